From an optimization exercise on the open Yosys and OpenROAD flow, aimed at small area; shortcuts taken in it are not production practice.
Only simulation tests tie the RTL to the original design; equivalence was not proved.
Runs are listed by start time; runs that overlapped did not see each other's results, and the first one shown may already differ from the original design.
Not every run is shown, and edits may drop behaviour that the tests do not exercise.
No driver is modelled on the clock port, so clocking that relies on it looks cheaper here than on a real chip.
Power and IR drop assume default switching activity.

$ cat flow/config.mk
export PLATFORM = sky130hd
export DESIGN_NAME = decode_stage
export DESIGN_NICKNAME = decode_stage
export VERILOG_FILES = /design/flow/design.v
export SDC_FILE = /design/flow/constraint.sdc
export NUM_CORES = 4
export LEC_CHECK = 0
export CAP_MARGIN = 20
export CORE_MARGIN = 2
export CORE_UTILIZATION = 40
export SLEW_MARGIN = 20
$ cat flow/constraint.sdc
create_clock -name core_clock -period 5.0 [get_ports {clk_i}]
set_input_delay 1.0000 -clock core_clock [delete_from_list [all_inputs] [get_ports {clk_i}]]
set_output_delay 1.0000 -clock core_clock [all_outputs]
set_load 0.01 [all_outputs]
$ cat flow/design.v
package decode_pkg;
    typedef enum logic [2:0] {
        UNIT_ALU    = 3'd0,
        UNIT_MEM    = 3'd1,
        UNIT_BRANCH = 3'd2,
        UNIT_MUL    = 3'd3,
        UNIT_DIV    = 3'd4
    } unit_e;
    typedef enum logic [5:0] {
        OP_ADD = 6'd0, OP_SUB, OP_SLL, OP_SLT, OP_SLTU,
        OP_XOR, OP_SRL, OP_SRA, OP_OR, OP_AND,
        OP_ADDI, OP_SLTI, OP_SLTIU, OP_XORI, OP_ORI,
        OP_ANDI, OP_SLLI, OP_SRLI, OP_SRAI,
        OP_LUI, OP_AUIPC,
        OP_LB, OP_LH, OP_LW, OP_LBU, OP_LHU,
        OP_SB, OP_SH, OP_SW,
        OP_BEQ, OP_BNE, OP_BLT, OP_BGE, OP_BLTU, OP_BGEU,
        OP_JAL, OP_JALR,
        OP_MUL, OP_MULH, OP_MULHSU, OP_MULHU,
        OP_DIV, OP_DIVU, OP_REM, OP_REMU
    } op_e;
    typedef enum logic [2:0] {
        IMM_NONE  = 3'd0,
        IMM_I     = 3'd1,
        IMM_S     = 3'd2,
        IMM_B     = 3'd3,
        IMM_U     = 3'd4,
        IMM_J     = 3'd5,
        IMM_SHAMT = 3'd6
    } imm_fmt_e;
    typedef struct packed {
        logic [6:0]             funct7;
        logic [5-1:0] rs2;
        logic [5-1:0] rs1;
        logic [2:0]             funct3;
        logic [5-1:0] rd;
        logic [6:0]             opcode;
    } r_fmt_t;
    typedef struct packed {
        logic [11:0]            imm_11_0;
        logic [5-1:0] rs1;
        logic [2:0]             funct3;
        logic [5-1:0] rd;
        logic [6:0]             opcode;
    } i_fmt_t;
    typedef struct packed {
        logic [6:0]             imm_11_5;
        logic [5-1:0] rs2;
        logic [5-1:0] rs1;
        logic [2:0]             funct3;
        logic [4:0]             imm_4_0;
        logic [6:0]             opcode;
    } s_fmt_t;
    typedef struct packed {
        logic                   imm_12;
        logic [5:0]             imm_10_5;
        logic [5-1:0] rs2;
        logic [5-1:0] rs1;
        logic [2:0]             funct3;
        logic [3:0]             imm_4_1;
        logic                   imm_11;
        logic [6:0]             opcode;
    } b_fmt_t;
    typedef struct packed {
        logic [19:0]            imm_31_12;
        logic [5-1:0] rd;
        logic [6:0]             opcode;
    } u_fmt_t;
    typedef struct packed {
        logic                   imm_20;
        logic [9:0]             imm_10_1;
        logic                   imm_11;
        logic [7:0]             imm_19_12;
        logic [5-1:0] rd;
        logic [6:0]             opcode;
    } j_fmt_t;
    typedef union packed {
        r_fmt_t r_fmt;
        i_fmt_t i_fmt;
        s_fmt_t s_fmt;
        b_fmt_t b_fmt;
        u_fmt_t u_fmt;
        j_fmt_t j_fmt;
    } instr_u;
endpackage
import decode_pkg::*;
module op_decoder (
    input  decode_pkg::instr_u   instr_i,
    output logic [2:0]           unit_o,
    output logic [5:0]           op_o,
    output logic [2:0]           imm_fmt_o,
    output logic     illegal_o
);
    logic [6:0] opcode;
    logic [2:0] funct3;
    logic [6:0] funct7;
    logic       bad;
    assign opcode = instr_i.r_fmt.opcode;
    assign funct3 = instr_i.r_fmt.funct3;
    assign funct7 = instr_i.r_fmt.funct7;
    function automatic logic [5:0] alu_op(input logic [2:0] f3, input logic use_imm);
        logic [5:0] op;
        op = OP_ADD;
        case (f3)
            3'd0:  op = use_imm ? OP_ADDI  : OP_ADD;
            3'd1:  op = use_imm ? OP_SLLI  : OP_SLL;
            3'd2:  op = use_imm ? OP_SLTI  : OP_SLT;
            3'd3: op = use_imm ? OP_SLTIU : OP_SLTU;
            3'd4:  op = use_imm ? OP_XORI  : OP_XOR;
            3'd5:   op = use_imm ? OP_SRLI  : OP_SRL;
            3'd6:   op = use_imm ? OP_ORI   : OP_OR;
            3'd7:  op = use_imm ? OP_ANDI  : OP_AND;
            default:  op = OP_ADD;
        endcase
        alu_op = op;
    endfunction
    always_comb begin
        unit_o    = UNIT_ALU;
        op_o      = OP_ADD;
        imm_fmt_o = IMM_NONE;
        bad       = 1'b0;
        case (opcode)
            7'b0110011: begin
                case (funct7)
                    7'b0000000: op_o = alu_op(funct3, 1'b0);
                    7'b0100000: begin
                        if (funct3 == 3'd0) begin
                            op_o = OP_SUB;
                        end else if (funct3 == 3'd5) begin
                            op_o = OP_SRA;
                        end else begin
                            bad = 1'b1;
                        end
                    end
                    7'b0000001: begin
                        unit_o = funct3[2] ? UNIT_DIV : UNIT_MUL;   
                        case (funct3)
                            3'd0:    op_o = OP_MUL;
                            3'd1:   op_o = OP_MULH;
                            3'd2: op_o = OP_MULHSU;
                            3'd3:  op_o = OP_MULHU;
                            3'd4:    op_o = OP_DIV;
                            3'd5:   op_o = OP_DIVU;
                            3'd6:    op_o = OP_REM;
                            3'd7:   op_o = OP_REMU;
                        endcase
                    end
                    default: bad = 1'b1;
                endcase
            end
            7'b0010011: begin
                op_o      = alu_op(funct3, 1'b1);
                imm_fmt_o = IMM_I;
                if (funct3 == 3'd1 || funct3 == 3'd5) begin
                    imm_fmt_o = IMM_SHAMT;
                    if (funct3 == 3'd5 && funct7 == 7'b0100000) begin
                        op_o = OP_SRAI;
                    end else if (funct7 != 7'b0000000) begin
                        bad = 1'b1;   
                    end
                end
            end
            7'b0000011: begin
                unit_o    = UNIT_MEM;
                imm_fmt_o = IMM_I;
                case (funct3)
                    3'd0:   op_o = OP_LB;
                    3'd1:   op_o = OP_LH;
                    3'd2:   op_o = OP_LW;
                    3'd4:  op_o = OP_LBU;
                    3'd5:  op_o = OP_LHU;
                    default: bad = 1'b1;
                endcase
            end
            7'b0100011: begin
                unit_o    = UNIT_MEM;
                imm_fmt_o = IMM_S;
                case (funct3)
                    3'd0:   op_o = OP_SB;
                    3'd1:   op_o = OP_SH;
                    3'd2:   op_o = OP_SW;
                    default: bad = 1'b1;
                endcase
            end
            7'b1100011: begin
                unit_o    = UNIT_BRANCH;
                imm_fmt_o = IMM_B;
                case (funct3)
                    3'd0:  op_o = OP_BEQ;
                    3'd1:  op_o = OP_BNE;
                    3'd4:  op_o = OP_BLT;
                    3'd5:  op_o = OP_BGE;
                    3'd6: op_o = OP_BLTU;
                    3'd7: op_o = OP_BGEU;
                    default:  bad = 1'b1;
                endcase
            end
            7'b1101111: begin
                unit_o    = UNIT_BRANCH;
                op_o      = OP_JAL;
                imm_fmt_o = IMM_J;
            end
            7'b1100111: begin
                unit_o    = UNIT_BRANCH;
                op_o      = OP_JALR;
                imm_fmt_o = IMM_I;
                bad       = (funct3 != 3'd0);
            end
            7'b0110111: begin
                op_o      = OP_LUI;
                imm_fmt_o = IMM_U;
            end
            7'b0010111: begin
                op_o      = OP_AUIPC;
                imm_fmt_o = IMM_U;
            end
            default: bad = 1'b1;
        endcase
        if (bad) begin   
            unit_o    = UNIT_ALU;
            op_o      = OP_ADD;
            imm_fmt_o = IMM_NONE;
        end
    end
    assign illegal_o = bad;
endmodule
import decode_pkg::*;
module imm_gen (
    input  decode_pkg::instr_u   instr_i,
    input  logic [2:0]           fmt_i,
    output logic [32-1:0]    imm_o,
    output logic [5-1:0] shamt_o
);
    always_comb begin
        case (fmt_i)
            IMM_I, IMM_SHAMT: begin
                imm_o = {{(32-12){instr_i.i_fmt.imm_11_0[11]}},
                         instr_i.i_fmt.imm_11_0};
            end
            IMM_S: begin
                imm_o = {{(32-12){instr_i.s_fmt.imm_11_5[6]}},
                         instr_i.s_fmt.imm_11_5,
                         instr_i.s_fmt.imm_4_0};
            end
            IMM_B: begin
                imm_o = {{(32-12){instr_i.b_fmt.imm_12}},
                         instr_i.b_fmt.imm_11,
                         instr_i.b_fmt.imm_10_5,
                         instr_i.b_fmt.imm_4_1,
                         1'b0};                       
            end
            IMM_U: begin
                imm_o = {instr_i.u_fmt.imm_31_12, 12'b0};
            end
            IMM_J: begin
                imm_o = {{(32-20){instr_i.j_fmt.imm_20}},
                         instr_i.j_fmt.imm_19_12,
                         instr_i.j_fmt.imm_11,
                         instr_i.j_fmt.imm_10_1,
                         1'b0};
            end
            default: imm_o = '0;                      
        endcase
    end
    assign shamt_o = (fmt_i == IMM_SHAMT) ? instr_i.i_fmt.imm_11_0[5-1:0] : '0;
endmodule
module int_reg_file (
    input  logic                   clk_i,
    input  logic                   rst_i,
    input  logic                   we_i,
    input  logic [5-1:0] waddr_i,
    input  logic [32-1:0]       wdata_i,
    input  logic [5-1:0] raddr1_i,
    input  logic [5-1:0] raddr2_i,
    output logic [32-1:0]       rdata1_o,
    output logic [32-1:0]       rdata2_o
);
    logic [32-1:0] regs [32];
    always_ff @(posedge clk_i) begin
        if (rst_i) begin
            for (int i = 0; i < 32; i++) begin
                regs[i] <= '0;
            end
        end else if (we_i && waddr_i != '0) begin   
            regs[waddr_i] <= wdata_i;
        end
    end
    assign rdata1_o = regs[raddr1_i];
    assign rdata2_o = regs[raddr2_i];
endmodule
import decode_pkg::*;
module decode_stage (
    input  logic                   clk_i,
    input  logic                   rst_i,
    input  logic                   enable_i,
    input  logic                   stall_i,
    input  logic [32-1:0]       instr_i,
    input  logic [32-1:0]       pc_i,
    input  logic                   wb_en_i,
    input  logic [5-1:0] wb_addr_i,
    input  logic [32-1:0]       wb_data_i,
    output logic                   valid_o,
    output logic                   illegal_o,
    output logic [2:0]             unit_o,
    output logic [5:0]             op_o,
    output logic [32-1:0]       imm_o,
    output logic [5-1:0]    shamt_o,
    output logic [32-1:0]       rs1_data_o,
    output logic [32-1:0]       rs2_data_o,
    output logic [5-1:0] rd_o,
    output logic [32-1:0]       pc_o
);
    decode_pkg::instr_u    word;
    logic [2:0]            unit_d;
    logic [5:0]            op_d;
    logic [2:0]            fmt_d;
    logic                  illegal_d;
    logic [32-1:0]      imm_d;
    logic [5-1:0]   shamt_d;
    logic [32-1:0]      rs1_d;
    logic [32-1:0]      rs2_d;
    assign word = instr_i;
    op_decoder u_op_decoder (
        .instr_i   (word),
        .unit_o    (unit_d),
        .op_o      (op_d),
        .imm_fmt_o (fmt_d),
        .illegal_o (illegal_d)
    );
    imm_gen u_imm_gen (
        .instr_i (word),
        .fmt_i   (fmt_d),
        .imm_o   (imm_d),
        .shamt_o (shamt_d)
    );
    int_reg_file u_int_reg_file (
        .clk_i    (clk_i),
        .rst_i    (rst_i),
        .we_i     (wb_en_i),
        .waddr_i  (wb_addr_i),
        .wdata_i  (wb_data_i),
        .raddr1_i (word.r_fmt.rs1),
        .raddr2_i (word.r_fmt.rs2),
        .rdata1_o (rs1_d),
        .rdata2_o (rs2_d)
    );
    always_ff @(posedge clk_i) begin
        if (rst_i) begin
            valid_o    <= 1'b0;
            illegal_o  <= 1'b0;
            unit_o     <= UNIT_ALU;
            op_o       <= OP_ADD;
            imm_o      <= '0;
            shamt_o    <= '0;
            rs1_data_o <= '0;
            rs2_data_o <= '0;
            rd_o       <= '0;
            pc_o       <= '0;
        end else if (!stall_i) begin         
            valid_o <= enable_i;
            if (enable_i) begin
                illegal_o  <= illegal_d;
                unit_o     <= unit_d;
                op_o       <= op_d;
                imm_o      <= imm_d;
                shamt_o    <= shamt_d;
                rs1_data_o <= rs1_d;
                rs2_data_o <= rs2_d;
                rd_o       <= word.r_fmt.rd;
                pc_o       <= pc_i;
            end
        end
    end
endmodule
$ cat flow/run.sh
#!/bin/bash
# synth_recipe.tcl (not shown) runs the flow's synth.tcl, then flattens the netlist and writes it again
# the make line also repeats each setting of config.mk as NAME=value (left out here)
make -C /OpenROAD-flow-scripts/flow DESIGN_CONFIG=/design/flow/config.mk WORK_HOME=/design/flow/orfs CLKGATE_MAP_FILE= SYNTH_SCRIPT=/design/flow/synth_recipe.tcl finish
==> out/metrics.csv, run 1 <==
metric;value;unit
die_w;390;µm
grt_pass1_wl;288;mm
fin_cells;6070;
cp_slowest_stage_delay;0.82;ns
tns;0;ns
finalHoldViolations;0;
synth_seq_cells;1173;
critPathBufInv;3;
clkPwrFrac;41.3;%
p_sw_share;24.3;%
worstSetupStartpointType;input port;
cp_data_required_time;5.45;ns
drive_gt1_share;25.9;%
async_reset_ff_share;0;%
finish.utilization;46.8;%
tightestPinTransition;1.10;ns
grt.overflow.total;0;
use_met1;37.4;%
dp_hpwl;119;mm
design_area;0.0691;mm²
status;timing/DRC/antenna clean;
fin_crit_sh;67.2;%
ys_warn_count;4;
io_buffers;254;
max_freq;298;MHz
skew;0.0273;ns
regToRegStartpoint;u_int_reg_file.regs[15][31];
p_switching;0.00586;W
p_leak;23.2;nW
synth_area_per_cell;15.4;µm²
dr_total_vias;37700;
crit_type;in -> reg;
routabilityCongestion;0.873;
r2r_end;rs2_data_o[31];
drc_errors;0;
drt_iter0_drc;5669;
nets;4131;
cts_made_buffers;132;
period_minus_slack;3.36;ns
wl_per_cell;33.8;µm
clk_pin_slew;0.06;ns
path_depth;7;
synth_cell_types;62;
grt_usage;27.0;%
antenna_left;0;
cp_top_family;simple AND/OR/NAND/NOR gates;
first_pass_iters;6;
cts.sinks;1173;
final_common_cell;edfxtp_1;
holdPathEnd;imm_o[16];
cts_tree;built;
worst_ep_arrival_time;3.81;ns
syn_area;0.0596;mm²
io-pin-count;255;
hp-class;reg -> reg;
dp.cells;5815;
critPathMaxFanout;21;
rsz0062_at_grt;no;
synth_cells;3873;
finalHoldWorstSlack;0.448;ns
p_int;0.0183;W
final-max-slew-violation-count;0;
peakVddDrop;0.269;mV
min_path_cells;2;
synth_seq_area_share;56.6;%
relSlewSlack;26.5;%
ctsHoldBuffers;0;
rows;141;
ctsLongestPathBuffers;3;
crit_top_cell;buf_4;
endpoint_kind;flip-flop;
first_global_vias;37500;
post_dp_cell_area;0.0647;mm²
pwr-share-seq;47.5;%
die_area;0.152;mm²
maxCapViolCount;0;
synth_area_leaders;edfxtp_1 52%, mux4_2 24%, and2_1 10%, dfxtp_1 5.0%, clkbuf_1 2.0%;
final_cell_mix;1024 x edfxtp_1, 994 x and2_1, 641 x mux4_2;
synthToLayoutAreaGrowth;16.0;%
worstHoldStart;imm_o[16];
synth.top_cell.area_share;51.6;%
grt_max_degree;69;
routed_wl;205;mm
clock_latency;0.77;ns
worstPathCellList;clkdlybuf4s50_1 -> or3_1 -> nand4bb_1 -> buf_4 -> nor2_4 -> or2_2 -> buf_4;
antenna_found_initial;36;
yosysTopAreaCell;edfxtp_1;
crit_path_top_delay_cell;or2_2;
cts_resized;0;
die_h;390;µm
power_density;349;mW/mm²
regToRegSetupSlack;2.90;ns
vias_per_cell;6.21;
synthFlopType;edfxtp_1;
gr-usage-met2;42.0;%
clock-root-buffer;clkbuf_16;
cts_max_level;4;
setup_viol;0;
core_area;0.148;mm²
synth_edf_count;1024;
gr-max-usage-layer;met2;
use_met3;6.32;%
combPwrFrac;11.2;%
initial_utilization;40.3;%
r2r_cells;4;
post_cts_buffers;0;
==> worst max path at each step <==
| stage | slack, ns | startpoint | endpoint |
|---|---|---|---|
| 4_1_cts | 1.68 | wb_addr_i[4] | u_int_reg_file.regs[20][3] |
| 3_3_place_gp | 0.89 | wb_en_i | u_int_reg_file.regs[20][11] |
| 2_1_floorplan | 2.07 | instr_i[13] | unit_o[1] |
| 5_1_grt | 1.46 | instr_i[13] | imm_o[14] |
| 6_report | 1.64 | wb_addr_i[4] | u_int_reg_file.regs[20][11] |
| 3_5_place_dp | 0.86 | wb_addr_i[4] | u_int_reg_file.regs[20][11] |
==> state kept, by name (all words and copies together), names as in the netlist <==
signal,flops
rs1_data_o,32
shamt_o,5
imm_o,32
u_int_reg_file.regs,1024
rs2_data_o,32
unit_o,3
illegal_o,1
op_o,6
pc_o,32
rd_o,5
valid_o,1
==> worst reg2reg max path: stages (launching register included) <==
cell	delay [ns]
edfxtp_1	0.38
mux4_2	0.49
mux4_2	0.54
o22ai_1	0.44
nor3_1	0.10
==> cell type report <==
class,count,area [µm²]
inverters,10,37.5
fillers,12600,78700
clock buffers,177,3690
repair buffers,389,4020
diodes,12,30.0
well taps,1930,2410
clock inverters,66,698
flip-flops and latches,1173,33700
multi-input cells,2313,24500
==> logic make-up after synthesis <==
group	after synthesis	synth area share, %
simple gates	1414	13.8
flops	1173	56.6
mux	643	24.3
buf+inv	418	2.90
compound gates	217	2.27
fa+ha+maj	6	0.126
other cells	1	0.00629
xor+xnor	1	0.0147
==> metal layers <==
metal	vias to the layer above	part of all wire (%)
li1	15100	-
met1	19700	39
met2	2426	46
met3	424	12
met4	22	3.7
met5	-	0.062
==> through the flow <==
| step | setup slack (ns) | total power, W |
|---|---|---|
| finish | 1.64 | 0.0241 |
| floorplan | 2.07 | 0.0132 |
| global placement | 0.891 | 0.0143 |
| detailed placement | 0.856 | 0.0143 |
| CTS | 1.68 | 0.0242 |
| global route | 1.46 | 0.0247 |
==> synthesized netlist by cell type, drive strengths merged, types with 3 or more instances <==
library cell	number
o211ai	4
clkbuf	312
or2	33
mux4	641
a21o	3
nand2b	8
nand4	15
edfxtp	1024
a31oi	6
nand3	11
nor3	74
a22o	10
o21ai	22
nor4	5
and2	994
o31ai	3
or3	6
nand2	127
a21oi	73
nor2	114
nand3b	7
inv	10
ha	6
a22oi	14
dfxtp	149
buf	96
o22ai	65
nor2b	8
==> power groups by stage <==
stage,clock [W],sequential [W],combinational (W)
4_1_cts,0.0100,0.0115,0.00270
5_1_grt,0.0104,0.0115,0.00280
3_3_place_gp,0,0.0116,0.00268
3_5_place_dp,0,0.0117,0.00269
6_report,0.00996,0.0115,0.00270
2_1_floorplan,0,0.0115,0.00165
==> inputs of run 2 (changes only) <==
==> flow/design.v (replaced) <==
package decode_pkg;
    localparam logic [3:0] CL_ILL    = 4'd0;
    localparam logic [3:0] CL_OP     = 4'd1;
    localparam logic [3:0] CL_OPIMM  = 4'd2;
    localparam logic [3:0] CL_LOAD   = 4'd3;
    localparam logic [3:0] CL_STORE  = 4'd4;
    localparam logic [3:0] CL_BRANCH = 4'd5;
    localparam logic [3:0] CL_JAL    = 4'd6;
    localparam logic [3:0] CL_JALR   = 4'd7;
    localparam logic [3:0] CL_LUI    = 4'd8;
    localparam logic [3:0] CL_AUIPC  = 4'd9;
endpackage
module op_decoder (
    input  logic [31:0] instr_i,
    output logic [3:0]  cls_o
);
    logic [6:0] opcode;
    logic [2:0] funct3;
    logic [6:0] funct7;
    assign opcode = instr_i[6:0];
    assign funct3 = instr_i[14:12];
    assign funct7 = instr_i[31:25];
    always_comb begin
        cls_o = decode_pkg::CL_ILL;
        case (opcode)
            7'b0110011: begin
                if (funct7 == 7'b0000000 || funct7 == 7'b0000001 ||
                    (funct7 == 7'b0100000 && (funct3 == 3'd0 || funct3 == 3'd5)))
                    cls_o = decode_pkg::CL_OP;
            end
            7'b0010011: begin
                if (funct3 == 3'd1) begin
                    if (funct7 == 7'b0000000) cls_o = decode_pkg::CL_OPIMM;
                end else if (funct3 == 3'd5) begin
                    if (funct7 == 7'b0000000 || funct7 == 7'b0100000) cls_o = decode_pkg::CL_OPIMM;
                end else begin
                    cls_o = decode_pkg::CL_OPIMM;
                end
            end
            7'b0000011:   if (funct3 != 3'd3 && funct3 != 3'd6 && funct3 != 3'd7) cls_o = decode_pkg::CL_LOAD;
            7'b0100011:  if (funct3 == 3'd0 || funct3 == 3'd1 || funct3 == 3'd2) cls_o = decode_pkg::CL_STORE;
            7'b1100011: if (funct3 != 3'd2 && funct3 != 3'd3) cls_o = decode_pkg::CL_BRANCH;
            7'b1101111:    cls_o = decode_pkg::CL_JAL;
            7'b1100111:   if (funct3 == 3'd0) cls_o = decode_pkg::CL_JALR;
            7'b0110111:    cls_o = decode_pkg::CL_LUI;
            7'b0010111:  cls_o = decode_pkg::CL_AUIPC;
            default:     cls_o = decode_pkg::CL_ILL;
        endcase
    end
endmodule
module imm_gen (
    input  logic [3:0]  cls_i,
    input  logic [31:7] w_i,
    output logic        illegal_o,
    output logic [2:0]  unit_o,
    output logic [5:0]  op_o,
    output logic [31:0] imm_o,
    output logic [4:0]  shamt_o
);
    logic [2:0] f3;
    logic       f7_alt;
    logic       f7_md;
    logic       s;
    assign f3     = w_i[14:12];
    assign f7_alt = w_i[30];
    assign f7_md  = w_i[25];
    assign s      = w_i[31];
    always_comb begin
        illegal_o = 1'b0;
        unit_o    = 3'd0;
        op_o      = 6'd0;
        imm_o     = 32'd0;
        shamt_o   = 5'd0;
        case (cls_i)
            decode_pkg::CL_OP: begin
                if (f7_md) begin
                    unit_o = f3[2] ? 3'd4 : 3'd3;
                    op_o   = 6'd37 + {3'd0, f3};
                end else begin
                    case (f3)
                        3'd0: op_o = f7_alt ? 6'd1 : 6'd0;
                        3'd1: op_o = 6'd2;
                        3'd2: op_o = 6'd3;
                        3'd3: op_o = 6'd4;
                        3'd4: op_o = 6'd5;
                        3'd5: op_o = f7_alt ? 6'd7 : 6'd6;
                        3'd6: op_o = 6'd8;
                        default: op_o = 6'd9;
                    endcase
                end
            end
            decode_pkg::CL_OPIMM: begin
                imm_o = {{20{s}}, w_i[31:20]};
                case (f3)
                    3'd0: op_o = 6'd10;
                    3'd1: op_o = 6'd16;
                    3'd2: op_o = 6'd11;
                    3'd3: op_o = 6'd12;
                    3'd4: op_o = 6'd13;
                    3'd5: op_o = f7_alt ? 6'd18 : 6'd17;
                    3'd6: op_o = 6'd14;
                    default: op_o = 6'd15;
                endcase
                if (f3 == 3'd1 || f3 == 3'd5) shamt_o = w_i[24:20];
            end
            decode_pkg::CL_LOAD: begin
                unit_o = 3'd1;
                imm_o  = {{20{s}}, w_i[31:20]};
                op_o   = f3[2] ? (6'd24 + {5'd0, f3[0]}) : (6'd21 + {4'd0, f3[1:0]});
            end
            decode_pkg::CL_STORE: begin
                unit_o = 3'd1;
                imm_o  = {{20{s}}, w_i[31:25], w_i[11:7]};
                op_o   = 6'd26 + {4'd0, f3[1:0]};
            end
            decode_pkg::CL_BRANCH: begin
                unit_o = 3'd2;
                imm_o  = {{20{s}}, w_i[7], w_i[30:25], w_i[11:8], 1'b0};
                op_o   = f3[2] ? (6'd31 + {4'd0, f3[1:0]}) : (6'd29 + {5'd0, f3[0]});
            end
            decode_pkg::CL_JAL: begin
                unit_o = 3'd2;
                imm_o  = {{12{s}}, w_i[19:12], w_i[20], w_i[30:21], 1'b0};
                op_o   = 6'd35;
            end
            decode_pkg::CL_JALR: begin
                unit_o = 3'd2;
                imm_o  = {{20{s}}, w_i[31:20]};
                op_o   = 6'd36;
            end
            decode_pkg::CL_LUI: begin
                imm_o = {w_i[31:12], 12'd0};
                op_o  = 6'd19;
            end
            decode_pkg::CL_AUIPC: begin
                imm_o = {w_i[31:12], 12'd0};
                op_o  = 6'd20;
            end
            default: illegal_o = 1'b1;
        endcase
    end
endmodule
module int_reg_file (
    input  logic                   clk_i,
    input  logic                   rst_i,
    input  logic                   we_i,
    input  logic [5-1:0] waddr_i,
    input  logic [32-1:0]       wdata_i,
    input  logic [5-1:0] raddr1_i,
    input  logic [5-1:0] raddr2_i,
    output logic [32-1:0]       rdata1_o,
    output logic [32-1:0]       rdata2_o
);
    logic [32-1:0] regs [1:32-1];
    logic [32-1:1] vld;
    logic [32-1:1] wsel;
    logic [32-1:1] rsel1;
    logic [32-1:1] rsel2;
    always_comb begin
        for (int i = 1; i < 32; i++) begin
            wsel[i]  = we_i && (waddr_i == i[5-1:0]);
            rsel1[i] = vld[i] && (raddr1_i == i[5-1:0]);
            rsel2[i] = vld[i] && (raddr2_i == i[5-1:0]);
        end
    end
    always_ff @(posedge clk_i) begin
        if (rst_i) begin
            vld <= '0;
        end else begin
            vld <= vld | wsel;
        end
    end
    always_ff @(posedge clk_i) begin
        for (int i = 1; i < 32; i++) begin
            regs[i] <= (regs[i] & {32{~wsel[i]}}) | (wdata_i & {32{wsel[i]}});
        end
    end
    logic [32-1:0] rfull [32];
    always_comb begin
        rfull[0] = '0;
        for (int i = 1; i < 32; i++) rfull[i] = regs[i];
    end
    logic [32-1:0] vfull;
    assign vfull = {vld, 1'b0};
    assign rdata1_o = rfull[raddr1_i] & {32{vfull[raddr1_i]}};
    assign rdata2_o = rfull[raddr2_i] & {32{vfull[raddr2_i]}};
endmodule
module decode_stage (
    input  logic                   clk_i,
    input  logic                   rst_i,
    input  logic                   enable_i,
    input  logic                   stall_i,
    input  logic [32-1:0]       instr_i,
    input  logic [32-1:0]       pc_i,
    input  logic                   wb_en_i,
    input  logic [5-1:0] wb_addr_i,
    input  logic [32-1:0]       wb_data_i,
    output logic                   valid_o,
    output logic                   illegal_o,
    output logic [2:0]             unit_o,
    output logic [5:0]             op_o,
    output logic [32-1:0]       imm_o,
    output logic [5-1:0]    shamt_o,
    output logic [32-1:0]       rs1_data_o,
    output logic [32-1:0]       rs2_data_o,
    output logic [5-1:0] rd_o,
    output logic [32-1:0]       pc_o
);
    logic [3:0]       cls_d;
    logic [32-1:0] rs1_d;
    logic [32-1:0] rs2_d;
    logic [3:0]       cls_q;
    logic [31:7]      w_q;
    op_decoder u_op_decoder (
        .instr_i (instr_i),
        .cls_o   (cls_d)
    );
    int_reg_file u_int_reg_file (
        .clk_i    (clk_i),
        .rst_i    (rst_i),
        .we_i     (wb_en_i),
        .waddr_i  (wb_addr_i),
        .wdata_i  (wb_data_i),
        .raddr1_i (instr_i[19:15]),
        .raddr2_i (instr_i[24:20]),
        .rdata1_o (rs1_d),
        .rdata2_o (rs2_d)
    );
    always_ff @(posedge clk_i) begin
        if (rst_i) begin
            valid_o <= 1'b0;
        end else if (!stall_i) begin
            valid_o <= enable_i;
        end
    end
    always_ff @(posedge clk_i) begin
        if (!stall_i) begin
            cls_q      <= cls_d;
            w_q        <= instr_i[31:7];
            rs1_data_o <= rs1_d;
            rs2_data_o <= rs2_d;
            pc_o       <= pc_i;
        end
    end
    assign rd_o = w_q[11:7];
    imm_gen u_imm_gen (
        .cls_i     (cls_q),
        .w_i       (w_q),
        .illegal_o (illegal_o),
        .unit_o    (unit_o),
        .op_o      (op_o),
        .imm_o     (imm_o),
        .shamt_o   (shamt_o)
    );
endmodule
==> run 2 against run 1 <==
Against the previous run: still clean on timing, DRC and antenna; register-to-register slack worse by 0.94 ns; clock skew rose by 0.015 ns; maximum frequency fell by 24%; clock-buffer cell count down 20; sequential power fell by 5%; total power shrank 5.0%; via count rose by 24%; core utilization rose by 2.1 points; cell area down 9.9%; critical endpoint is now op_o[3]; highest routed layer unchanged.
==> out/metrics.csv, run 2 <==
metric;value;unit;change
async_reset_ff_share;0;%;unchanged
setup_viol;0;;unchanged
synth_seq_area_share;66.6;%;+10 points
fill_cells;11000;;-13%
synthFlopType;edfxtp_1;;
pwr-share-seq;47.5;%;about the same
power_density;368;mW/mm²;+5.4%
hp-class;reg -> reg;;
crit_type;reg -> out;;
final_common_cell;edfxtp_1;;
fin_crit_sh;88.7;%;+22 points
rows;131;;-7.1%
clock_latency;0.80;ns;+0.03 ns
io-pin-count;255;;unchanged
antenna_left;0;;unchanged
regArea;0.0342;mm²;+1.3%
yosysTopAreaCell;edfxtp_1;;
synthToLayoutAreaGrowth;21.4;%;
p_switching;0.00564;W;-3.7%
cts_tree;built;;
maxCapViolCount;0;;unchanged
dr_total_vias;46900;;+24%
clkPwrFrac;43.8;%;+2.5 points
tns;0;ns;unchanged
final_cell_mix;1117 x edfxtp_1, 377 x a22oi_1, 375 x nand3_1;;
p_int;0.0173;W;-5.4%
grt_pass1_wl;383;mm;+33%
total_power;0.0229;W;-5.0%
relSlewSlack;12.3;%;-14 points
final-max-slew-violation-count;0;;unchanged
core_area;0.128;mm²;-14%
die_w;362;µm;-7.1%
clk_pin_slew;0.06;ns;about the same
synth_cells;3737;;-3.5%
routabilityCongestion;1.05;;+20%
critPathBufInv;2;;-1
cts_resized;0;;unchanged
p_leak;20.3;nW;-13%
worst_ep_arrival_time;3.43;ns;-0.38 ns
post_cts_buffers;0;;unchanged
max_freq;226;MHz;-24%
synth_cell_types;79;;+27%
grt_usage;43.7;%;+17 points
period_minus_slack;4.43;ns;+1.08 ns
peakVddDrop;0.316;mV;+18%
preCtsSetupSlack;0.627;ns;-0.228 ns
die_h;362;µm;-7.1%
finalHoldWorstSlack;0.495;ns;+0.0464 ns
cp_slowest_stage_delay;0.62;ns;-0.20 ns
cts.sinks;1149;;-2.0%
drt_iter0_drc;12200;;+120%
cts_made_buffers;131;;-0.76%
die_area;0.131;mm²;-14%
drive_gt1_share;17.0;%;-8.9 points
p_sw_share;24.6;%;+0.32 points
ctsLongestPathBuffers;3;;unchanged
endpoint_kind;output port;;
post_dp_cell_area;0.0579;mm²;-11%
tightestPinTransition;1.31;ns;+0.213 ns
wl_per_cell;49.6;µm;+47%
multi_input_area;0.0164;mm²;-33%
critPathMaxFanout;10;;-52%
ys_warn_count;6;;+2
synth.most_common_cell;edfxtp_1;;
crit_path_top_delay_cell;edfxtp_1;;
clock-root-buffer;clkbuf_16;;
worstPathCellList;inv_1 -> ha_1 -> nor3_1 -> nor2_1 -> or3b_2 -> a211o_1 -> clkdlybuf4s50_1;;
status;timing/DRC/antenna clean;;
worstSetupStartpointType;flip-flop;;
grt.overflow.total;0;;unchanged
synth_common_cells;1117 x edfxtp_1, 377 x a22oi_1, 375 x nand3_1, 181 x nor2_1, 175 x and3_1;;
syn_area;0.0513;mm²;-14%
design_area;0.0623;mm²;-9.9%
vias_per_cell;7.91;;+27%
antenna_found_initial;29;;-19%
fin_ws;0.566;ns;-1.08 ns
cp_top_family;simple AND/OR/NAND/NOR gates;;
synth_area_per_cell;13.7;µm²;-11%
finalHoldViolations;0;;unchanged
first_pass_iters;14;;+8
cts_max_level;4;;unchanged
synth_area_leaders;edfxtp_1 65%, a22oi_1 5.5%, nand3_1 3.7%, and3_1 2.1%, a22o_1 2.0%;;
combPwrFrac;8.7;%;-2.5 points
drc_errors;0;;unchanged
initial_utilization;40.3;%;-0.057 points
rsz0062_at_grt;no;;
cp_data_required_time;4.00;ns;-1.45 ns
synth_seq_cells;1149;;-2.0%
synth.top_cell.area_share;65.3;%;+14 points
io_buffers;254;;unchanged
synth_edf_count;1117;;+9.1%
nets;4241;;+2.7%
grt_max_degree;66;;-4.3%
routed_wl;294;mm;+43%
first_global_vias;42300;;+13%
dp_hpwl;182;mm;+53%
ctsHoldBuffers;0;;unchanged
skew;0.0424;ns;+0.0151 ns
## run 2: per-layer routing
layer  GRT usage (%)  vias to the layer above  share of wire, %
li1                -                    16300                 -
met1            53.6                    22700                33
met2            58.6                     6125                39
met3            22.4                     1792                18
met4            31.3                       30               9.3
met5           0.481                        -             0.092
## run 2: through the flow
step	instances	util (%)
6_report	5928	48.9
5_1_grt	5890	48.8
3_3_place_gp	5654	45.4
4_1_cts	5887	48.8
3_5_place_dp	5655	45.4
2_1_floorplan	3737	-
## run 2: final cells by class
cell class,instances,share of cell area (%)
sequential,1149,54.9
multi-input combinational,2269,26.3
timing repair buffer,558,8.22
clock buffer,157,5.62
tap,1662,3.34
clock inverter,75,1.40
antenna,41,0.165
inverter,17,0.110
## run 2: cell families after synthesis
kind of cell,count (synthesis),synth area share (%)
simple gates,1230,13.6
flops,1149,66.6
compound gates,870,13.2
buf+inv,319,2.75
mux,159,3.68
fa+ha+maj,9,0.219
xor+xnor,1,0.0171
## run 2: tightest hold or removal path, cell delays in order (launching register included)
cell and delay, ns:
dfxtp_1 0.32, mux2i_1 0.07, nor2_1 0.07
## run 2: path summary, 6_finish.rpt
check / from / end / slack (ns) / depth (start not counted)
max: w_q[12] / op_o[3] / 0.57 / 7
min reg2reg: valid_o / valid_o / 0.49 / 2
max reg2reg: flip-flop / rs1_data_o[28] / 1.96 / 4
min: valid_o / valid_o / 0.49 / 2
## run 2: power groups by stage
stage / clock network (W) / logic, W / registers, W
2_1_floorplan: 0 / 0.000713 / 0.0110
3_3_place_gp: 0 / 0.00183 / 0.0111
3_5_place_dp: 0 / 0.00184 / 0.0111
4_1_cts: 0.0100 / 0.00184 / 0.0109
5_1_grt: 0.0104 / 0.00194 / 0.0109
6_report: 0.0100 / 0.00199 / 0.0109
==> inputs of run 3 (changes only) <==
--- a/flow/design.v
+++ b/flow/design.v
@@ -75,7 +75,16 @@
             decode_pkg::CL_OP: begin
                 if (f7_md) begin
                     unit_o = f3[2] ? 3'd4 : 3'd3;
-                    op_o   = 6'd37 + {3'd0, f3};
+                    case (f3)
+                        3'd0: op_o = 6'd37;
+                        3'd1: op_o = 6'd38;
+                        3'd2: op_o = 6'd39;
+                        3'd3: op_o = 6'd40;
+                        3'd4: op_o = 6'd41;
+                        3'd5: op_o = 6'd42;
+                        3'd6: op_o = 6'd43;
+                        default: op_o = 6'd44;
+                    endcase
                 end else begin
                     case (f3)
                         3'd0: op_o = f7_alt ? 6'd1 : 6'd0;
@@ -106,17 +115,34 @@
             decode_pkg::CL_LOAD: begin
                 unit_o = 3'd1;
                 imm_o  = {{20{s}}, w_i[31:20]};
-                op_o   = f3[2] ? (6'd24 + {5'd0, f3[0]}) : (6'd21 + {4'd0, f3[1:0]});
+                case (f3)
+                    3'd0: op_o = 6'd21;
+                    3'd1: op_o = 6'd22;
+                    3'd2: op_o = 6'd23;
+                    3'd4: op_o = 6'd24;
+                    default: op_o = 6'd25;
+                endcase
             end
             decode_pkg::CL_STORE: begin
                 unit_o = 3'd1;
                 imm_o  = {{20{s}}, w_i[31:25], w_i[11:7]};
-                op_o   = 6'd26 + {4'd0, f3[1:0]};
+                case (f3[1:0])
+                    2'd0: op_o = 6'd26;
+                    2'd1: op_o = 6'd27;
+                    default: op_o = 6'd28;
+                endcase
             end
             decode_pkg::CL_BRANCH: begin
                 unit_o = 3'd2;
                 imm_o  = {{20{s}}, w_i[7], w_i[30:25], w_i[11:8], 1'b0};
-                op_o   = f3[2] ? (6'd31 + {4'd0, f3[1:0]}) : (6'd29 + {5'd0, f3[0]});
+                case (f3)
+                    3'd0: op_o = 6'd29;
+                    3'd1: op_o = 6'd30;
+                    3'd4: op_o = 6'd31;
+                    3'd5: op_o = 6'd32;
+                    3'd6: op_o = 6'd33;
+                    default: op_o = 6'd34;
+                endcase
             end
             decode_pkg::CL_JAL: begin
                 unit_o = 3'd2;
@@ -148,6 +174,9 @@
     input  logic [32-1:0]       wdata_i,
     input  logic [5-1:0] raddr1_i,
     input  logic [5-1:0] raddr2_i,
+    input  logic                   hold_i,
+    input  logic [32-1:0]       hold1_i,
+    input  logic [32-1:0]       hold2_i,
     output logic [32-1:0]       rdata1_o,
     output logic [32-1:0]       rdata2_o
 );
@@ -159,8 +188,8 @@
     always_comb begin
         for (int i = 1; i < 32; i++) begin
             wsel[i]  = we_i && (waddr_i == i[5-1:0]);
-            rsel1[i] = vld[i] && (raddr1_i == i[5-1:0]);
-            rsel2[i] = vld[i] && (raddr2_i == i[5-1:0]);
+            rsel1[i] = !hold_i && vld[i] && (raddr1_i == i[5-1:0]);
+            rsel2[i] = !hold_i && vld[i] && (raddr2_i == i[5-1:0]);
         end
     end
     always_ff @(posedge clk_i) begin
@@ -170,20 +199,84 @@
             vld <= vld | wsel;
         end
     end
+    logic [32-1:0] regs_d [1:32-1];
+    logic [32-1:1] wsel_n;
+    assign wsel_n = ~wsel;
+    for (genvar i = 1; i < 32; i++) begin : g_wr
+        hold_mux #(.W(32)) u_wr (
+            .s   (wsel[i]),
+            .s_n (wsel_n[i]),
+            .d   (wdata_i),
+            .q   (regs[i]),
+            .y   (regs_d[i])
+        );
+    end
     always_ff @(posedge clk_i) begin
         for (int i = 1; i < 32; i++) begin
-            regs[i] <= (regs[i] & {32{~wsel[i]}}) | (wdata_i & {32{wsel[i]}});
+            regs[i] <= regs_d[i];
         end
     end
-    logic [32-1:0] rfull [32];
+    logic [32-1:0] grp1_n [10];
+    logic [32-1:0] grp2_n [10];
+    for (genvar g = 0; g < 10; g++) begin : g_rd
+        rd_aoi3 u_rd1 (
+            .a0 (regs[3*g+1]), .a1 (regs[3*g+2]), .a2 (regs[3*g+3]),
+            .s0 (rsel1[3*g+1]), .s1 (rsel1[3*g+2]), .s2 (rsel1[3*g+3]),
+            .y_n (grp1_n[g])
+        );
+        rd_aoi3 u_rd2 (
+            .a0 (regs[3*g+1]), .a1 (regs[3*g+2]), .a2 (regs[3*g+3]),
+            .s0 (rsel2[3*g+1]), .s1 (rsel2[3*g+2]), .s2 (rsel2[3*g+3]),
+            .y_n (grp2_n[g])
+        );
+    end
+    logic [32-1:0] last1_n;
+    logic [32-1:0] last2_n;
+    rd_aoi2 u_last1 (
+        .a0 (regs[31]), .a1 (hold1_i), .s0 (rsel1[31]), .s1 (hold_i), .y_n (last1_n)
+    );
+    rd_aoi2 u_last2 (
+        .a0 (regs[31]), .a1 (hold2_i), .s0 (rsel2[31]), .s1 (hold_i), .y_n (last2_n)
+    );
     always_comb begin
-        rfull[0] = '0;
-        for (int i = 1; i < 32; i++) rfull[i] = regs[i];
+        rdata1_o = ~last1_n;
+        rdata2_o = ~last2_n;
+        for (int g = 0; g < 10; g++) begin
+            rdata1_o = rdata1_o | ~grp1_n[g];
+            rdata2_o = rdata2_o | ~grp2_n[g];
+        end
     end
-    logic [32-1:0] vfull;
-    assign vfull = {vld, 1'b0};
-    assign rdata1_o = rfull[raddr1_i] & {32{vfull[raddr1_i]}};
-    assign rdata2_o = rfull[raddr2_i] & {32{vfull[raddr2_i]}};
+endmodule
+module rd_aoi3 (
+    input  logic [32-1:0] a0,
+    input  logic [32-1:0] a1,
+    input  logic [32-1:0] a2,
+    input  logic             s0,
+    input  logic             s1,
+    input  logic             s2,
+    output logic [32-1:0] y_n
+);
+    assign y_n = ~((a0 & {32{s0}}) | (a1 & {32{s1}}) | (a2 & {32{s2}}));
+endmodule
+module hold_mux #(
+    parameter int W = 32
+) (
+    input  logic         s,
+    input  logic         s_n,
+    input  logic [W-1:0] d,
+    input  logic [W-1:0] q,
+    output logic [W-1:0] y
+);
+    assign y = (d & {W{s}}) | (q & {W{s_n}});
+endmodule
+module rd_aoi2 (
+    input  logic [32-1:0] a0,
+    input  logic [32-1:0] a1,
+    input  logic             s0,
+    input  logic             s1,
+    output logic [32-1:0] y_n
+);
+    assign y_n = ~((a0 & {32{s0}}) | (a1 & {32{s1}}));
 endmodule
 module decode_stage (
     input  logic                   clk_i,
@@ -223,6 +316,9 @@
         .wdata_i  (wb_data_i),
         .raddr1_i (instr_i[19:15]),
         .raddr2_i (instr_i[24:20]),
+        .hold_i   (stall_i),
+        .hold1_i  (rs1_data_o),
+        .hold2_i  (rs2_data_o),
         .rdata1_o (rs1_d),
         .rdata2_o (rs2_d)
     );
@@ -233,14 +329,27 @@
             valid_o <= enable_i;
         end
     end
+    localparam int OW = 4 + 25 + 32;
+    logic [OW-1:0] out_q;
+    logic [OW-1:0] out_d;
+    logic          ld;
+    logic          ld_n;
+    assign ld   = ~stall_i;
+    assign ld_n = stall_i;
+    hold_mux #(.W(OW)) u_out (
+        .s   (ld),
+        .s_n (ld_n),
+        .d   ({cls_d, instr_i[31:7], pc_i}),
+        .q   (out_q),
+        .y   (out_d)
+    );
     always_ff @(posedge clk_i) begin
-        if (!stall_i) begin
-            cls_q      <= cls_d;
-            w_q        <= instr_i[31:7];
-            rs1_data_o <= rs1_d;
-            rs2_data_o <= rs2_d;
-            pc_o       <= pc_i;
-        end
+        out_q <= out_d;
+    end
+    assign {cls_q, w_q, pc_o} = out_q;
+    always_ff @(posedge clk_i) begin
+        rs1_data_o <= rs1_d;
+        rs2_data_o <= rs2_d;
     end
     assign rd_o = w_q[11:7];
     imm_gen u_imm_gen (
==> flow/flow/run.sh (new file) <==
#!/bin/bash
# The standard layout, with two changes: the port buffers are the
# smallest buffer (buf_1) and CTS inserts no dummy loads.
set -euo pipefail
export BUFFER_PORTS_ARGS="-buffer_cell sky130_fd_sc_hd__buf_1"
export CTS_ARGS="-sink_clustering_enable -repair_clock_nets -sink_clustering_size 20 -sink_clustering_max_diameter 60 -buf_list {sky130_fd_sc_hd__clkbuf_4 sky130_fd_sc_hd__clkbuf_8} -dont_use_dummy_load"
bash standard.sh > standard.log 2>&1
==> flow/standard.sh (new file) <==
#!/bin/bash
# synth_recipe.tcl (not shown) runs the flow's synth.tcl, then flattens the netlist and writes it again
# the make line also repeats each setting of config.mk as NAME=value (left out here)
make -C /OpenROAD-flow-scripts/flow DESIGN_CONFIG=/design/flow/config.mk WORK_HOME=/design/flow/orfs CLKGATE_MAP_FILE= SYNTH_SCRIPT=/design/flow/synth_recipe.tcl "${@:-finish}"
==> flow/config.mk (replaced) <==
export PLATFORM = sky130hd
export DESIGN_NAME = decode_stage
export DESIGN_NICKNAME = decode_stage
export VERILOG_FILES = /design/flow/design.v
export SDC_FILE = /design/flow/constraint.sdc
export NUM_CORES = 4
export LEC_CHECK = 0
export CAP_MARGIN = 10
export CORE_MARGIN = 2
export CORE_UTILIZATION = 50
export CTS_BUF_LIST = sky130_fd_sc_hd__clkbuf_4 sky130_fd_sc_hd__clkbuf_8
export CTS_CLUSTER_DIAMETER = 60
export CTS_CLUSTER_SIZE = 20
export SLEW_MARGIN = 10
export SYNTH_HIERARCHICAL = 1
export SYNTH_MINIMUM_KEEP_SIZE = 0
removed: flow/run.sh
==> run 3 against run 2 <==
Against the previous run: register-to-register slack gained 0.31 ns; total power shrank 18%; combinational power shrank 5%; synthesized cell count grew 9.0%; wire length shrank 29%; still clean; cell area shrank 22%; die area shrank 25%.
==> out/metrics.csv, run 3 <==
metric;value;unit;change
status;timing/DRC/antenna clean;;
drt_iter0_drc;12300;;+0.34%
drc_errors;0;;unchanged
fin_cells;5305;;-11%
setup_viol;0;;unchanged
synth_area_leaders;dfxtp_1 48%, a22o_1 18%, a222oi_1 13%, buf_6 7.7%, nand4_1 1.7%;;
final_cell_mix;1149 x dfxtp_1, 993 x a22o_1, 641 x a222oi_1;;
hp-class;in -> reg;;
max_freq;245;MHz;+8.8%
fill_cells;8524;;-23%
largest_reg_flops;992;;
async_reset_ff_share;0;%;unchanged
initial_utilization;50.4;%;+10 points
dp.cells;5199;;-8.1%
synthFlopType;dfxtp_1;;
use_met3;15.0;%;-7.4 points
crit_path_top_delay_cell;dfxtp_1;;
clk_pin_slew;0.12;ns;+0.06 ns
synthToLayoutAreaGrowth;1.04;%;
gr-max-usage-layer;met2;;
io_buffers;254;;unchanged
use_met1;53.9;%;+0.34 points
p_leak;19.1;nW;-5.7%
cts_tree;built;;
ctsHoldBuffers;0;;unchanged
relSlewSlack;10.8;%;-1.5 points
maxCapViolCount;0;;unchanged
synth_area_per_cell;11.7;µm²;-15%
synth_cells;4072;;+9.0%
tns;0;ns;unchanged
final_common_cell;dfxtp_1;;
rsz0062_at_grt;no;;
cts_resized;0;;unchanged
worst_ep_arrival_time;3.07;ns;-0.36 ns
grt.overflow.total;0;;unchanged
dp_hpwl;122;mm;-33%
antenna_found_initial;29;;unchanged
fin_crit_sh;81.5;%;-7.2 points
clock-root-buffer;clkbuf_8;;
worstPathCellList;inv_2 -> nor3_1 -> or2_1 -> a21o_1 -> buf_1;;
yosysTopAreaCell;dfxtp_1;;
worstSetupStartpointType;flip-flop;;
synth_common_cells;1149 x dfxtp_1, 993 x a22o_1, 641 x a222oi_1, 327 x buf_6, 131 x nand4_1;;
clock_latency;0.83;ns;+0.03 ns
power_density;390;mW/mm²;+5.9%
cts_max_level;3;;-1
die_area;0.0981;mm²;-25%
crit_type;reg -> out;;
first_pass_iters;14;;unchanged
nets;4136;;-2.5%
tightestPinTransition;1.33;ns;+0.0224 ns
first_global_vias;39500;;-6.7%
endpoint_kind;output port;;
rows;113;;-14%
die_h;313;µm;-14%
ctsLongestPathBuffers;3;;unchanged
finish.utilization;50.9;%;+2.0 points
period_minus_slack;4.07;ns;-0.360 ns
cts_made_buffers;94;;-28%
synth.top_cell.area_share;48.1;%;-17 points
vias_per_cell;8.12;;+2.6%
skew;0.115;ns;+0.0726 ns
peakVddDrop;0.225;mV;-29%
cts.sinks;1149;;unchanged
post_cts_buffers;0;;unchanged
gr-usage-met2;56.1;%;-2.5 points
wl_per_cell;39.2;µm;-21%
routed_wl;208;mm;-29%
routabilityCongestion;0.942;;-10%
reg.largest.list;u_int_reg_file.regs (992), out_q (61);;
ys_warn_count;15;;+9
critPathMaxFanout;28;;+18
cp_slowest_stage_delay;0.96;ns;+0.34 ns
synth_seq_cells;1149;;unchanged
final-max-slew-violation-count;0;;unchanged
grt_pass1_wl;290;mm;-24%
dr_total_vias;43100;;-8.1%
finalHoldViolations;0;;unchanged
total_power;0.0188;W;-18%
synth_seq_area_share;48.1;%;-18 points
synth.most_common_cell;dfxtp_1;;
syn_area;0.0478;mm²;-6.9%
cp_data_required_time;4.00;ns;about the same
io-pin-count;255;;unchanged
synth_cell_types;65;;-18%
finalHoldWorstSlack;0.435;ns;-0.0591 ns
drive_gt1_share;10.2;%;-6.9 points
die_w;313;µm;-14%
grt_usage;40.1;%;-3.6 points
grt_max_degree;62;;-6.1%
core_area;0.0949;mm²;-26%
antenna_left;0;;unchanged
synth_edf_count;0;;-100%
regMostFlops;u_int_reg_file.regs;;
[run 3: cell type report]
type	count	area, µm²	area share (%)
Clock buffer	94	1290	2.68
Timing Repair Buffer	337	1670	3.47
Sequential cell	1149	23000	47.6
Antenna cell	12	30.0	0.0622
Inverter	41	154	0.319
Tap cell	1265	1580	3.28
Multi-Input combinational cell	2407	20600	42.6
[run 3: worst max-delay path, delay by kind of cell (launching register included)]
kind | cells | cell delay (ns)
DFF | 1 | 0.96
AOI/OAI and AO/OA | 1 | 0.30
and+or+nand+nor | 2 | 0.67
buffers and inverters | 2 | 0.37
[run 3: cell families after synthesis]
| kind of cell | count (synthesis) | synth area share, % |
|---|---|---|
| and+or+nand+nor | 533 | 6.60 |
| AOI/OAI and AO/OA | 1868 | 35.5 |
| muxes | 3 | 0.0628 |
| DFF | 1149 | 48.1 |
| xor gates and xnor gates | 3 | 0.0550 |
| buffers and inverters | 516 | 9.70 |
[run 3: final timing paths]
kind,startpoint,to,slack [ns],cells past startpoint
max reg2reg,u_int_reg_file.vld[11],rs1_data_o[2],2.27,4
min reg2reg,out_q[24],out_q[24],0.48,1
max,out_q[58],imm_o[18],0.93,5
min,pc_i[29],out_q[29],0.44,2
[run 3: Yosys stat by module (local to each module, per instance), a selection]
module        flops+latches  area [µm²]  cells
decode_stage            126        2820    166
imm_gen                   0        1040    170
int_reg_file           1023       23500   1551
op_decoder                0         224     36
rd_aoi2                   0         289     38
rd_aoi3                   0         403     41
[run 3: metal layers]
layer  up-vias  wire, µm
met5         -       230
met4        32     11300
met3       811     32500
met2      3948     84700
met1     21000     79400
li1      17300         -
[run 3: power breakdown]
group | switching (W) | internal [W]
sequential | 0.00136 | 0.0108
combinational | 0.000787 | 0.00111
clock | 0.00309 | 0.00168
[run 3: stage by stage]
| stage | instance area, µm² | setup WS, ns |
|---|---|---|
| 2_1_floorplan | 47800 | 2.31 |
| 3_3_place_gp | 47000 | 0.886 |
| 3_5_place_dp | 47000 | 0.850 |
| 4_1_cts | 48300 | 0.884 |
| 5_1_grt | 48300 | 0.727 |
| 6_report | 48300 | 0.926 |
==> inputs of run 4 (changes only) <==
--- a/flow/design.v
+++ b/flow/design.v
@@ -1,14 +1,14 @@
 package decode_pkg;
     localparam logic [3:0] CL_ILL    = 4'd0;
     localparam logic [3:0] CL_OP     = 4'd1;
-    localparam logic [3:0] CL_OPIMM  = 4'd2;
-    localparam logic [3:0] CL_LOAD   = 4'd3;
-    localparam logic [3:0] CL_STORE  = 4'd4;
-    localparam logic [3:0] CL_BRANCH = 4'd5;
-    localparam logic [3:0] CL_JAL    = 4'd6;
-    localparam logic [3:0] CL_JALR   = 4'd7;
-    localparam logic [3:0] CL_LUI    = 4'd8;
-    localparam logic [3:0] CL_AUIPC  = 4'd9;
+    localparam logic [3:0] CL_OPIMM  = 4'd4;
+    localparam logic [3:0] CL_LOAD   = 4'd5;
+    localparam logic [3:0] CL_STORE  = 4'd8;
+    localparam logic [3:0] CL_BRANCH = 4'd9;
+    localparam logic [3:0] CL_JAL    = 4'd14;
+    localparam logic [3:0] CL_JALR   = 4'd6;
+    localparam logic [3:0] CL_LUI    = 4'd12;
+    localparam logic [3:0] CL_AUIPC  = 4'd13;
 endpackage
 module op_decoder (
     input  logic [31:0] instr_i,
@@ -65,105 +65,117 @@
     assign f7_alt = w_i[30];
     assign f7_md  = w_i[25];
     assign s      = w_i[31];
+    logic c_op, c_opimm, c_load, c_store, c_branch, c_jal, c_jalr, c_lui, c_auipc;
+    logic f_i, f_s, f_b, f_u, f_j, f_isb, f_imm;
+    logic g_none, g_sb, g_uj;
+    assign g_none = ~cls_i[3] & ~cls_i[2];
+    assign f_i    = ~cls_i[3] &  cls_i[2];
+    assign g_sb   =  cls_i[3] & ~cls_i[2];
+    assign g_uj   =  cls_i[3] &  cls_i[2];
+    assign c_op     = g_none & cls_i[0];
+    assign c_opimm  = f_i & ~cls_i[1] & ~cls_i[0];
+    assign c_load   = f_i & cls_i[0];
+    assign c_jalr   = f_i & cls_i[1];
+    assign c_store  = g_sb & ~cls_i[0];
+    assign c_branch = g_sb & cls_i[0];
+    assign c_lui    = g_uj & ~cls_i[1] & ~cls_i[0];
+    assign c_auipc  = g_uj & cls_i[0];
+    assign c_jal    = g_uj & cls_i[1];
+    assign f_s   = c_store;
+    assign f_b   = c_branch;
+    assign f_u   = g_uj & ~cls_i[1];
+    assign f_j   = c_jal;
+    assign f_isb = f_i | f_s | f_b;
+    assign f_imm = f_isb | f_j;                  
+    assign imm_o[31]    = s & (f_imm | f_u);
+    assign imm_o[30:20] = f_u ? w_i[30:20] : {11{s & f_imm}};
+    assign imm_o[19:12] = (f_u | f_j) ? w_i[19:12] : {8{s & f_isb}};
+    assign imm_o[11]    = (s & (f_i | f_s)) | (w_i[7] & f_b) | (w_i[20] & f_j);
+    assign imm_o[10:5]  = w_i[30:25] & {6{f_imm}};
+    assign imm_o[4:1]   = (w_i[24:21] & {4{f_i | f_j}}) | (w_i[11:8] & {4{f_s | f_b}});
+    assign imm_o[0]     = (w_i[20] & f_i) | (w_i[7] & f_s);
+    assign shamt_o   = w_i[24:20] & {5{c_opimm & (f3[1:0] == 2'b01)}};
+    assign illegal_o = g_none & ~cls_i[0];
     always_comb begin
-        illegal_o = 1'b0;
-        unit_o    = 3'd0;
-        op_o      = 6'd0;
-        imm_o     = 32'd0;
-        shamt_o   = 5'd0;
-        case (cls_i)
-            decode_pkg::CL_OP: begin
-                if (f7_md) begin
-                    unit_o = f3[2] ? 3'd4 : 3'd3;
-                    case (f3)
-                        3'd0: op_o = 6'd37;
-                        3'd1: op_o = 6'd38;
-                        3'd2: op_o = 6'd39;
-                        3'd3: op_o = 6'd40;
-                        3'd4: op_o = 6'd41;
-                        3'd5: op_o = 6'd42;
-                        3'd6: op_o = 6'd43;
-                        default: op_o = 6'd44;
-                    endcase
-                end else begin
-                    case (f3)
-                        3'd0: op_o = f7_alt ? 6'd1 : 6'd0;
-                        3'd1: op_o = 6'd2;
-                        3'd2: op_o = 6'd3;
-                        3'd3: op_o = 6'd4;
-                        3'd4: op_o = 6'd5;
-                        3'd5: op_o = f7_alt ? 6'd7 : 6'd6;
-                        3'd6: op_o = 6'd8;
-                        default: op_o = 6'd9;
-                    endcase
-                end
-            end
-            decode_pkg::CL_OPIMM: begin
-                imm_o = {{20{s}}, w_i[31:20]};
+        unit_o = 3'd0;
+        op_o   = 6'd0;
+        if (c_op) begin
+            if (f7_md) begin
+                unit_o = f3[2] ? 3'd4 : 3'd3;
                 case (f3)
-                    3'd0: op_o = 6'd10;
-                    3'd1: op_o = 6'd16;
-                    3'd2: op_o = 6'd11;
-                    3'd3: op_o = 6'd12;
-                    3'd4: op_o = 6'd13;
-                    3'd5: op_o = f7_alt ? 6'd18 : 6'd17;
-                    3'd6: op_o = 6'd14;
-                    default: op_o = 6'd15;
-                endcase
-                if (f3 == 3'd1 || f3 == 3'd5) shamt_o = w_i[24:20];
-            end
-            decode_pkg::CL_LOAD: begin
-                unit_o = 3'd1;
-                imm_o  = {{20{s}}, w_i[31:20]};
-                case (f3)
-                    3'd0: op_o = 6'd21;
-                    3'd1: op_o = 6'd22;
-                    3'd2: op_o = 6'd23;
-                    3'd4: op_o = 6'd24;
-                    default: op_o = 6'd25;
-                endcase
-            end
-            decode_pkg::CL_STORE: begin
-                unit_o = 3'd1;
-                imm_o  = {{20{s}}, w_i[31:25], w_i[11:7]};
-                case (f3[1:0])
-                    2'd0: op_o = 6'd26;
-                    2'd1: op_o = 6'd27;
-                    default: op_o = 6'd28;
+                    3'd0: op_o = 6'd37;
+                    3'd1: op_o = 6'd38;
+                    3'd2: op_o = 6'd39;
+                    3'd3: op_o = 6'd40;
+                    3'd4: op_o = 6'd41;
+                    3'd5: op_o = 6'd42;
+                    3'd6: op_o = 6'd43;
+                    default: op_o = 6'd44;
                 endcase
-            end
-            decode_pkg::CL_BRANCH: begin
-                unit_o = 3'd2;
-                imm_o  = {{20{s}}, w_i[7], w_i[30:25], w_i[11:8], 1'b0};
+            end else begin
                 case (f3)
-                    3'd0: op_o = 6'd29;
-                    3'd1: op_o = 6'd30;
-                    3'd4: op_o = 6'd31;
-                    3'd5: op_o = 6'd32;
-                    3'd6: op_o = 6'd33;
-                    default: op_o = 6'd34;
+                    3'd0: op_o = f7_alt ? 6'd1 : 6'd0;
+                    3'd1: op_o = 6'd2;
+                    3'd2: op_o = 6'd3;
+                    3'd3: op_o = 6'd4;
+                    3'd4: op_o = 6'd5;
+                    3'd5: op_o = f7_alt ? 6'd7 : 6'd6;
+                    3'd6: op_o = 6'd8;
+                    default: op_o = 6'd9;
                 endcase
             end
-            decode_pkg::CL_JAL: begin
-                unit_o = 3'd2;
-                imm_o  = {{12{s}}, w_i[19:12], w_i[20], w_i[30:21], 1'b0};
-                op_o   = 6'd35;
-            end
-            decode_pkg::CL_JALR: begin
-                unit_o = 3'd2;
-                imm_o  = {{20{s}}, w_i[31:20]};
-                op_o   = 6'd36;
-            end
-            decode_pkg::CL_LUI: begin
-                imm_o = {w_i[31:12], 12'd0};
-                op_o  = 6'd19;
-            end
-            decode_pkg::CL_AUIPC: begin
-                imm_o = {w_i[31:12], 12'd0};
-                op_o  = 6'd20;
-            end
-            default: illegal_o = 1'b1;
-        endcase
+        end
+        if (c_opimm) begin
+            case (f3)
+                3'd0: op_o = 6'd10;
+                3'd1: op_o = 6'd16;
+                3'd2: op_o = 6'd11;
+                3'd3: op_o = 6'd12;
+                3'd4: op_o = 6'd13;
+                3'd5: op_o = f7_alt ? 6'd18 : 6'd17;
+                3'd6: op_o = 6'd14;
+                default: op_o = 6'd15;
+            endcase
+        end
+        if (c_load) begin
+            unit_o = 3'd1;
+            case (f3)
+                3'd0: op_o = 6'd21;
+                3'd1: op_o = 6'd22;
+                3'd2: op_o = 6'd23;
+                3'd4: op_o = 6'd24;
+                default: op_o = 6'd25;
+            endcase
+        end
+        if (c_store) begin
+            unit_o = 3'd1;
+            case (f3[1:0])
+                2'd0: op_o = 6'd26;
+                2'd1: op_o = 6'd27;
+                default: op_o = 6'd28;
+            endcase
+        end
+        if (c_branch) begin
+            unit_o = 3'd2;
+            case (f3)
+                3'd0: op_o = 6'd29;
+                3'd1: op_o = 6'd30;
+                3'd4: op_o = 6'd31;
+                3'd5: op_o = 6'd32;
+                3'd6: op_o = 6'd33;
+                default: op_o = 6'd34;
+            endcase
+        end
+        if (c_jal) begin
+            unit_o = 3'd2;
+            op_o   = 6'd35;
+        end
+        if (c_jalr) begin
+            unit_o = 3'd2;
+            op_o   = 6'd36;
+        end
+        if (c_lui)   op_o = 6'd19;
+        if (c_auipc) op_o = 6'd20;
     end
 endmodule
 module int_reg_file (
==> flow/flow/run.sh (replaced) <==
#!/bin/bash
set -euo pipefail
export BUFFER_PORTS_ARGS="-buffer_cell sky130_fd_sc_hd__buf_1"
export CTS_ARGS="-sink_clustering_enable -repair_clock_nets -sink_clustering_size 26 -sink_clustering_max_diameter 80 -buf_list {sky130_fd_sc_hd__clkbuf_8} -dont_use_dummy_load"
bash standard.sh cts > standard_cts.log 2>&1
CLKFIX_RESULTS=orfs/results/sky130hd/decode_stage/base CLKFIX_TARGET=0.110 \
    openroad -no_init -exit flow/clkfix.tcl > clkfix.log 2>&1
bash standard.sh > standard_finish.log 2>&1
==> flow/flow/clkfix.tcl (new file) <==
# Upsize clock buffers whose loads see a slew above the target, then
# legalize. Reads and rewrites the CTS result in place.
set R $::env(CLKFIX_RESULTS)
set P $::env(FLOW_HOME)/platforms/sky130hd
read_db $R/4_cts.odb
read_liberty $P/lib/sky130_fd_sc_hd__tt_025C_1v80.lib
read_sdc $R/4_cts.sdc
source $P/setRC.tcl
set target $::env(CLKFIX_TARGET)
set sizes {sky130_fd_sc_hd__clkbuf_1 sky130_fd_sc_hd__clkbuf_2 sky130_fd_sc_hd__clkbuf_4 sky130_fd_sc_hd__clkbuf_8 sky130_fd_sc_hd__clkbuf_16}
for {set it 0} {$it < 6} {incr it} {
  estimate_parasitics -placement
  set changed 0
  set worst_all 0
  foreach inst [get_cells clkbuf_*] {
    set m [get_property $inst ref_name]
    set idx [lsearch $sizes $m]
    if {$idx < 0} continue
    set worst 0
    foreach out [get_pins -of_objects $inst -filter "direction == output"] {
      foreach p [get_pins -of_objects [get_nets -of_objects $out] -filter "direction == input"] {
        set s [get_property $p slew_max]
        if {$s > $worst} { set worst $s }
      }
    }
    if {$worst > $worst_all} { set worst_all $worst }
    if {$worst > $target && $idx < 4} {
      replace_cell $inst [lindex $sizes [expr {$idx + 1}]]
      incr changed
    }
  }
  puts "clkfix iteration $it: worst load slew $worst_all, upsized $changed"
  if {$changed == 0} break
}
detailed_placement
check_placement
estimate_parasitics -placement
report_clock_skew
write_db $R/4_cts.odb
--- a/flow/config.mk
+++ b/flow/config.mk
@@ -8,9 +8,6 @@
 export CAP_MARGIN = 10
 export CORE_MARGIN = 2
 export CORE_UTILIZATION = 50
-export CTS_BUF_LIST = sky130_fd_sc_hd__clkbuf_4 sky130_fd_sc_hd__clkbuf_8
-export CTS_CLUSTER_DIAMETER = 60
-export CTS_CLUSTER_SIZE = 20
 export SLEW_MARGIN = 10
 export SYNTH_HIERARCHICAL = 1
 export SYNTH_MINIMUM_KEEP_SIZE = 0
==> run 4 against run 3 <==
Against the previous run: setup slack improved by 0.022 ns; die area fell by 0.11%; register-to-register slack got worse by 0.06 ns; clock-buffer cell count fell by 41; critical path depth did not move; worst hold slack improved by 0.034 ns; sequential cell count did not move; critical endpoint is now op_o[1]; largest cell class unchanged; highest routed layer unchanged.
==> out/metrics.csv, run 4 <==
metric;value;unit;change
status;timing/DRC/antenna clean;;
antenna_found_initial;23;;-21%
io_buffers;254;;unchanged
max_freq;247;MHz;+0.54%
endpoint_kind;output port;;
crit_type;reg -> out;;
grt.overflow.total;0;;unchanged
core_area;0.0949;mm²;unchanged
synth.most_common_cell;dfxtp_1;;
synth_area_leaders;dfxtp_1 48%, a22o_1 18%, a222oi_1 13%, buf_6 7.7%, nand4_1 1.7%;;
worst_ep_arrival_time;3.05;ns;-0.02 ns
relSlewSlack;16.7;%;+5.9 points
synth_edf_count;0;;unchanged
grt_usage;40.1;%;about the same
final_common_cell;dfxtp_1;;
cp_data_required_time;4.00;ns;about the same
p_switching;0.00515;W;-1.7%
fin_crit_sh;81.0;%;-0.44 points
post_cts_buffers;0;;unchanged
synth_seq_cells;1149;;unchanged
ctsHoldBuffers;0;;unchanged
power_density;390;mW/mm²;about the same
die_area;0.0980;mm²;-0.11%
multi_input_area;0.0205;mm²;-0.13%
critPathMaxFanout;20;;-29%
synth_cells;4061;;-0.27%
period_minus_slack;4.05;ns;-0.0218 ns
setup_viol;0;;unchanged
rsz0062_at_grt;no;;
drive_gt1_share;10.1;%;-0.087 points
synth_area_per_cell;11.8;µm²;+0.17%
fill_cells;8473;;-0.60%
initial_utilization;50.3;%;-0.053 points
worstSetupStartpointType;flip-flop;;
io-pin-count;255;;unchanged
synthToLayoutAreaGrowth;1.51;%;
grt_max_degree;65;;+4.8%
tightestPinTransition;1.24;ns;-0.0899 ns
synth_common_cells;1149 x dfxtp_1, 995 x a22o_1, 640 x a222oi_1, 327 x buf_6, 131 x nand4_1;;
final-max-slew-violation-count;0;;unchanged
skew;0.0492;ns;-0.0658 ns
clock_latency;0.71;ns;-0.12 ns
routabilityCongestion;0.929;;-1.4%
first_global_vias;39000;;-1.2%
cts_resized;0;;unchanged
cts_tree;built;;
reg.largest.list;u_int_reg_file.regs (992), out_q (61);;
drt_iter0_drc;12500;;+1.5%
final_cell_mix;1149 x dfxtp_1, 995 x a22o_1, 640 x a222oi_1;;
p_int;0.0137;W;+1.3%
largest_reg_flops;992;;unchanged
finalHoldViolations;0;;unchanged
first_pass_iters;14;;unchanged
wl_per_cell;39.4;µm;+0.48%
cts_max_level;2;;-1
cts_made_buffers;53;;-44%
regArea;0.0230;mm²;unchanged
yosysTopAreaCell;dfxtp_1;;
rows;113;;unchanged
regMostFlops;u_int_reg_file.regs;;
syn_area;0.0477;mm²;-0.10%
combPwrFrac;10.1;%;about the same
clk_pin_slew;0.10;ns;-0.02 ns
synth.top_cell.area_share;48.2;%;+0.050 points
synth_seq_area_share;48.2;%;+0.050 points
dr_total_vias;42800;;-0.62%
design_area;0.0485;mm²;+0.36%
pwr-share-seq;64.3;%;-0.3 points
nets;4121;;-0.36%
vias_per_cell;8.09;;-0.34%
die_w;313;µm;about the same
p_sw_share;27.3;%;-0.60 points
post_dp_cell_area;0.0471;mm²;+0.37%
ys_warn_count;15;;unchanged
antenna_left;0;;unchanged
routed_wl;209;mm;+0.20%
peakVddDrop;0.281;mV;+25%
clkPwrFrac;25.6;%;+0.3 points
clock-root-buffer;clkbuf_8;;
cts.sinks;1149;;unchanged
grt_pass1_wl;289;mm;-0.29%
maxCapViolCount;0;;unchanged
synthFlopType;dfxtp_1;;
dp_hpwl;126;mm;+3.3%
ctsLongestPathBuffers;3;;unchanged
async_reset_ff_share;0;%;unchanged
p_leak;19.1;nW;about the same
synth_cell_types;75;;+15%
hp-class;reg -> reg;;
die_h;313;µm;about the same
tns;0;ns;unchanged
total_power;0.0189;W;+0.44%
drc_errors;0;;unchanged
## run 4: path summary, 6_finish.rpt
check | from | endpoint | slack (ns) | depth (start not counted)
worst min-delay path | out_q[20] | out_q[20] | 0.47 | 1
worst max-delay path | out_q[60] | op_o[1] | 0.95 | 5
worst min register to register | out_q[20] | out_q[20] | 0.47 | 1
worst max register to register | u_int_reg_file.vld[2] | rs2_data_o[25] | 2.21 | 5
## run 4: per-module statistics from Yosys, one instance, submodules excluded, a selection
module | cells | flip-flops and latches | cell area [µm²]
imm_gen | 159 | 0 | 976
op_decoder | 36 | 0 | 239
rd_aoi3 | 41 | 0 | 403
int_reg_file | 1551 | 1023 | 23500
rd_aoi2 | 38 | 0 | 289
decode_stage | 166 | 126 | 2820
## run 4: area by class of cell
class | count | share of cell area [%]
sequential | 1149 | 47.5
multi-input combinational | 2403 | 42.4
timing repair buffer | 369 | 3.89
tap | 1265 | 3.27
antenna | 12 | 0.0620
inverter | 39 | 0.302
clock buffer | 53 | 2.67
## run 4: worst max-delay path, stage by stage (launching register included)
cell and delay (ns):
dfxtp_1 0.88, inv_2 0.28, nor2_1 0.63, nand3_1 0.15, a41oi_1 0.20, buf_1 0.23
## run 4: power by group through the flow
| stage | Sequential, W | Combinational, W | Clock, W |
|---|---|---|---|
| 2_1_floorplan | 0.0119 | 0.00148 | 0 |
| 3_5_place_dp | 0.0122 | 0.00187 | 0 |
| 5_1_grt | 0.0123 | 0.00206 | 0.00514 |
| 3_3_place_gp | 0.0122 | 0.00179 | 0 |
| 4_1_cts | 0.0120 | 0.00186 | 0.00385 |
| 6_report | 0.0121 | 0.00191 | 0.00483 |
## run 4: kinds of logic (layout without fill, tap and decap cells)
| logic type | after synthesis | in the layout | share of synthesized area [%] |
|---|---|---|---|
| mux | 3 | 3 | 0.0629 |
| buf+inv | 509 | 461 | 9.68 |
| other cells | 0 | 12 | 0 |
| flops | 1149 | 1149 | 48.2 |
| simple gates | 528 | 528 | 6.57 |
| compound gates | 1869 | 1869 | 35.5 |
| xor+xnor | 3 | 3 | 0.0550 |
## run 4: per-stage QoR
stage / hold slack, ns / setup WS, ns / utilization (%) / std cells
finish: 0.470 / 0.948 / 51.1 / 5290
global route: 0.487 / 0.807 / 51.1 / 5280
CTS: 0.366 / 0.788 / 50.5 / 5278
detailed placement: 0.453 / 1.02 / 49.7 / 5225
global placement: 0.450 / 1.02 / 49.7 / 5225
floorplan: 0.434 / 2.31 / - / 4061
## run 4: routing by layer
metal  routed length (µm)  GRT usage, %  vias to the layer above
met5                  195         0.290                        -
met4                11800          19.6                       22
met3                33000          16.5                      798
met2                84800          56.7                     3910
met1                78700          52.5                    20900
li1                     -             -                    17200
==> inputs of run 5 (changes only) <==
==> flow/flow/run.sh (replaced) <==
#!/bin/bash
set -euo pipefail
export BUFFER_PORTS_ARGS="-buffer_cell sky130_fd_sc_hd__buf_1"
export CTS_ARGS="-sink_clustering_enable -repair_clock_nets -sink_clustering_size 30 -sink_clustering_max_diameter 80 -buf_list {sky130_fd_sc_hd__clkbuf_8} -dont_use_dummy_load"
bash standard.sh cts > standard_cts.log 2>&1
CLKFIX_RESULTS=orfs/results/sky130hd/decode_stage/base CLKFIX_TARGET=0.110 \
    openroad -no_init -exit flow/clkfix.tcl > clkfix.log 2>&1
bash standard.sh > standard_finish.log 2>&1
==> run 5 against run 4 <==
Against the previous run: sequential cell count unchanged; critical path depth is the same; non-clock buffer count is the same; first-iteration DRC count down 4.1%; wire length about the same; die area stayed put; via count grew 0.67%; synthesized cell count stayed put; sequential power is essentially flat; core utilization decreased by 0.11 points; synthesized area is the same.
==> out/metrics.csv, run 5 <==
metric;value;unit;change
nets;4118;;-0.073%
fill_cells;8463;;-0.12%
min_path_cells;1;;unchanged
grt_usage;40.0;%;about the same
largest_reg_flops;992;;unchanged
synth_cells;4061;;unchanged
use_met3;16.0;%;-0.50 points
post_cts_buffers;0;;unchanged
setup_viol;0;;unchanged
die_area;0.0980;mm²;unchanged
worst_ep_arrival_time;3.04;ns;about the same
r2r_end;rs2_data_o[18];;
final_cell_mix;1149 x dfxtp_1, 995 x a22o_1, 640 x a222oi_1;;
synth_common_cells;1149 x dfxtp_1, 995 x a22o_1, 640 x a222oi_1, 327 x buf_6, 131 x nand4_1;;
grt_pass1_wl;289;mm;about the same
synth_seq_area_share;48.2;%;unchanged
fin_crit_sh;80.8;%;-0.25 points
maxCapViolCount;0;;unchanged
io_buffers;254;;unchanged
peakVddDrop;0.276;mV;-1.9%
grt_max_degree;65;;unchanged
crit_path_top_delay_cell;dfxtp_1;;
relSlewSlack;17.5;%;+0.83 points
design_area;0.0484;mm²;-0.21%
ys_warn_count;15;;unchanged
cts.sinks;1149;;unchanged
status;timing/DRC/antenna clean;;
worstHoldStart;out_q[14];;
gr-usage-met2;56.9;%;+0.17 points
routed_wl;209;mm;about the same
first_global_vias;38800;;-0.38%
tightestPinTransition;1.23;ns;-0.0109 ns
r2r_cells;5;;unchanged
cts_tree;built;;
synth_cell_types;75;;unchanged
antenna_found_initial;25;;+8.7%
regArea;0.0230;mm²;unchanged
critPathMaxFanout;20;;unchanged
final_common_cell;dfxtp_1;;
critPathBufInv;2;;unchanged
cp_top_family;flip-flops;;
path_depth;5;;unchanged
async_reset_ff_share;0;%;unchanged
cp_data_required_time;4.00;ns;about the same
hp-class;reg -> reg;;
worstSetupStartpointType;flip-flop;;
dr_total_vias;43100;;+0.67%
tns;0;ns;unchanged
skew;0.0599;ns;+0.0107 ns
grt.overflow.total;0;;unchanged
die_w;313;µm;unchanged
ctsLongestPathBuffers;3;;unchanged
die_h;313;µm;unchanged
synth_seq_cells;1149;;unchanged
max_freq;248;MHz;+0.31%
finalHoldViolations;0;;unchanged
reg.largest.list;u_int_reg_file.regs (992), out_q (61);;
finalHoldWorstSlack;0.474;ns;+0.00447 ns
crit_type;reg -> out;;
holdPathEnd;out_q[14];;
drt_iter0_drc;12000;;-4.1%
cts_max_level;2;;unchanged
ctsHoldBuffers;0;;unchanged
use_met1;52.9;%;+0.43 points
synth_area_per_cell;11.8;µm²;unchanged
yosysTopAreaCell;dfxtp_1;;
clock-root-buffer;clkbuf_8;;
syn_area;0.0477;mm²;unchanged
vias_per_cell;8.16;;+0.77%
clk_pin_slew;0.11;ns;about the same
core_area;0.0949;mm²;unchanged
drc_errors;0;;unchanged
drive_gt1_share;10.0;%;-0.067 points
p_leak;19.1;nW;-0.25%
cp_slowest_stage_delay;0.88;ns;about the same
final-max-slew-violation-count;0;;unchanged
synthFlopType;dfxtp_1;;
first_pass_iters;13;;-1
post_dp_cell_area;0.0471;mm²;unchanged
cts_made_buffers;50;;-5.7%
endpoint_kind;output port;;
io-pin-count;255;;unchanged
antenna_left;0;;unchanged
rsz0062_at_grt;no;;
gr-max-usage-layer;met2;;
dp_hpwl;126;mm;unchanged
regMostFlops;u_int_reg_file.regs;;
clock_latency;0.71;ns;about the same
period_minus_slack;4.04;ns;-0.0126 ns
synth.most_common_cell;dfxtp_1;;
worstPathCellList;inv_2 -> nor2_1 -> nand3_1 -> a41oi_1 -> buf_1;;
initial_utilization;50.3;%;unchanged
wl_per_cell;39.5;µm;+0.10%
synth_area_leaders;dfxtp_1 48%, a22o_1 18%, a222oi_1 13%, buf_6 7.7%, nand4_1 1.7%;;
regToRegStartpoint;u_int_reg_file.vld[2];;
rows;113;;unchanged
synth.top_cell.area_share;48.2;%;unchanged
synth_edf_count;0;;unchanged
regToRegSetupSlack;2.24;ns;+0.03 ns
cts_resized;0;;unchanged
synthToLayoutAreaGrowth;1.29;%;
routabilityCongestion;0.929;;unchanged
power_density;388;mW/mm²;-0.47%
multi_input_area;0.0205;mm²;unchanged
-- run 5: logic make-up after synthesis --
family	share of synthesized area, %
AOI/OAI and AO/OA	35.5
DFF	48.2
and+or+nand+nor	6.57
buffers and inverters	9.68
xor gates and xnor gates	0.0550
muxes	0.0629
-- run 5: cell type report --
class / instances / area share [%]
inverter: 39 / 0.303
timing repair buffer: 369 / 3.89
tap: 1265 / 3.27
multi-input combinational: 2403 / 42.4
sequential: 1149 / 47.6
clock buffer: 50 / 2.47
antenna: 10 / 0.0517
-- run 5: how the worst max path moves through the flow --
stage / start / to
after floorplan: stall_i / rs2_data_o[10]
after global placement: stall_i / rs2_data_o[22]
after detailed placement: stall_i / rs2_data_o[4]
after CTS: out_q[60] / op_o[1]
after global routing: out_q[60] / op_o[1]
final: out_q[60] / op_o[1]
-- run 5: metal layers --
layer | part of all wire, % | routed length [µm]
met5 | 0.11 | 239
met4 | 5.6 | 11600
met3 | 16 | 33300
met2 | 41 | 84900
met1 | 38 | 78500
-- run 5: per-module statistics from Yosys (local to each module, per instance), a selection --
module	cells inside	cell area [µm²]	flops+latches	times used
decode_stage	166	2820	126	1
imm_gen	159	976	0	1
int_reg_file	1551	23500	1023	1
op_decoder	36	239	0	1
rd_aoi2	38	289	0	2
rd_aoi3	41	403	0	20
-- run 5: per-stage QoR --
step	power, W	worst slack, ns	utilization (%)	cells
finish	0.0188	0.960	51.0	5285
global route	0.0193	0.818	51.0	5276
CTS	0.0177	0.854	50.4	5275
detailed placement	0.0141	1.02	49.7	5225
global placement	0.0140	1.02	49.7	5225
floorplan	0.0133	2.31	-	4061
-- run 5: worst reg2reg max path: cells and delay by family (launching register included) --
| kind | cells | cell delay (ns) |
|---|---|---|
| AOI/OAI and AO/OA | 1 | 0.38 |
| buffers and inverters | 1 | 0.39 |
| DFF | 1 | 0.35 |
| and+or+nand+nor | 3 | 1.53 |
-- run 5: power by group --
group	switching (W)	total (W)	leakage, nW	internal, W
Clock	0.00299	0.00470	0.591	0.00171
Combinational	0.000796	0.00192	8.96	0.00112
Sequential	0.00137	0.0121	9.54	0.0108
==> inputs of run 6 (changes only) <==
==> flow/design.v: back to that of run 3 <==
==> flow/flow/run.sh (replaced) <==
#!/bin/bash
set -euo pipefail
export BUFFER_PORTS_ARGS="-buffer_cell sky130_fd_sc_hd__buf_1"
export CTS_ARGS="-sink_clustering_enable -repair_clock_nets -sink_clustering_size 30 -sink_clustering_max_diameter 100 -buf_list {sky130_fd_sc_hd__clkbuf_8} -dont_use_dummy_load"
bash standard.sh cts > standard_cts.log 2>&1
CLKFIX_RESULTS=orfs/results/sky130hd/decode_stage/base CLKFIX_TARGET=0.118 \
    openroad -no_init -exit flow/clkfix.tcl > clkfix.log 2>&1
bash standard.sh > standard_finish.log 2>&1
==> run 6 against run 5 <==
Against the previous run: largest cell class unchanged; total power decreased by 0.97%; sequential cell count unchanged; highest routed layer unchanged; clock power shrank 3%; still clean on timing, DRC and antenna; clock skew down 0.010 ns; register-to-register slack better by 0.04 ns.
==> out/metrics.csv, run 6 <==
metric;value;unit;change
synthFlopType;dfxtp_1;;
final-max-slew-violation-count;0;;unchanged
cts_made_buffers;45;;-10%
nets;4087;;-0.75%
grt_max_degree;62;;-4.6%
core_area;0.0949;mm²;unchanged
worstPathCellList;inv_2 -> nor3_1 -> or2_1 -> a21o_1 -> buf_1;;
endpoint_kind;output port;;
cts.sinks;1149;;unchanged
relSlewSlack;10.1;%;-7.4 points
ctsHoldBuffers;0;;unchanged
clock-root-buffer;clkbuf_8;;
first_pass_iters;22;;+9
crit_path_top_delay_cell;dfxtp_1;;
regArea;0.0230;mm²;unchanged
routabilityCongestion;0.942;;+1.4%
critPathBufInv;2;;unchanged
worst_ep_arrival_time;2.97;ns;-0.07 ns
r2r_end;rs1_data_o[27];;
holdPathEnd;out_q[25];;
initial_utilization;50.4;%;+0.053 points
async_reset_ff_share;0;%;unchanged
synth_area_per_cell;11.7;µm²;-0.17%
die_w;313;µm;about the same
cts_tree;built;;
maxCapViolCount;0;;unchanged
routed_wl;207;mm;-0.71%
setup_viol;0;;unchanged
power_density;386;mW/mm²;-0.44%
finalHoldViolations;0;;unchanged
post_dp_cell_area;0.0470;mm²;-0.37%
fill_cells;8514;;+0.60%
tns;0;ns;unchanged
synth_edf_count;0;;unchanged
peakVddDrop;0.263;mV;-4.6%
tightestPinTransition;1.35;ns;+0.114 ns
multi_input_area;0.0206;mm²;+0.13%
ctsLongestPathBuffers;3;;unchanged
wl_per_cell;39.4;µm;about the same
clk_pin_slew;0.11;ns;about the same
synth_area_leaders;dfxtp_1 48%, a22o_1 18%, a222oi_1 13%, buf_6 7.7%, nand4_1 1.7%;;
synth_cells;4072;;+0.27%
largest_reg_flops;992;;unchanged
dr_total_vias;43000;;-0.30%
die_h;313;µm;about the same
antenna_found_initial;31;;+24%
synthToLayoutAreaGrowth;0.644;%;
cp_top_family;flip-flops;;
regToRegStartpoint;u_int_reg_file.vld[1];;
skew;0.0499;ns;-0.00997 ns
drive_gt1_share;9.05;%;-0.95 points
cp_slowest_stage_delay;0.97;ns;+0.09 ns
final_cell_mix;1149 x dfxtp_1, 993 x a22o_1, 641 x a222oi_1;;
status;timing/DRC/antenna clean;;
drc_errors;0;;unchanged
design_area;0.0481;mm²;-0.54%
synth_seq_area_share;48.1;%;-0.050 points
first_global_vias;39000;;+0.55%
syn_area;0.0478;mm²;+0.10%
drt_iter0_drc;12700;;+6.2%
io_buffers;254;;unchanged
max_freq;252;MHz;+1.8%
synth.most_common_cell;dfxtp_1;;
dp_hpwl;122;mm;-3.2%
r2r_cells;5;;unchanged
cts_resized;0;;unchanged
crit_type;reg -> out;;
die_area;0.0981;mm²;+0.11%
regMostFlops;u_int_reg_file.regs;;
cp_data_required_time;4.00;ns;about the same
clock_latency;0.68;ns;-0.03 ns
grt.overflow.total;0;;unchanged
synth_seq_cells;1149;;unchanged
fin_crit_sh;79.4;%;-1.4 points
min_path_cells;1;;unchanged
cts_max_level;2;;unchanged
ys_warn_count;15;;unchanged
antenna_left;0;;unchanged
rsz0062_at_grt;no;;
rows;113;;unchanged
final_common_cell;dfxtp_1;;
post_cts_buffers;0;;unchanged
reg.largest.list;u_int_reg_file.regs (992), out_q (61);;
synth_cell_types;65;;-13%
worstSetupStartpointType;flip-flop;;
grt_usage;39.8;%;-0.23 points
vias_per_cell;8.18;;+0.33%
io-pin-count;255;;unchanged
worstHoldStart;out_q[25];;
grt_pass1_wl;289;mm;about the same
synth.top_cell.area_share;48.1;%;-0.050 points
yosysTopAreaCell;dfxtp_1;;
regToRegSetupSlack;2.28;ns;+0.04 ns
critPathMaxFanout;28;;+40%
period_minus_slack;3.97;ns;-0.0720 ns
hp-class;reg -> reg;;
synth_common_cells;1149 x dfxtp_1, 993 x a22o_1, 641 x a222oi_1, 327 x buf_6, 131 x nand4_1;;
p_leak;19.0;nW;-0.51%
-- run 6: cell types whose count changed in the layout (fill, tap and decap cells not counted), moves of 6 or more --
cell	previous run	this run
nand2b_1	3	11
buf_4	112	78
o21ai_1	14	7
nor2_1	19	31
a22oi_1	65	71
a21o_1	12	20
-- run 6: stage by stage --
stage	total power, W	setup slack [ns]	hold slack [ns]	util (%)	cells
finish	0.0186	1.03	0.479	50.7	5252
global route	0.0192	0.854	0.491	50.7	5244
CTS	0.0175	0.896	0.436	50.2	5244
detailed placement	0.0141	0.850	0.451	49.5	5199
global placement	0.0140	0.886	0.451	49.5	5199
floorplan	0.0133	2.31	0.434	-	4072
-- run 6: worst max path at each step --
stage	start	end	cells past startpoint
2_1_floorplan	stall_i	rs2_data_o[10]	6
6_report	out_q[58]	imm_o[18]	5
5_1_grt	out_q[58]	imm_o[18]	5
3_5_place_dp	stall_i	rs2_data_o[2]	7
3_3_place_gp	stall_i	rs2_data_o[2]	7
4_1_cts	out_q[58]	imm_o[18]	5
-- run 6: modules after synthesis, one instance, submodules excluded, excerpt --
module / cells inside / cell area [µm²] / copies in the design
int_reg_file: 1551 / 23500 / 1
rd_aoi2: 38 / 289 / 2
imm_gen: 170 / 1040 / 1
rd_aoi3: 41 / 403 / 20
decode_stage: 166 / 2820 / 1
op_decoder: 36 / 224 / 1
-- run 6: layout make-up --
class / instances / area share, %
sequential: 1149 / 47.8
multi-input combinational: 2407 / 42.7
timing repair buffer: 337 / 3.48
tap: 1265 / 3.29
clock buffer: 45 / 2.32
inverter: 41 / 0.320
antenna: 8 / 0.0416
-- run 6: cells by family after synthesis --
logic type,Yosys count,synth area share (%)
mux,3,0.0628
xor+xnor,3,0.0550
flops,1149,48.1
buf+inv,516,9.70
simple gates,533,6.60
compound gates,1868,35.5
-- run 6: worst register-to-register path, stage by stage (launching register included) --
cell and delay [ns]:
dfxtp_1 0.36, and3_2 0.46, buf_4 0.34, a222oi_1 0.42
nand4_1 0.52, or3_1 0.52
-- run 6: where the power goes --
part / switching [W] / internal (W)
combinational: 0.000789 / 0.00112
sequential: 0.00137 / 0.0108
clock: 0.00292 / 0.00162
-- run 6: routing by layer --
metal  global-route usage (%)  up-vias  wire length, µm
met5                    0.145        -              244
met4                     17.9       40            11300
met3                     15.1      771            33100
met2                     56.4     4101            84500
met1                     53.5    20900            77900
li1                         -    17200                -

static timing again, ports no longer ideal:
Ports are ideal in the flow. The routed layouts listed here were re-timed in OpenROAD.
Step 1 sets driving cells, clkbuf_16 on the clock port and buf_2 on the other inputs (assumed; they add their load-dependent delay and slew).
Step 2 adds t to the input delays and takes it off the output delays; t is the mean of the earliest and latest rising clock arrival at the registers after step 1. Input paths then give back, and output paths get back, about the clock's delay inside the block.
a / b / c = no drivers / after step 1 / after step 2; a / b = the first two.
run | t (ns) | slack for setup (ns) | hold slack, ns | worst setup path after step 2
run 1 | 0.837 | 1.642 / 1.552 / 0.715 | 0.448 / 0.448 / 0.448 | input to register
run 2 | 0.859 | 0.566 / 0.487 / 0.213 | 0.495 / 0.495 / 0.495 | input to register
run 3 | 0.845 | 0.926 / 0.854 / 0.662 | 0.435 / 0.392 / 0.476 | input to register
run 4 | 0.750 | 0.948 / 0.877 / 0.724 | 0.470 / 0.470 / 0.470 | input to register
run 5 | 0.756 | 0.960 / 0.888 / 0.741 | 0.474 / 0.474 / 0.474 | input to register
run 6 | 0.722 | 1.032 / 0.953 / 0.641 | 0.479 / 0.479 / 0.479 | input to register
After both steps setup and hold are still met in every run listed. For run 1, which loses most, drivers alone change the setup slack by -0.090 ns; drivers and shift together by -0.927 ns.
